Source: an optimization exercise on an open RTL-to-GDS flow (aim: small area, a short achievable clock period and few clock cycles per item). Production flows keep margins and buffers that such runs may drop. Function was checked by simulation only, so behaviour that the tests miss may differ from the original. The runs stand in the order in which they began. Some may have run side by side, so a run need not build on the results above it, and the first need not be the original design. Not every run is shown, and edits may drop behaviour that the tests do not exercise.

<file path="design/flow/config.mk">
export PLATFORM = sky130hd
export DESIGN_NAME = order_book_table_engine_unit
export DESIGN_NICKNAME = order_book_table_engine_unit
export VERILOG_FILES = /design/flow/design.v
export SDC_FILE = /design/flow/constraint.sdc
export NUM_CORES = 4
export LEC_CHECK = 0
export CAP_MARGIN = 20
export CORE_MARGIN = 2
export CORE_UTILIZATION = 40
export SLEW_MARGIN = 20
export SYNTH_MEMORY_MAX_BITS = 8192
</file>
<file path="design/flow/constraint.sdc">
create_clock -name core_clock -period 10.0 [get_ports {clk}]
set_input_delay 2.0000 -clock core_clock [delete_from_list [all_inputs] [get_ports {clk}]]
set_output_delay 2.0000 -clock core_clock [all_outputs]
set_load 0.01 [all_outputs]
</file>
<file path="design/flow/design.v">
`default_nettype none
package obte_pkg;
  localparam logic [2:0] KIND_ADD     = 3'd0;
  localparam logic [2:0] KIND_CANCEL  = 3'd1;
  localparam logic [2:0] KIND_REDUCE  = 3'd2;
  localparam logic [2:0] KIND_REPLACE = 3'd3;
  localparam logic [2:0] KIND_DUMP    = 3'd4;
  localparam logic [2:0] ST_DONE      = 3'd0;
  localparam logic [2:0] ST_NOT_FOUND = 3'd1;
  localparam logic [2:0] ST_FULL      = 3'd2;
  localparam logic [2:0] ST_DUMP      = 3'd3;
  localparam logic [2:0] ST_EMPTY     = 3'd4;
  localparam logic [1:0] WR_NEW   = 2'd0;
  localparam logic [1:0] WR_UPD   = 2'd1;
  localparam logic [1:0] WR_SHIFT = 2'd2;
  localparam logic [2:0] OSRC_NEW  = 3'd0;
  localparam logic [2:0] OSRC_RD   = 3'd1;
  localparam logic [2:0] OSRC_MOD  = 3'd2;
  localparam logic [2:0] OSRC_ID   = 3'd3;
  localparam logic [2:0] OSRC_ZERO = 3'd4;
  localparam logic signed [31:0] QTY_MIN = 32'sh8000_0000;
  typedef struct packed {
    logic [31:0]        id;
    logic               side;
    logic signed [31:0] qty;
    logic [31:0]        price;
  } entry_t;
  typedef struct packed {
    logic       ld_in;
    logic       rd_en;
    logic       idx_top;
    logic       idx_dec;
    logic       idx_inc;
    logic       wr_en;
    logic [1:0] wr_sel;
    logic       cnt_inc;
    logic       cnt_dec;
    logic       out_ld;
    logic [2:0] out_src;
    logic [2:0] out_status;
    logic       out_last;
  } cmd_t;
  typedef struct packed {
    logic count_zero;
    logic count_full;
    logic idx_zero;
    logic idx_end;
    logic match;
    logic out_free;
  } sts_t;
endpackage
`default_nettype wire
`default_nettype none
module obte_ram #(
  parameter int W = 97,
  parameter int D = 32
) (
  input  wire logic                               clk,
  input  wire logic                               we,
  input  wire logic [((D > 1) ? $clog2(D) : 1)-1:0] waddr,
  input  wire logic [W-1:0]                       wdata,
  input  wire logic                               re,
  input  wire logic [((D > 1) ? $clog2(D) : 1)-1:0] raddr,
  output logic      [W-1:0]                       rdata
);
  logic [W-1:0] mem [D];
  always_ff @(posedge clk) begin
    if (we) begin
      mem[waddr] <= wdata;
    end
    if (re) begin
      rdata <= mem[raddr];
    end
  end
endmodule
`default_nettype wire
`default_nettype none
module obte_dp #(
  parameter int CAPACITY = 32
) (
  input  wire logic                  clk,
  input  wire logic                  rst_n,
  input  wire logic [2:0]            in_kind,
  input  wire logic [31:0]           in_order_id,
  input  wire logic                  in_side,
  input  wire logic [30:0]           in_quantity,
  input  wire logic [31:0]           in_price,
  input  wire obte_pkg::cmd_t        cmd,
  output obte_pkg::sts_t             sts,
  output logic                       out_valid,
  input  wire logic                  out_stall,
  output logic [2:0]                 out_status,
  output logic [31:0]                out_id,
  output logic                       out_side,
  output logic signed [31:0]         out_quantity,
  output logic [31:0]                out_price,
  output logic                       out_last
);
  localparam int AW = (CAPACITY > 1) ? $clog2(CAPACITY) : 1;
  localparam int CW = $clog2(CAPACITY + 1);
  localparam int EW = 97;   
  logic [2:0]       kind_r;
  logic [31:0]      id_r;
  logic             side_r;
  logic [30:0]      qty_r;
  logic [31:0]      price_r;
  logic [CW-1:0]    count_r, count_nxt;
  logic [AW-1:0]    idx_r, idx_nxt;
  logic             out_valid_r, out_valid_nxt;
  logic [AW-1:0]    wr_addr;
  obte_pkg::entry_t wr_e, new_e, mod_e, rd_e, res_e;
  logic [EW-1:0]    rd_bits;
  logic signed [32:0] diff;
  obte_ram #(.W(EW), .D(CAPACITY)) u_ram (
    .clk   (clk),
    .we    (cmd.wr_en),
    .waddr (wr_addr),
    .wdata (wr_e),
    .re    (cmd.rd_en),
    .raddr (idx_r),
    .rdata (rd_bits)
  );
  assign rd_e = rd_bits;
  always_ff @(posedge clk) begin
    if (cmd.ld_in) begin
      kind_r  <= in_kind;
      id_r    <= in_order_id;
      side_r  <= in_side;
      qty_r   <= in_quantity;
      price_r <= in_price;
    end
  end
  always_comb begin
    new_e.id    = id_r;
    new_e.side  = side_r;
    new_e.qty   = $signed({1'b0, qty_r});
    new_e.price = price_r;
    diff  = $signed({rd_e.qty[31], rd_e.qty}) - $signed({2'b00, qty_r});
    mod_e = rd_e;
    if (kind_r == obte_pkg::KIND_REDUCE) begin
      mod_e.qty = (diff[32] != diff[31]) ? obte_pkg::QTY_MIN : diff[31:0];
    end else begin
      mod_e.qty   = $signed({1'b0, qty_r});
      mod_e.price = price_r;
    end
  end
  always_comb begin
    case (cmd.wr_sel)
      obte_pkg::WR_NEW: begin
        wr_addr = count_r[AW-1:0];
        wr_e    = new_e;
      end
      obte_pkg::WR_UPD: begin
        wr_addr = idx_r;
        wr_e    = mod_e;
      end
      default: begin
        wr_addr = idx_r - AW'(1);
        wr_e    = rd_e;
      end
    endcase
  end
  always_comb begin
    count_nxt = count_r;
    if (cmd.cnt_inc) begin
      count_nxt = count_r + CW'(1);
    end else if (cmd.cnt_dec) begin
      count_nxt = count_r - CW'(1);
    end
    idx_nxt = idx_r;
    if (cmd.idx_top) begin
      idx_nxt = AW'(count_r - CW'(1));
    end else if (cmd.idx_dec) begin
      idx_nxt = idx_r - AW'(1);
    end else if (cmd.idx_inc) begin
      idx_nxt = idx_r + AW'(1);
    end
  end
  always_ff @(posedge clk) begin
    if (!rst_n) begin
      count_r <= '0;
      idx_r   <= '0;
    end else begin
      count_r <= count_nxt;
      idx_r   <= idx_nxt;
    end
  end
  assign sts.count_zero = (count_r == '0);
  assign sts.count_full = (count_r == CW'(CAPACITY));
  assign sts.idx_zero   = (idx_r == '0);
  assign sts.idx_end    = ((CW'(idx_r) + CW'(1)) == count_r);
  assign sts.match      = (rd_e.id == id_r);
  assign sts.out_free   = !out_valid_r || !out_stall;
  always_comb begin
    res_e = '0;
    case (cmd.out_src)
      obte_pkg::OSRC_NEW: res_e = new_e;
      obte_pkg::OSRC_RD:  res_e = rd_e;
      obte_pkg::OSRC_MOD: res_e = mod_e;
      obte_pkg::OSRC_ID:  res_e.id = id_r;
      default:            res_e = '0;
    endcase
  end
  always_comb begin
    out_valid_nxt = out_valid_r;
    if (cmd.out_ld) begin
      out_valid_nxt = 1'b1;
    end else if (!out_stall) begin
      out_valid_nxt = 1'b0;
    end
  end
  always_ff @(posedge clk) begin
    if (!rst_n) begin
      out_valid_r <= 1'b0;
    end else begin
      out_valid_r <= out_valid_nxt;
    end
  end
  always_ff @(posedge clk) begin
    if (cmd.out_ld) begin
      out_status   <= cmd.out_status;
      out_id       <= res_e.id;
      out_side     <= res_e.side;
      out_quantity <= res_e.qty;
      out_price    <= res_e.price;
      out_last     <= cmd.out_last;
    end
  end
  assign out_valid = out_valid_r;
endmodule
`default_nettype wire
`default_nettype none
module obte_ctrl (
  input  wire logic           clk,
  input  wire logic           rst_n,
  input  wire logic           in_valid,
  output logic                in_stall,
  input  wire logic [2:0]     in_kind,
  input  wire obte_pkg::sts_t sts,
  output obte_pkg::cmd_t      cmd
);
  localparam logic [3:0] S_IDLE  = 4'd0;
  localparam logic [3:0] S_DISP  = 4'd1;
  localparam logic [3:0] S_ADD   = 4'd2;
  localparam logic [3:0] S_FULL  = 4'd3;
  localparam logic [3:0] S_NF    = 4'd4;
  localparam logic [3:0] S_EMPTY = 4'd5;
  localparam logic [3:0] S_SRD   = 4'd6;
  localparam logic [3:0] S_SCMP  = 4'd7;
  localparam logic [3:0] S_UPD   = 4'd8;
  localparam logic [3:0] S_CXL   = 4'd9;
  localparam logic [3:0] S_CRD   = 4'd10;
  localparam logic [3:0] S_CWR   = 4'd11;
  localparam logic [3:0] S_DRD   = 4'd12;
  localparam logic [3:0] S_DOUT  = 4'd13;
  logic [3:0] state_r, state_nxt;
  logic [2:0] kind_r, kind_nxt;
  assign in_stall = (state_r != S_IDLE);
  always_comb begin
    state_nxt = state_r;
    kind_nxt  = kind_r;
    cmd       = '0;
    case (state_r)
      S_IDLE: begin
        if (in_valid) begin
          cmd.ld_in = 1'b1;
          kind_nxt  = in_kind;
          state_nxt = S_DISP;
        end
      end
      S_DISP: begin
        case (kind_r)
          obte_pkg::KIND_ADD:
            state_nxt = sts.count_full ? S_FULL : S_ADD;
          obte_pkg::KIND_CANCEL, obte_pkg::KIND_REDUCE, obte_pkg::KIND_REPLACE: begin
            if (sts.count_zero) begin
              state_nxt = S_NF;
            end else begin
              cmd.idx_top = 1'b1;
              state_nxt   = S_SRD;
            end
          end
          obte_pkg::KIND_DUMP: begin
            if (sts.count_zero) begin
              state_nxt = S_EMPTY;
            end else begin
              cmd.idx_top = 1'b1;
              state_nxt   = S_DRD;
            end
          end
          default: state_nxt = S_IDLE;
        endcase
      end
      S_ADD: begin
        if (sts.out_free) begin
          cmd.wr_en      = 1'b1;
          cmd.wr_sel     = obte_pkg::WR_NEW;
          cmd.cnt_inc    = 1'b1;
          cmd.out_ld     = 1'b1;
          cmd.out_src    = obte_pkg::OSRC_NEW;
          cmd.out_status = obte_pkg::ST_DONE;
          cmd.out_last   = 1'b1;
          state_nxt      = S_IDLE;
        end
      end
      S_FULL: begin
        if (sts.out_free) begin
          cmd.out_ld     = 1'b1;
          cmd.out_src    = obte_pkg::OSRC_ID;
          cmd.out_status = obte_pkg::ST_FULL;
          cmd.out_last   = 1'b1;
          state_nxt      = S_IDLE;
        end
      end
      S_NF: begin
        if (sts.out_free) begin
          cmd.out_ld     = 1'b1;
          cmd.out_src    = obte_pkg::OSRC_ID;
          cmd.out_status = obte_pkg::ST_NOT_FOUND;
          cmd.out_last   = 1'b1;
          state_nxt      = S_IDLE;
        end
      end
      S_EMPTY: begin
        if (sts.out_free) begin
          cmd.out_ld     = 1'b1;
          cmd.out_src    = obte_pkg::OSRC_ZERO;
          cmd.out_status = obte_pkg::ST_EMPTY;
          cmd.out_last   = 1'b1;
          state_nxt      = S_IDLE;
        end
      end
      S_SRD: begin
        cmd.rd_en = 1'b1;
        state_nxt = S_SCMP;
      end
      S_SCMP: begin
        if (sts.match) begin
          state_nxt = (kind_r == obte_pkg::KIND_CANCEL) ? S_CXL : S_UPD;
        end else if (sts.idx_zero) begin
          state_nxt = S_NF;
        end else begin
          cmd.idx_dec = 1'b1;
          state_nxt   = S_SRD;
        end
      end
      S_UPD: begin
        if (sts.out_free) begin
          cmd.wr_en      = 1'b1;
          cmd.wr_sel     = obte_pkg::WR_UPD;
          cmd.out_ld     = 1'b1;
          cmd.out_src    = obte_pkg::OSRC_MOD;
          cmd.out_status = obte_pkg::ST_DONE;
          cmd.out_last   = 1'b1;
          state_nxt      = S_IDLE;
        end
      end
      S_CXL: begin
        if (sts.out_free) begin
          cmd.out_ld     = 1'b1;
          cmd.out_src    = obte_pkg::OSRC_RD;
          cmd.out_status = obte_pkg::ST_DONE;
          cmd.out_last   = 1'b1;
          if (sts.idx_end) begin
            cmd.cnt_dec = 1'b1;
            state_nxt   = S_IDLE;
          end else begin
            cmd.idx_inc = 1'b1;
            state_nxt   = S_CRD;
          end
        end
      end
      S_CRD: begin
        cmd.rd_en = 1'b1;
        state_nxt = S_CWR;
      end
      S_CWR: begin
        cmd.wr_en  = 1'b1;
        cmd.wr_sel = obte_pkg::WR_SHIFT;
        if (sts.idx_end) begin
          cmd.cnt_dec = 1'b1;
          state_nxt   = S_IDLE;
        end else begin
          cmd.idx_inc = 1'b1;
          state_nxt   = S_CRD;
        end
      end
      S_DRD: begin
        cmd.rd_en = 1'b1;
        state_nxt = S_DOUT;
      end
      S_DOUT: begin
        if (sts.out_free) begin
          cmd.out_ld     = 1'b1;
          cmd.out_src    = obte_pkg::OSRC_RD;
          cmd.out_status = obte_pkg::ST_DUMP;
          cmd.out_last   = sts.idx_zero;
          if (sts.idx_zero) begin
            state_nxt = S_IDLE;
          end else begin
            cmd.idx_dec = 1'b1;
            state_nxt   = S_DRD;
          end
        end
      end
      default: state_nxt = S_IDLE;
    endcase
  end
  always_ff @(posedge clk) begin
    if (!rst_n) begin
      state_r <= S_IDLE;
      kind_r  <= obte_pkg::KIND_ADD;
    end else begin
      state_r <= state_nxt;
      kind_r  <= kind_nxt;
    end
  end
endmodule
`default_nettype wire
`default_nettype none
module order_book_table_engine_unit #(
  parameter int CAPACITY = 32
) (
  input  wire logic          clk,
  input  wire logic          rst_n,
  input  wire logic          in_valid,
  output logic               in_stall,
  input  wire logic [2:0]    in_kind,
  input  wire logic [31:0]   in_order_id,
  input  wire logic          in_side,
  input  wire logic [30:0]   in_quantity,
  input  wire logic [31:0]   in_price,
  output logic               out_valid,
  input  wire logic          out_stall,
  output logic [2:0]         out_status,
  output logic [31:0]        out_id,
  output logic               out_side,
  output logic signed [31:0] out_quantity,
  output logic [31:0]        out_price,
  output logic               out_last
);
  obte_pkg::cmd_t cmd;
  obte_pkg::sts_t sts;
  obte_ctrl u_ctrl (
    .clk      (clk),
    .rst_n    (rst_n),
    .in_valid (in_valid),
    .in_stall (in_stall),
    .in_kind  (in_kind),
    .sts      (sts),
    .cmd      (cmd)
  );
  obte_dp #(.CAPACITY(CAPACITY)) u_dp (
    .clk          (clk),
    .rst_n        (rst_n),
    .in_kind      (in_kind),
    .in_order_id  (in_order_id),
    .in_side      (in_side),
    .in_quantity  (in_quantity),
    .in_price     (in_price),
    .cmd          (cmd),
    .sts          (sts),
    .out_valid    (out_valid),
    .out_stall    (out_stall),
    .out_status   (out_status),
    .out_id       (out_id),
    .out_side     (out_side),
    .out_quantity (out_quantity),
    .out_price    (out_price),
    .out_last     (out_last)
  );
endmodule
`default_nettype wire
</file>
<file path="design/flow/run.sh">
#!/bin/bash
# synth_recipe.tcl (not shown) runs the flow's synth.tcl, then flattens the netlist and writes it again
# the make line also repeats each setting of config.mk as NAME=value (left out here)
make -C /OpenROAD-flow-scripts/flow DESIGN_CONFIG=/design/flow/config.mk WORK_HOME=/design/flow/orfs CLKGATE_MAP_FILE= SYNTH_SCRIPT=/design/flow/synth_recipe.tcl finish
</file>
==> results.txt, run 1 <==
* Pre-antenna DRT Iters at 6
* CTS resizes at 0
* Cells after synthesis at 5744
* Slew Limit Fails at 0
* Die area at between 300000 and 400000 um^2
* Yosys reg bits at around 3400
* Initial antenna violation count at 15
* Htree depth at 5
* Setup Fix Bufs, Post-CTS at 0
* Core Box Area at roughly 330000 um^2
* Chip height at about 580 um
* Buffers & Inverters on Critical Path at 4
* CTS Hold Buffers Added at 0
* CP max-delay cell: nor2_4
* Critical path endpoint category: flip-flop
* Crit path time final at just over 6 ns
* Ports at 206
* CP required at roughly 11 ns
* Total number of vias at 62400
* Seq/Total Area, Yosys at 0.772
* Clock root cell: clkbuf_16
* Crit path max fanout at 39
* Routed wire length at approximately 340 mm
* Post-Route Setup TNS at 0 ns
* CP dominant cell by count: buf_4
* FILL cells at between 20000 and 30000
* GR Util All Layers at 0.197
* Antenna viol nets, final at 0
* Area taken by multi-input logic gates at 29300 um^2
* Post-synth ARST share at 0
* Slew @ Worst Pin at about 1.2 ns
* Vias per cell at a little under 6
* Max Fclk at 164 MHz
* Synth Warn # at 3
* Gp weighted congestion at approximately 0.8
* CTS Sinks at around 3400
* Num CTS Buffers at around 350
* Drt wl/cell at a little over 30 um
* Syn nets at 5884
* Post-Syn Area per Cell at between 20 and 25 um^2
* Largest net degree at the start of global routing at about 150
* Initial Util at 0.402
* Top_reg_cell synth: edfxtp_1
* Mapped cell area at between 100000 and 150000 um^2
* Buffers added on ports at between 200 and 250
* Max-cap violation count at 0
* Clock latency on the worst-skew pair at 0.94 ns
* Share of cells above drive strength 1 at 0.285
* Delay-heaviest family, CP: buffers and inverters
* NumNets Final at 6283
* Number of flops mapped to enable cells by yosys at around 3400
* R2R cell count at 15
* Unrepaired setup endpoints after global routing: no
* CP peak stage delay at approximately 0.90 ns
* Max_slew headroom at 0.172
* Fin. Hold Viols at 0
* Skew final at around 0.052 ns
* Setup violations, final at 0
* Clk pin slew, worst setup/hold paths at about 0.060 ns
* HPWL after DPL at ~180 mm
* R2R setup slack at 4.47 ns
* First-pass GRT wire length at 480 mm
* FF+latch area at between 100000 and 150000 um^2
* CTS tree: built
* Drt first-iter violations at 6723
* Crit path from: out_stall
* Status: finished clean
* Crit path depth at 11
* Critical Path AT at roughly 6.6 ns
* Grt ovf at 0
* Row cnt at approximately 210
* R2R Path End: u_dp.u_ram.mem[1][46]
* Post-route DRC at 0
* Reg2Reg Launch Point: u_dp.u_ram.rdata[37]
* Crit path launch type: input port
* HP Class: reg2reg
* Crit Path Category: in2reg
* Vias in the first global route at about 64000
* Worst Setup EP: u_dp.u_ram.mem[5][15]
* Clock buffer depth at 4
* Netlist cell types at 78
* Die width at approximately 580 um
* CP cell instances: clkdlybuf4s50_1 -> nand2_1 -> nand3_2 -> buf_4 -> nand2_2 -> buf_4 -> o22ai_1 -> a31oi_1 -> nand3_1 -> nor2_4 -> buf_4
* Period utilization at 0.610
* Layout area overhead at 14.6%
-- worst register-to-register path, cell delays in order, from the launching register on --
cell      delay [ns]
edfxtp_1        0.42
ha_1            0.39
a21o_1          0.18
a21o_1          0.20
a221oi_2        0.50
o21ai_2         0.22
a2111o_1        0.41
a21oi_1         0.23
nand2b_1        0.14
a21oi_1         0.07
ha_1            0.40
nor2_1          0.14
buf_4           0.23
nand2_1         0.47
o21ai_0         0.40
a211o_1         0.79
-- layout by cell type, fill, tap and decap left out, types with 8 or more instances in the layout --
cell / n
buf_4: 105
nor2_1: 62
and3_1: 8
clkdlybuf4s50_1: 204
bufinv_16: 31
nand2_1: 163
clkinvlp_4: 9
inv_1: 47
nand3_1: 34
nand2b_1: 12
a21oi_1: 55
xnor2_1: 28
a211oi_1: 10
a22o_1: 68
edfxtp_1: 3401
clkinv_2: 56
nand2_2: 20
a211o_1: 8
nor2b_1: 9
xor2_1: 46
mux4_2: 970
a21o_1: 17
nor3_1: 25
clkbuf_1: 70
mux2_2: 129
o21ai_0: 42
nor4_1: 11
dfxtp_1: 14
a22oi_1: 35
ha_1: 36
clkbuf_16: 362
nor2_4: 35
clkinv_1: 77
o21ai_1: 8
inv_6: 9
diode_2: 36
and2_1: 11
a221o_1: 13
buf_12: 29
-- layer usage --
metal	up-vias	track usage	wire, um	part of all wire
li1	25400	-	-	-
met1	34200	0.272	140000	0.42
met2	2306	0.327	166000	0.49
met3	505	0.0269	19700	0.059
met4	4	0.0593	10700	0.032
met5	-	0	23	0.000068
-- Yosys cell counts (12+ instances only) --
| master | count | area (um^2) |
|---|---|---|
| inv_1 | 48 | 180 |
| nand2_1 | 183 | 687 |
| clkbuf_1 | 181 | 679 |
| nor3_1 | 26 | 130 |
| buf_1 | 25 | 93.8 |
| buf_2 | 79 | 395 |
| edfxtp_1 | 3401 | 102000 |
| a22oi_1 | 35 | 263 |
| a21o_1 | 17 | 128 |
| ha_1 | 36 | 450 |
| mux4_2 | 970 | 21800 |
| a21oi_1 | 56 | 280 |
| nor2_1 | 97 | 364 |
| a221o_1 | 16 | 160 |
| xor2_1 | 46 | 403 |
| nand3_1 | 36 | 180 |
| buf_6 | 12 | 135 |
| a22o_1 | 68 | 596 |
| o21ai_0 | 45 | 225 |
| mux2_2 | 129 | 1450 |
| dfxtp_1 | 19 | 380 |
| xnor2_1 | 28 | 245 |
| nand2b_1 | 14 | 87.6 |
-- worst min-delay path by stage --
stage                                start                to  slack, ns  cells past startpoint
after global placement    u_ctrl.kind_r[1]  u_ctrl.kind_r[1]       0.51                      2
after floorplan           u_ctrl.kind_r[1]  u_ctrl.kind_r[1]       0.46                      2
after global routing      u_ctrl.kind_r[1]  u_ctrl.kind_r[1]       0.55                      2
final                     u_ctrl.kind_r[1]  u_ctrl.kind_r[1]       0.53                      2
after detailed placement  u_ctrl.kind_r[1]  u_ctrl.kind_r[1]       0.52                      2
after CTS                 u_ctrl.kind_r[1]  u_ctrl.kind_r[1]       0.52                      2
-- state kept, by name, indices dropped and copies added, names as in the netlist --
| signal | flops |
|---|---|
| u_dp.qty_r | 31 |
| u_dp.u_ram.mem | 3104 |
| u_ctrl.state_r | 4 |
| u_dp.count_r | 6 |
| u_dp.out_last | 1 |
| u_dp.out_price | 32 |
| u_dp.side_r | 1 |
| u_dp.u_ram.rdata | 97 |
| u_dp.out_valid_r | 1 |
| u_dp.price_r | 32 |
| u_ctrl.kind_r | 3 |
| u_dp.out_quantity | 32 |
| u_dp.kind_r | 3 |
| u_dp.idx_r | 5 |
| u_dp.id_r | 32 |
| u_dp.out_id | 32 |
| u_dp.out_side | 1 |
| u_dp.out_status | 3 |
-- final cells by class --
cell class	instances	share of cell area
Multi-Input combinational cell	1978	0.192
Timing Repair Buffer	341	0.0227
Tap cell	4366	0.0359
Sequential cell	3420	0.673
Inverter	48	0.00122
Clock inverter	198	0.0127
Clock buffer	432	0.0612
Antenna cell	36	0.000592
-- stage by stage --
step / cells / hold WS [ns] / cell area, um^2 / utilization / setup slack (ns)
finish: 10800 / 0.528 / 152000 / 0.461 / 3.90
global route: 10800 / 0.552 / 152000 / 0.461 / 3.62
CTS: 10800 / 0.523 / 152000 / 0.460 / 3.96
detailed placement: 10200 / 0.516 / 141000 / 0.426 / 2.98
global placement: 10100 / 0.508 / 141000 / 0.426 / 2.86
floorplan: 5744 / 0.457 / 133000 / - / 1.16
-- logic make-up (layout without fill, tap and decap cells) --
kind of cell,Yosys count,in the layout,synth area share
XOR/XNOR,75,75,0.00500
multiplexers,1101,1101,0.176
other,0,36,0
flip-flops,3420,3420,0.772
AND/OR/NAND/NOR,427,427,0.0147
adder cells (fa/ha/maj),37,37,0.00354
buffers and inverters,346,1019,0.0112
AO/OA/AOI/OAI,338,338,0.0183
Testbench counts, summed over its fixed seeds: cycles 107,177, items 4,000.
Power of run 1 is not shown: the default activity estimate is doubtful for this run.
==> run 2, diff against run 1 <==
==> design/flow/design.v (replaced) <==
`default_nettype none
package obte_pkg;
  localparam logic [2:0] KIND_ADD     = 3'd0;
  localparam logic [2:0] KIND_CANCEL  = 3'd1;
  localparam logic [2:0] KIND_REDUCE  = 3'd2;
  localparam logic [2:0] KIND_REPLACE = 3'd3;
  localparam logic [2:0] KIND_DUMP    = 3'd4;
  localparam logic [2:0] ST_DONE      = 3'd0;
  localparam logic [2:0] ST_NOT_FOUND = 3'd1;
  localparam logic [2:0] ST_FULL      = 3'd2;
  localparam logic [2:0] ST_DUMP      = 3'd3;
  localparam logic [2:0] ST_EMPTY     = 3'd4;
  localparam logic [1:0] WR_NEW   = 2'd0;
  localparam logic [1:0] WR_UPD   = 2'd1;
  localparam logic [1:0] WR_SHIFT = 2'd2;
  localparam logic [2:0] OSRC_NEW  = 3'd0;
  localparam logic [2:0] OSRC_RD   = 3'd1;
  localparam logic [2:0] OSRC_MOD  = 3'd2;
  localparam logic [2:0] OSRC_ID   = 3'd3;
  localparam logic [2:0] OSRC_ZERO = 3'd4;
  localparam logic signed [31:0] QTY_MIN = 32'sh8000_0000;
  typedef struct packed {
    logic [31:0]        id;
    logic               side;
    logic signed [31:0] qty;
    logic [31:0]        price;
  } entry_t;
  typedef struct packed {
    logic       ld_in;
    logic       rd_en;
    logic       idx_top;
    logic       idx_dec;
    logic       idx_inc;
    logic       wr_en;
    logic [1:0] wr_sel;
    logic       cnt_inc;
    logic       cnt_dec;
    logic       out_ld;
    logic [2:0] out_src;
    logic [2:0] out_status;
    logic       out_last;
  } cmd_t;
  typedef struct packed {
    logic count_zero;
    logic count_full;
    logic idx_zero;
    logic idx_end;
    logic match;
    logic out_free;
  } sts_t;
endpackage
`default_nettype wire
`default_nettype none
module order_book_table_engine_unit #(
  parameter int CAPACITY = 32
) (
  input  wire logic          clk,
  input  wire logic          rst_n,
  input  wire logic          in_valid,
  output logic               in_stall,
  input  wire logic [2:0]    in_kind,
  input  wire logic [31:0]   in_order_id,
  input  wire logic          in_side,
  input  wire logic [30:0]   in_quantity,
  input  wire logic [31:0]   in_price,
  output logic               out_valid,
  input  wire logic          out_stall,
  output logic [2:0]         out_status,
  output logic [31:0]        out_id,
  output logic               out_side,
  output logic signed [31:0] out_quantity,
  output logic [31:0]        out_price,
  output logic               out_last
);
  localparam int N  = 32;
  localparam int AW = 5;
  logic [N-1:0]      vld;           
  logic [N-1:0]      shd;           
  logic [N*AW-1:0]   prv;           
  logic [N*AW-1:0]   dpn;           
  logic [AW-1:0]     head;          
  logic [5:0]        cnt;           
  logic [N-1:0]      fre;           
  logic [N*32-1:0]   tid;
  logic [N-1:0]      tsd;
  logic [N*32-1:0]   tqty;
  logic [N*32-1:0]   tprc;
  logic        a_v;
  logic [2:0]  a_kind;
  logic [31:0] a_id;
  logic        a_side;
  logic [30:0] a_q;
  logic [31:0] a_prc;
  logic        b_v;
  logic [2:0]  b_kind;
  logic [31:0] b_id;
  logic        b_side;
  logic [30:0] b_q;
  logic [31:0] b_prc;
  logic [N-1:0] b_ms;               
  logic [AW-1:0] b_dcnt;            
  logic        r_v;
  logic [N-1:0] r_g;                
  logic [2:0]  r_st;
  logic        r_last;
  logic [31:0] r_id;                
  logic [30:0] r_q;
  logic [31:0] r_prc;               
  logic        r_sub;               
  logic        r_qn;                
  logic        r_rdq;               
  logic        r_rdp;               
  logic        r_wp;                
  logic        sk_v;
  logic [2:0]  sk_st;
  logic [31:0] sk_id;
  logic        sk_sd;
  logic [31:0] sk_qty;
  logic [31:0] sk_prc;
  logic        sk_last;
  function automatic logic [AW-1:0] enc(input logic [N-1:0] oh);
    enc = '0;
    for (int i = 0; i < N; i++) begin
      if (oh[i]) enc = enc | i[AW-1:0];
    end
  endfunction
  function automatic logic [N-1:0] dec(input logic [AW-1:0] b);
    dec = '0;
    dec[b] = 1'b1;
  endfunction
  logic go;         
  logic x_last;     
  logic b_load;
  assign go     = !sk_v;
  assign x_last = !(b_kind == 3'd4 && b_dcnt != '0);
  assign b_load = go && (!b_v || x_last);
  assign in_stall = a_v && !b_load;
  logic          b_add, b_cxl, b_red, b_rep, b_dmp;
  logic          hit, full;
  logic          do_add, do_cxl;
  logic [AW-1:0] s_bin, n_bin, prev_sel, head_nx;
  logic [N-1:0]  u_vec, t_vec, vld_nx;
  logic [5:0]    cnt_nx;
  logic [N-1:0]  fre_nx;
  assign b_add = (b_kind == 3'd0);
  assign b_cxl = (b_kind == 3'd1);
  assign b_red = (b_kind == 3'd2);
  assign b_rep = (b_kind == 3'd3);
  assign b_dmp = (b_kind == 3'd4);
  assign hit   = |b_ms;
  assign full  = cnt[5];
  assign s_bin = enc(b_ms);
  assign n_bin = enc(fre);
  always_comb begin
    prev_sel = '0;
    for (int i = 0; i < N; i++) begin
      prev_sel = prev_sel | (prv[i*AW +: AW] & {AW{b_ms[i]}});
    end
  end
  assign do_add = go && b_v && b_add && !full;
  assign do_cxl = go && b_v && b_cxl && hit;
  always_comb begin
    for (int i = 0; i < N; i++) begin
      u_vec[i] = (prv[i*AW +: AW] == s_bin);
      t_vec[i] = vld[i] && shd[i] && (dpn[i*AW +: AW] == s_bin);
    end
  end
  assign vld_nx  = (vld | (do_add ? fre : '0)) & ~(do_cxl ? b_ms : '0);
  assign cnt_nx  = cnt + {5'd0, do_add} - {5'd0, do_cxl};
  assign head_nx = do_add ? n_bin : ((do_cxl && s_bin == head) ? prev_sel : head);
  assign fre_nx  = ~vld_nx & (vld_nx + N'(1));
  always_ff @(posedge clk) begin
    if (!rst_n) begin
      vld  <= '0;
      cnt  <= '0;
      fre  <= N'(1);
    end else begin
      vld  <= vld_nx;
      cnt  <= cnt_nx;
      fre  <= fre_nx;
    end
  end
  always_ff @(posedge clk) begin
    head <= head_nx;
  end
  for (genvar i = 0; i < N; i++) begin : g_slot
    always_ff @(posedge clk) begin
      if (do_add && fre[i]) begin
        shd[i]              <= 1'b0;
        prv[i*AW +: AW]     <= head;
        tid[i*32 +: 32]     <= b_id;
        tsd[i]              <= b_side;
      end
      if (do_add && b_ms[i]) begin
        shd[i]              <= 1'b1;
        dpn[i*AW +: AW]     <= n_bin;
      end
      if (do_cxl && u_vec[i]) begin
        prv[i*AW +: AW]     <= prev_sel;
      end
      if (do_cxl && t_vec[i]) begin
        shd[i]              <= 1'b0;
      end
    end
  end
  always_ff @(posedge clk) begin
    if (!rst_n) begin
      a_v <= 1'b0;
    end else if (!in_stall) begin
      a_v <= in_valid;
    end
  end
  always_ff @(posedge clk) begin
    if (!in_stall) begin
      a_kind <= in_kind;
      a_id   <= in_order_id;
      a_side <= in_side;
      a_q    <= in_quantity;
      a_prc  <= in_price;
    end
  end
  logic [N-1:0] raw, ms_nx, head_oh;
  logic         same;
  always_comb begin
    for (int i = 0; i < N; i++) begin
      raw[i] = vld[i] && !shd[i] && (tid[i*32 +: 32] == a_id);
    end
  end
  assign same    = b_v && (a_id == b_id);
  assign head_oh = dec(head_nx) & {N{cnt_nx != '0}};
  always_comb begin
    if (a_kind == 3'd4) begin
      ms_nx = head_oh;
    end else if (same && b_add && !full) begin
      ms_nx = fre;
    end else if (same && b_cxl && hit) begin
      ms_nx = t_vec;
    end else begin
      ms_nx = raw;
    end
  end
  always_ff @(posedge clk) begin
    if (!rst_n) begin
      b_v <= 1'b0;
    end else if (b_load) begin
      b_v <= a_v;
    end
  end
  always_ff @(posedge clk) begin
    if (b_load) begin
      b_kind <= a_kind;
      b_id   <= a_id;
      b_side <= a_side;
      b_q    <= a_q;
      b_prc  <= a_prc;
      b_ms   <= ms_nx;
      b_dcnt <= (cnt_nx == '0) ? '0 : AW'(cnt_nx - 6'd1);
    end else if (go && b_v) begin
      b_ms   <= dec(prev_sel);
      b_dcnt <= b_dcnt - AW'(1);
    end
  end
  always_ff @(posedge clk) begin
    if (!rst_n) begin
      r_v <= 1'b0;
    end else if (go) begin
      r_v <= b_v && (b_kind <= 3'd4);
    end
  end
  always_ff @(posedge clk) begin
    if (go) begin
      r_g    <= (b_add && !full) ? fre : (b_add ? '0 : b_ms);
      r_last <= !(b_dmp && b_dcnt != '0);
      r_id   <= ((b_add && full) || (!b_add && !b_dmp && !hit)) ? b_id : '0;
      r_q    <= b_q;
      r_prc  <= ((b_add && !full) || (b_rep && hit)) ? b_prc : '0;
      r_sub  <= b_red && hit;
      r_qn   <= (b_add && !full) || (b_rep && hit);
      r_rdq  <= (b_cxl || b_dmp) && hit;
      r_rdp  <= (b_cxl || b_red || b_dmp) && hit;
      r_wp   <= (b_add && !full) || (b_rep && hit);
      if (b_add) begin
        r_st <= full ? 3'd2 : 3'd0;
      end else if (b_dmp) begin
        r_st <= hit ? 3'd3 : 3'd4;
      end else begin
        r_st <= hit ? 3'd0 : 3'd1;
      end
    end
  end
  logic [31:0]        sel_id, sel_qty, sel_prc;
  logic               sel_sd;
  logic signed [32:0] diff;
  logic [31:0]        sat, wq;
  logic [2:0]         o_st;
  logic [31:0]        o_id, o_qty, o_prc;
  logic               o_sd, o_last;
  logic               push;
  always_comb begin
    sel_id  = '0;
    sel_sd  = 1'b0;
    sel_qty = '0;
    sel_prc = '0;
    for (int i = 0; i < N; i++) begin
      sel_id  = sel_id  | (tid[i*32 +: 32]  & {32{r_g[i]}});
      sel_sd  = sel_sd  | (tsd[i]           & r_g[i]);
      sel_qty = sel_qty | (tqty[i*32 +: 32] & {32{r_g[i]}});
      sel_prc = sel_prc | (tprc[i*32 +: 32] & {32{r_g[i]}});
    end
  end
  assign diff  = $signed({sel_qty[31], sel_qty}) - $signed({2'b00, r_q});
  assign sat   = (diff[32] != diff[31]) ? 32'h8000_0000 : diff[31:0];
  assign wq    = r_sub ? sat : {1'b0, r_q};
  assign o_st  = r_st;
  assign o_id  = sel_id | r_id;
  assign o_sd  = sel_sd;
  assign o_qty = r_rdq ? sel_qty : ((r_sub || r_qn) ? wq : '0);
  assign o_prc = r_rdp ? sel_prc : r_prc;
  assign o_last = r_last;
  assign push  = go && r_v;
  for (genvar i = 0; i < N; i++) begin : g_wr
    always_ff @(posedge clk) begin
      if (push && r_g[i] && (r_sub || r_qn)) begin
        tqty[i*32 +: 32] <= wq;
      end
      if (push && r_g[i] && r_wp) begin
        tprc[i*32 +: 32] <= r_prc;
      end
    end
  end
  always_ff @(posedge clk) begin
    if (!rst_n) begin
      out_valid <= 1'b0;
      sk_v      <= 1'b0;
    end else if (!out_valid || !out_stall) begin
      if (sk_v) begin
        out_valid <= 1'b1;
        sk_v      <= 1'b0;
      end else begin
        out_valid <= push;
      end
    end else if (push) begin
      sk_v <= 1'b1;
    end
  end
  always_ff @(posedge clk) begin
    if (!out_valid || !out_stall) begin
      if (sk_v) begin
        out_status   <= sk_st;
        out_id       <= sk_id;
        out_side     <= sk_sd;
        out_quantity <= sk_qty;
        out_price    <= sk_prc;
        out_last     <= sk_last;
      end else begin
        out_status   <= o_st;
        out_id       <= o_id;
        out_side     <= o_sd;
        out_quantity <= o_qty;
        out_price    <= o_prc;
        out_last     <= o_last;
      end
    end
    if (out_valid && out_stall && !sk_v) begin
      sk_st   <= o_st;
      sk_id   <= o_id;
      sk_sd   <= o_sd;
      sk_qty  <= o_qty;
      sk_prc  <= o_prc;
      sk_last <= o_last;
    end
  end
endmodule
`default_nettype wire
==> results.txt, run 2 <==
* Status: finished clean (unchanged)
* Leading area contributor after synthesis: edfxtp_1 (unchanged)
* Ports at 206 (unchanged)
* Clock root cell: clkbuf_16 (unchanged)
* Setup violations, final at 0 (unchanged)
* Htree depth at 5 (unchanged)
* Die area at 424000 um^2 (was 337000 um^2)
* Row cnt at 237 (was 211)
* Chip height at 651 um (was 580 um)
* Antenna viol nets, final at 0 (unchanged)
* Crit Path Category: reg2reg (was in2reg)
* Xor and xnor area share after synthesis at 0.0741 (was 0.00500)
* Slew @ Worst Pin at 1.38 ns (was 1.23 ns)
* Worst Setup EP: tqty[368] (was u_dp.u_ram.mem[5][15])
* Main combinational cell family by area after synthesis: compound AO/OA/AOI/OAI gates (was multiplexers)
* Crit path max fanout at 32 (was 39)
* R2R cell count at 22 (was 15)
* Delay-heaviest family, CP: compound AO/OA/AOI/OAI gates (was buffers and inverters)
* Syn nets at 10700 (was 5884)
* Max Fclk at 115 MHz (was 164 MHz)
* Yosys reg bits at 4108 (was 3420)
* Critical path endpoint category: flip-flop (unchanged)
* Pre-antenna DRT Iters at 9 (was 6)
* Post-Route Setup TNS at 0 ns (unchanged)
* Max-cap violation count at 0 (unchanged)
* Clock buffer depth at 4 (unchanged)
* Ranking of synthesized cells by area: edfxtp_1 72%, xnor2_1 4.2%, a22oi_1 3.8% (was edfxtp_1 77%, mux4_2 16%, mux2_2 1.1%)
* Drt first-iter violations at 22900 (was 6723)
* Num CTS Buffers at 439 (was 354)
* CTS tree: built (unchanged)
* Most frequent cells in the layout: 3996 x edfxtp_1, 838 x a22oi_1, 799 x xnor2_1 (was 3401 x edfxtp_1, 970 x mux4_2, 362 x clkbuf_16)
* Vias per cell at 6.82 (was 5.77)
* Commonest cells in the netlist: 3996 x edfxtp_1, 838 x a22oi_1, 807 x xnor2_1, 609 x xor2_1, 500 x clkbuf_1 (was 3401 x edfxtp_1, 970 x mux4_2, 183 x nand2_1, 181 x clkbuf_1, 129 x mux2_2)
* CP required at 10.68 ns (was 10.53 ns)
* CP peak stage delay at 0.86 ns (was 0.90 ns)
* First-pass GRT wire length at 1050 mm (was 480 mm)
* Routed wire length at 814 mm (was 336 mm)
* Layout area overhead at 14.9% (was 14.6%)
* Drt wl/cell at 48.1 um (was 31.1 um)
* Post-Syn Area per Cell at 15.8 um^2 (was 23.1 um^2)
* Synth Warn # at 1 (was 3)
* GR Util All Layers at 0.372 (was 0.197)
* Unrepaired setup endpoints after global routing: no (unchanged)
* Commonest non-fill, non-tap cell in the layout: edfxtp_1 (unchanged)
* CTS Hold Buffers Added at 0 (unchanged)
* Cells after synthesis at 10600 (was 5744)
* R2R Path End: tqty[368] (was u_dp.u_ram.mem[1][46])
* NumNets Final at 11200 (was 6283)
* Post-synthesis mux area share at 0.0148 (was 0.176)
* CTS Sinks at 4108 (was 3420)
* Synth top area share at 0.716 (was 0.769)
* Core Box Area at 417000 um^2 (was 331000 um^2)
* Crit path launch type: flip-flop (was input port)
* Buffers & Inverters on Critical Path at 3 (was 4)
* Post-synthesis simple-gate area fraction at 0.0634 (was 0.0147)
* Crit path depth at 22 (was 11)
* Setup Fix Bufs, Post-CTS at 0 (unchanged)
* Most frequent cell after synthesis: edfxtp_1 (unchanged)
* HPWL after DPL at 524 mm (was 178 mm)
* Buffers added on ports at 205 (unchanged)
* Slew Limit Fails at 0 (unchanged)
* Vias in the first global route at 106000 (was 64100)
* Netlist cell types at 92 (was 78)
* Clock latency on the worst-skew pair at 1.05 ns (was 0.94 ns)
* Top flop regs: tid (1024), tprc (1024), tqty (1024) (was u_dp.u_ram.mem (3104), u_dp.u_ram.rdata (97))
* Skew final at 0.0751 ns (was 0.0522 ns)
* Total number of vias at 115000 (was 62400)
* Post-synth ARST share at 0 (unchanged)
* Clk pin slew, worst setup/hold paths at 0.06 ns (about the same)
* CP max-delay cell: edfxtp_1 (was nor2_4)
* Adder-cell share of the synthesized area at 0.00375 (was 0.00354)
* HP Class: reg2reg (unchanged)
* Post-route DRC at 0 (unchanged)
* R2R setup slack at 1.33 ns (was 4.47 ns)
* Crit path from: r_g[3] (was out_stall)
* Period utilization at 0.867 (was 0.610)
* Seq/Total Area, Yosys at 0.730 (was 0.772)
* Share of cells above drive strength 1 at 0.134 (was 0.285)
* Crit path time final at 8.67 ns (was 6.10 ns)
* Initial antenna violation count at 77 (was 15)
* Grt ovf at 0 (unchanged)
* CTS resizes at 0 (unchanged)
* CP cell instances: a22o_1 -> a221oi_1 -> nand3_1 -> or4_1 -> inv_1 -> ha_1 -> fa_1 -> nor2b_1 -> o2111ai_1 -> a21oi_1 -> o21ai_0 -> o221ai_1 -> o41ai_1 -> nor3_1 -> nor3_1 -> nand2b_1 -> a21oi_1 -> ha_1 -> nand2b_1 -> buf_4 -> o32a_1 -> inv_1 (was clkdlybuf4s50_1 -> nand2_1 -> nand3_2 -> buf_4 -> nand2_2 -> buf_4 -> o22ai_1 -> a31oi_1 -> nand3_1 -> nor2_4 -> buf_4)
* Mapped cell area at 167000 um^2 (was 133000 um^2)
* Number of flops mapped to enable cells by yosys at 3996 (was 3401)
* Largest net degree at the start of global routing at 65 (was 151)
* Max_slew headroom at 0.0682 (was 0.172)
* Top_reg_cell synth: edfxtp_1 (unchanged)
* Gp weighted congestion at 1.08 (was 0.812)
* Die width at 651 um (was 580 um)
* Reg2Reg Launch Point: r_g[3] (was u_dp.u_ram.rdata[37])
* Critical Path AT at 9.35 ns (was 6.64 ns)
* Compound-Gate Fraction of Synth Area at 0.0958 (was 0.0183)
* Fin. Hold Viols at 0 (unchanged)
* Initial Util at 0.402 (about the same)
## run 2: cell count changes in the layout (fill, tap and decap cells not counted), moves of 119 or more
cell	previous run	this run
nand2_1	163	292
a22oi_1	35	838
edfxtp_1	3401	3996
a22o_1	68	343
a221oi_1	2	356
nor2_1	62	181
nor4_1	11	149
xnor2_1	28	799
mux4_2	970	0
nand3_1	34	242
xor2_1	46	607
buf_4	105	483
nand4_1	6	448
## run 2: cell families (layout without fill, tap and decap cells)
group | after synthesis | in the layout
XOR/XNOR | 1417 | 1417
AO/OA/AOI/OAI | 2080 | 2080
flip-flops | 4108 | 4108
buffers and inverters | 804 | 1618
adder cells (fa/ha/maj) | 49 | 49
other | 0 | 33
AND/OR/NAND/NOR | 1896 | 1896
multiplexers | 222 | 222
## run 2: layout make-up
cell class | instances | area (um^2)
inverter | 110 | 470
sequential | 4108 | 122000
clock buffer | 552 | 11500
tap | 5497 | 6880
multi-input combinational | 5664 | 42900
fill | 36100 | 225000
timing repair buffer | 712 | 6050
clock inverter | 244 | 2250
antenna | 33 | 82.6
## run 2: worst min-delay path by stage
stage          cells past startpoint  startpoint   endpoint  slack [ns]
5_1_grt                            0      a_q[8]     b_q[8]        0.43
2_1_floorplan                      0    a_prc[0]   b_prc[0]        0.40
3_5_place_dp                       0    a_prc[2]   b_prc[2]        0.40
4_1_cts                            0    a_prc[2]   b_prc[2]        0.41
6_report                           0    a_prc[2]   b_prc[2]        0.41
3_3_place_gp                       0   a_prc[28]  b_prc[28]        0.41
## run 2: stage by stage
stage	std cells	instance area [um^2]	setup slack (ns)	hold WS [ns]	util
2_1_floorplan	10600	167000	0.690	0.400	-
3_3_place_gp	16100	178000	1.23	0.407	0.427
3_5_place_dp	16100	178000	1.73	0.405	0.428
4_1_cts	16900	192000	1.69	0.414	0.461
5_1_grt	16900	192000	1.10	0.428	0.461
6_report	16900	192000	1.33	0.412	0.461
## run 2: layer usage
metal  wire (um)  GRT usage  share of wire  up-vias
li1            -          -              -    43100
met1      310000      0.505           0.38    60100
met2      344000      0.539           0.42    10300
met3      107000      0.110           0.13     1886
met4       52500      0.197          0.064       46
met5         303    0.00102        0.00037        -
## run 2: worst register-to-register path: cells and delay by family (launching register included)
kind | cells | cell delay (ns)
AOI/OAI and AO/OA | 9 | 3.33
and+or+nand+nor | 7 | 2.01
buffers and inverters | 3 | 1.24
DFF | 1 | 0.86
adders and majority gates | 3 | 0.87
Testbench counts for the RTL of run 2, summed over its fixed seeds: cycles 6,954, items 4,000.
Power of run 2 is not shown: the default activity estimate is doubtful for this run.
==> run 3, diff against run 2 <==
--- a/design/flow/design.v
+++ b/design/flow/design.v
@@ -86,10 +86,4 @@
   logic [N*32-1:0]   tqty;
   logic [N*32-1:0]   tprc;
-  logic        a_v;
-  logic [2:0]  a_kind;
-  logic [31:0] a_id;
-  logic        a_side;
-  logic [30:0] a_q;
-  logic [31:0] a_prc;
   logic        b_v;
   logic [2:0]  b_kind;
@@ -100,16 +94,4 @@
   logic [N-1:0] b_ms;               
   logic [AW-1:0] b_dcnt;            
-  logic        r_v;
-  logic [N-1:0] r_g;                
-  logic [2:0]  r_st;
-  logic        r_last;
-  logic [31:0] r_id;                
-  logic [30:0] r_q;
-  logic [31:0] r_prc;               
-  logic        r_sub;               
-  logic        r_qn;                
-  logic        r_rdq;               
-  logic        r_rdp;               
-  logic        r_wp;                
   logic        sk_v;
   logic [2:0]  sk_st;
@@ -132,8 +114,12 @@
   logic x_last;     
   logic b_load;
-  assign go     = !sk_v;
-  assign x_last = !(b_kind == 3'd4 && b_dcnt != '0);
-  assign b_load = go && (!b_v || x_last);
-  assign in_stall = a_v && !b_load;
+  assign go       = !sk_v;
+  assign x_last   = !(b_kind == 3'd4 && b_dcnt != '0);
+  assign b_load   = !b_v || (go && x_last);
+  logic          stl, push;
+  logic          b_v_nx, sk_v_nx, x_last_nx;
+  logic [2:0]    b_kind_nx;
+  logic [AW-1:0] b_dcnt_nx, b_dcnt_ld;
+  assign in_stall = stl;
   logic          b_add, b_cxl, b_red, b_rep, b_dmp;
   logic          hit, full;
@@ -142,5 +128,4 @@
   logic [N-1:0]  u_vec, t_vec, vld_nx;
   logic [5:0]    cnt_nx;
-  logic [N-1:0]  fre_nx;
   assign b_add = (b_kind == 3'd0);
   assign b_cxl = (b_kind == 3'd1);
@@ -169,14 +154,19 @@
   assign cnt_nx  = cnt + {5'd0, do_add} - {5'd0, do_cxl};
   assign head_nx = do_add ? n_bin : ((do_cxl && s_bin == head) ? prev_sel : head);
-  assign fre_nx  = ~vld_nx & (vld_nx + N'(1));
+  always_comb begin
+    logic below;
+    below = 1'b1;
+    for (int i = 0; i < N; i++) begin
+      fre[i] = below && !vld[i];
+      below  = below && vld[i];
+    end
+  end
   always_ff @(posedge clk) begin
     if (!rst_n) begin
       vld  <= '0;
       cnt  <= '0;
-      fre  <= N'(1);
     end else begin
       vld  <= vld_nx;
       cnt  <= cnt_nx;
-      fre  <= fre_nx;
     end
   end
@@ -204,31 +194,15 @@
     end
   end
-  always_ff @(posedge clk) begin
-    if (!rst_n) begin
-      a_v <= 1'b0;
-    end else if (!in_stall) begin
-      a_v <= in_valid;
-    end
-  end
-  always_ff @(posedge clk) begin
-    if (!in_stall) begin
-      a_kind <= in_kind;
-      a_id   <= in_order_id;
-      a_side <= in_side;
-      a_q    <= in_quantity;
-      a_prc  <= in_price;
-    end
-  end
   logic [N-1:0] raw, ms_nx, head_oh;
   logic         same;
   always_comb begin
     for (int i = 0; i < N; i++) begin
-      raw[i] = vld[i] && !shd[i] && (tid[i*32 +: 32] == a_id);
+      raw[i] = vld[i] && !shd[i] && (tid[i*32 +: 32] == in_order_id);
     end
   end
-  assign same    = b_v && (a_id == b_id);
+  assign same    = b_v && (in_order_id == b_id);
   assign head_oh = dec(head_nx) & {N{cnt_nx != '0}};
   always_comb begin
-    if (a_kind == 3'd4) begin
+    if (in_kind == 3'd4) begin
       ms_nx = head_oh;
     end else if (same && b_add && !full) begin
@@ -240,106 +214,114 @@
     end
   end
-  always_ff @(posedge clk) begin
-    if (!rst_n) begin
-      b_v <= 1'b0;
-    end else if (b_load) begin
-      b_v <= a_v;
-    end
+  assign b_dcnt_ld = (cnt_nx == '0) ? '0 : AW'(cnt_nx - 6'd1);
+  assign b_v_nx    = rst_n && (b_load ? in_valid : b_v);
+  assign b_kind_nx = b_load ? in_kind : b_kind;
+  assign b_dcnt_nx = b_load ? b_dcnt_ld : ((go && b_v) ? b_dcnt - AW'(1) : b_dcnt);
+  assign x_last_nx = !(b_kind_nx == 3'd4 && b_dcnt_nx != '0);
+  assign sk_v_nx   = rst_n && (out_valid && out_stall) && (sk_v || push);
+  always_ff @(posedge clk) begin
+    b_v    <= b_v_nx;
+    b_kind <= b_kind_nx;
+    b_dcnt <= b_dcnt_nx;
+    stl    <= b_v_nx && !(!sk_v_nx && x_last_nx);
   end
   always_ff @(posedge clk) begin
     if (b_load) begin
-      b_kind <= a_kind;
-      b_id   <= a_id;
-      b_side <= a_side;
-      b_q    <= a_q;
-      b_prc  <= a_prc;
+      b_id   <= in_order_id;
+      b_side <= in_side;
+      b_q    <= in_quantity;
+      b_prc  <= in_price;
       b_ms   <= ms_nx;
-      b_dcnt <= (cnt_nx == '0) ? '0 : AW'(cnt_nx - 6'd1);
     end else if (go && b_v) begin
       b_ms   <= dec(prev_sel);
-      b_dcnt <= b_dcnt - AW'(1);
-    end
-  end
-  always_ff @(posedge clk) begin
-    if (!rst_n) begin
-      r_v <= 1'b0;
-    end else if (go) begin
-      r_v <= b_v && (b_kind <= 3'd4);
-    end
-  end
-  always_ff @(posedge clk) begin
-    if (go) begin
-      r_g    <= (b_add && !full) ? fre : (b_add ? '0 : b_ms);
-      r_last <= !(b_dmp && b_dcnt != '0);
-      r_id   <= ((b_add && full) || (!b_add && !b_dmp && !hit)) ? b_id : '0;
-      r_q    <= b_q;
-      r_prc  <= ((b_add && !full) || (b_rep && hit)) ? b_prc : '0;
-      r_sub  <= b_red && hit;
-      r_qn   <= (b_add && !full) || (b_rep && hit);
-      r_rdq  <= (b_cxl || b_dmp) && hit;
-      r_rdp  <= (b_cxl || b_red || b_dmp) && hit;
-      r_wp   <= (b_add && !full) || (b_rep && hit);
-      if (b_add) begin
-        r_st <= full ? 3'd2 : 3'd0;
-      end else if (b_dmp) begin
-        r_st <= hit ? 3'd3 : 3'd4;
-      end else begin
-        r_st <= hit ? 3'd0 : 3'd1;
-      end
     end
   end
-  logic [31:0]        sel_id, sel_qty, sel_prc;
+  logic [31:0]        sel_id, sel_qty, sel_prc, tab_qty;
+  logic               pend_v;             
+  logic [N-1:0]       pend_g;             
+  logic [31:0]        pend_q;             
   logic               sel_sd;
-  logic signed [32:0] diff;
+  logic [31:0]        diff;
   logic [31:0]        sat, wq;
   logic [2:0]         o_st;
   logic [31:0]        o_id, o_qty, o_prc;
   logic               o_sd, o_last;
-  logic               push;
+  logic               do_mod, do_rep;
   always_comb begin
     sel_id  = '0;
     sel_sd  = 1'b0;
-    sel_qty = '0;
+    tab_qty = '0;
     sel_prc = '0;
     for (int i = 0; i < N; i++) begin
-      sel_id  = sel_id  | (tid[i*32 +: 32]  & {32{r_g[i]}});
-      sel_sd  = sel_sd  | (tsd[i]           & r_g[i]);
-      sel_qty = sel_qty | (tqty[i*32 +: 32] & {32{r_g[i]}});
-      sel_prc = sel_prc | (tprc[i*32 +: 32] & {32{r_g[i]}});
-    end
-  end
-  assign diff  = $signed({sel_qty[31], sel_qty}) - $signed({2'b00, r_q});
-  assign sat   = (diff[32] != diff[31]) ? 32'h8000_0000 : diff[31:0];
-  assign wq    = r_sub ? sat : {1'b0, r_q};
-  assign o_st  = r_st;
-  assign o_id  = sel_id | r_id;
-  assign o_sd  = sel_sd;
-  assign o_qty = r_rdq ? sel_qty : ((r_sub || r_qn) ? wq : '0);
-  assign o_prc = r_rdp ? sel_prc : r_prc;
-  assign o_last = r_last;
-  assign push  = go && r_v;
+      sel_id  = sel_id  | (tid[i*32 +: 32]  & {32{b_ms[i]}});
+      sel_sd  = sel_sd  | (tsd[i]           & b_ms[i]);
+      tab_qty = tab_qty | (tqty[i*32 +: 32] & {32{b_ms[i]}});
+      sel_prc = sel_prc | (tprc[i*32 +: 32] & {32{b_ms[i]}});
+    end
+  end
+  assign sel_qty = (pend_v && |(pend_g & b_ms)) ? pend_q : tab_qty;
+  always_comb begin
+    logic [31:0] g, p, gg, pp, gn, pn, nb;
+    nb = ~{1'b0, b_q};
+    g  = sel_qty & nb;
+    p  = sel_qty ^ nb;
+    gg = g;
+    pp = p;
+    gg[0] = g[0] | p[0];     
+    pp[0] = 1'b0;
+    for (int d = 1; d < 32; d = d * 2) begin
+      gn = gg;
+      pn = pp;
+      for (int i = d; i < 32; i++) begin
+        gn[i] = gg[i] | (pp[i] & gg[i-d]);
+        pn[i] = pp[i] & pp[i-d];
+      end
+      gg = gn;
+      pp = pn;
+    end
+    diff = p ^ {gg[30:0], 1'b1};
+  end
+  assign sat  = (sel_qty[31] && !diff[31]) ? 32'h8000_0000 : diff;
+  assign wq   = b_red ? sat : {1'b0, b_q};
+  always_comb begin
+    if (b_add) begin
+      o_st = full ? 3'd2 : 3'd0;
+    end else if (b_dmp) begin
+      o_st = hit ? 3'd3 : 3'd4;
+    end else begin
+      o_st = hit ? 3'd0 : 3'd1;
+    end
+  end
+  assign o_id   = b_dmp ? sel_id : b_id;
+  assign o_sd   = b_add ? (b_side && !full) : sel_sd;
+  assign o_qty  = b_add ? (full ? '0 : {1'b0, b_q}) :
+                  (b_red || b_rep) ? (hit ? wq : '0) : sel_qty;
+  assign o_prc  = b_add ? (full ? '0 : b_prc) :
+                  b_rep ? (hit ? b_prc : '0) : sel_prc;
+  assign o_last = x_last;
+  assign push   = go && b_v && (b_kind <= 3'd4);
+  assign do_mod = go && b_v && (b_red || b_rep) && hit;
+  assign do_rep = go && b_v && b_rep && hit;
+  always_ff @(posedge clk) begin
+    pend_v <= rst_n && (do_add || do_mod);
+    pend_g <= b_add ? fre : b_ms;
+    pend_q <= wq;
+  end
   for (genvar i = 0; i < N; i++) begin : g_wr
     always_ff @(posedge clk) begin
-      if (push && r_g[i] && (r_sub || r_qn)) begin
-        tqty[i*32 +: 32] <= wq;
+      if (pend_v && pend_g[i]) begin
+        tqty[i*32 +: 32] <= pend_q;
       end
-      if (push && r_g[i] && r_wp) begin
-        tprc[i*32 +: 32] <= r_prc;
+      if ((do_add && fre[i]) || (do_rep && b_ms[i])) begin
+        tprc[i*32 +: 32] <= b_prc;
       end
     end
   end
   always_ff @(posedge clk) begin
+    sk_v <= sk_v_nx;
     if (!rst_n) begin
       out_valid <= 1'b0;
-      sk_v      <= 1'b0;
     end else if (!out_valid || !out_stall) begin
-      if (sk_v) begin
-        out_valid <= 1'b1;
-        sk_v      <= 1'b0;
-      end else begin
-        out_valid <= push;
-      end
-    end else if (push) begin
-      sk_v <= 1'b1;
+      out_valid <= sk_v || push;
     end
   end
--- a/design/flow/config.mk
+++ b/design/flow/config.mk
@@ -6,7 +6,11 @@
 export NUM_CORES = 4
 export LEC_CHECK = 0
-export CAP_MARGIN = 20
+export CAP_MARGIN = 30
 export CORE_MARGIN = 2
 export CORE_UTILIZATION = 40
-export SLEW_MARGIN = 20
+export CTS_BUF_LIST = sky130_fd_sc_hd__clkbuf_16
+export CTS_CLUSTER_DIAMETER = 80
+export CTS_CLUSTER_SIZE = 25
+export SETUP_SLACK_MARGIN = 5
+export SLEW_MARGIN = 30
 export SYNTH_MEMORY_MAX_BITS = 8192
==> results.txt, run 3 <==
* Commonest non-fill, non-tap cell in the layout: edfxtp_1 (unchanged)
* Most frequent cell after synthesis: edfxtp_1 (unchanged)
* Grt ovf at 0 (unchanged)
* Critical path endpoint category: flip-flop (unchanged)
* Post-route DRC at 0 (unchanged)
* Drt first-iter violations at 26200 (was 22900)
* Num CTS Buffers at 209 (was 439)
* Netlist cell types at 85 (was 92)
* Share of cells above drive strength 1 at 0.145 (was 0.134)
* Clk pin slew, worst setup/hold paths at 0.10 ns (was 0.06 ns)
* Slew Limit Fails at 0 (unchanged)
* Max_slew headroom at 0.128 (was 0.0682)
* Skew final at 0.0768 ns (was 0.0751 ns)
* Status: finished clean (unchanged)
* Delay-heaviest family, CP: compound AO/OA/AOI/OAI gates (unchanged)
* Ranking of synthesized cells by area: edfxtp_1 70%, xnor2_1 4.3%, a22oi_1 4.2% (was edfxtp_1 72%, xnor2_1 4.2%, a22oi_1 3.8%)
* Routed wire length at 807 mm (was 814 mm)
* Max Fclk at 186 MHz (was 115 MHz)
* Ports at 206 (unchanged)
* Initial Util at 0.402 (about the same)
* Clock latency on the worst-skew pair at 1.08 ns (was 1.05 ns)
* Setup violations, final at 0 (unchanged)
* Yosys reg bits at 3906 (was 4108)
* Placed insts at 16000 (was 16100)
* Slew @ Worst Pin at 1.30 ns (was 1.38 ns)
* Leading area contributor after synthesis: edfxtp_1 (unchanged)
* Crit path max fanout at 14 (was 32)
* Fin. Hold Viols at 0 (unchanged)
* Synth top area share at 0.696 (was 0.716)
* CP dominant cell by count: buf_12
* Top_reg_cell synth: edfxtp_1 (unchanged)
* Mapped cell area at 162000 um^2 (was 167000 um^2)
* Seq/Total Area, Yosys at 0.715 (was 0.730)
* Crit path from: b_ms[10] (was r_g[3])
* Buffers added on ports at 205 (unchanged)
* Crit path launch type: flip-flop (unchanged)
* Total number of vias at 117000 (was 115000)
* Vias per cell at 7.07 (was 6.82)
* Cells after synthesis at 10700 (was 10600)
* Core Box Area at 403000 um^2 (was 417000 um^2)
* Critical Path AT at 6.18 ns (was 9.35 ns)
* Post-Route Setup TNS at 0 ns (unchanged)
* NumNets Final at 11200 (about the same)
* Pre-antenna DRT Iters at 9 (unchanged)
* CTS tree: built (unchanged)
* Drt wl/cell at 48.6 um (was 48.1 um)
* Crit Path Category: reg2reg (unchanged)
* Period utilization at 0.538 (was 0.867)
* Layout area overhead at 13.9% (was 14.9%)
* CP peak stage delay at 0.44 ns (was 0.86 ns)
* First-pass GRT wire length at 1030 mm (was 1050 mm)
* Gp weighted congestion at 1.13 (was 1.08)
* Clock buffer depth at 4 (unchanged)
* Crit path time final at 5.38 ns (was 8.67 ns)
* Syn nets at 10800 (was 10700)
* Die width at 640 um (was 651 um)
* CP max-delay cell: edfxtp_1 (unchanged)
* Largest net degree at the start of global routing at 78 (was 65)
* HPWL after DPL at 489 mm (was 524 mm)
* Post-synth ARST share at 0 (unchanged)
* Row cnt at 233 (was 237)
* Antenna viol nets, final at 0 (unchanged)
* Initial antenna violation count at 97 (was 77)
* Commonest cells in the netlist: 3754 x edfxtp_1, 898 x a22oi_1, 793 x xnor2_1, 593 x xor2_1, 512 x clkbuf_1 (was 3996 x edfxtp_1, 838 x a22oi_1, 807 x xnor2_1, 609 x xor2_1, 500 x clkbuf_1)
* Clock root cell: clkbuf_16 (unchanged)
* Vias in the first global route at 105000 (was 106000)
* Post-Syn Area per Cell at 15.1 um^2 (was 15.8 um^2)
* Min-delay src: b_id[22] (was a_prc[2])
* Top flop regs: tid (1024), tprc (1024), tqty (1024) (unchanged)
* Synth Warn # at 1 (unchanged)
* Number of flops mapped to enable cells by yosys at 3754 (was 3996)
* CP cell instances: buf_12 -> a221oi_2 -> nand4_1 -> o31a_4 -> buf_12 -> buf_12 -> o41ai_4 -> ha_2 -> fa_2 -> nor2b_2 -> o21ai_2 -> a21boi_2 -> o41ai_4 -> buf_6 -> a21oi_4 -> o311a_1 -> o41ai_2 -> xnor2_1 -> a221o_1 -> mux2_4 (was a22o_1 -> a221oi_1 -> nand3_1 -> or4_1 -> inv_1 -> ha_1 -> fa_1 -> nor2b_1 -> o2111ai_1 -> a21oi_1 -> o21ai_0 -> o221ai_1 -> o41ai_1 -> nor3_1 -> nor3_1 -> nand2b_1 -> a21oi_1 -> ha_1 -> nand2b_1 -> buf_4 -> o32a_1 -> inv_1)
* GR Util All Layers at 0.380 (was 0.372)
* Reg2Reg Launch Point: b_ms[10] (was r_g[3])
* HP Class: reg2reg (unchanged)
* Chip height at 640 um (was 651 um)
* Unrepaired setup endpoints after global routing: yes (was no)
* Buffers & Inverters on Critical Path at 4 (was 3)
* CP required at 10.80 ns (was 10.68 ns)
* CTS Sinks at 3906 (was 4108)
* Htree depth at 4 (was 5)
* Max-cap violation count at 0 (unchanged)
* Most frequent cells in the layout: 3754 x edfxtp_1, 895 x a22oi_1, 762 x xnor2_1 (was 3996 x edfxtp_1, 838 x a22oi_1, 799 x xnor2_1)
* Fin cells at 16600 (was 16900)
* Die area at 410000 um^2 (was 424000 um^2)
[run 3: cell families after synthesis]
kind of cell    after synthesis  share of synthesized area
simple gates               1823                     0.0606
fa+ha+maj                    50                    0.00396
flops                      3906                      0.715
xor+xnor                   1388                     0.0752
mux                         126                    0.00875
buf+inv                     902                     0.0212
compound gates             2501                      0.115
[run 3: path summary, 6_finish.rpt]
path,to,slack [ns],cells after the start
worst max-delay path,out_quantity[20],4.62,20
worst min-delay path,tid[182],0.53,0
worst max register to register,out_quantity[20],4.62,20
worst min register to register,tid[182],0.53,0
[run 3: through the flow]
stage	utilization	hold slack, ns	instance area, um^2	setup WS (ns)
floorplan	-	0.470	162000	5.00
finish	0.458	0.528	184000	4.62
global placement	0.426	0.489	171000	2.17
global route	0.458	0.559	184000	4.47
CTS	0.452	0.530	182000	4.75
detailed placement	0.427	0.507	172000	2.15
[run 3: cell type report]
cell class | instances | area (um^2)
diodes | 36 | 90.1
clock buffers | 213 | 5330
clock inverters | 126 | 1360
fillers | 35200 | 218000
inverters | 153 | 658
multi-input cells | 5889 | 45600
flip-flops and latches | 3906 | 116000
well taps | 5405 | 6760
repair buffers | 866 | 8800
repair inverters | 1 | 16.3
[run 3: routing by layer]
| layer | up-vias | GRT usage | wire length, um |
|---|---|---|---|
| met5 | - | 0.00863 | 1020 |
| met4 | 60 | 0.207 | 55300 |
| met3 | 2216 | 0.163 | 134000 |
| met2 | 11600 | 0.531 | 330000 |
| met1 | 60400 | 0.496 | 287000 |
| li1 | 43000 | - | - |
[run 3: timing repair]
action                                  4_1_cts  5_1_grt
hold buffers                                  0        0
resized for setup                           359      158
hold endpoints to repair                      0        0
setup buffers                               117       79
endpoints found under the setup margin      908      395
pin swaps                                    81       81
gates cloned                                 29        3
Testbench counts for the RTL of run 3, summed over its fixed seeds: cycles 6,938, items 4,000.
Power of run 3 is not shown: the default activity estimate is doubtful for this run.
==> run 4, diff against run 3 <==
==> design/flow/flow/run.sh (new file) <==
#!/bin/bash
set -euo pipefail
sed -i '/^export SETUP_SLACK_MARGIN/d' config.mk
echo 'export SETUP_SLACK_MARGIN = 6' >> config.mk
bash standard.sh > standard.log 2>&1
==> design/flow/standard.sh (new file) <==
#!/bin/bash
# synth_recipe.tcl (not shown) runs the flow's synth.tcl, then flattens the netlist and writes it again
# the make line also repeats each setting of config.mk as NAME=value (left out here)
make -C /OpenROAD-flow-scripts/flow DESIGN_CONFIG=/design/flow/config.mk WORK_HOME=/design/flow/orfs CLKGATE_MAP_FILE= SYNTH_SCRIPT=/design/flow/synth_recipe.tcl "${@:-finish}"
--- a/design/flow/config.mk
+++ b/design/flow/config.mk
@@ -12,5 +12,5 @@
 export CTS_CLUSTER_DIAMETER = 80
 export CTS_CLUSTER_SIZE = 25
-export SETUP_SLACK_MARGIN = 5
 export SLEW_MARGIN = 30
 export SYNTH_MEMORY_MAX_BITS = 8192
+export SETUP_SLACK_MARGIN = 6
removed: design/flow/run.sh
==> results.txt, run 4 <==
* Vias in the first global route at 105000 (about the same)
* Gp weighted congestion at 1.14 (was 1.13)
* Netlist cell types at 85 (unchanged)
* Syn nets at 10800 (unchanged)
* Commonest non-fill, non-tap cell in the layout: edfxtp_1 (unchanged)
* Largest net degree at the start of global routing at 75 (was 78)
* HP Class: reg2reg (unchanged)
* Most frequent cell after synthesis: edfxtp_1 (unchanged)
* Die area at 410000 um^2 (unchanged)
* Crit path launch type: flip-flop (unchanged)
* Antenna viol nets, final at 0 (unchanged)
* Seq/Total Area, Yosys at 0.715 (unchanged)
* Pre-antenna DRT Iters at 12 (was 9)
* Crit path from: b_ms[13] (was b_ms[10])
* Skew final at 0.119 ns (was 0.0768 ns)
* Num CTS Buffers at 203 (was 209)
* Share of cells above drive strength 1 at 0.160 (was 0.145)
* Unrepaired setup endpoints after global routing: yes (unchanged)
* HPWL after DPL at 495 mm (was 489 mm)
* Crit path depth at 31 (was 20)
* Setup violations, final at 0 (unchanged)
* Post-route DRC at 0 (unchanged)
* Routed wire length at 813 mm (was 807 mm)
* Post-Syn Area per Cell at 15.1 um^2 (unchanged)
* Top flop regs: tid (1024), tprc (1024), tqty (1024) (unchanged)
* Crit path max fanout at 5 (was 14)
* Synth Warn # at 1 (unchanged)
* Mapped cell area at 162000 um^2 (unchanged)
* Layout area overhead at 14.9% (was 13.9%)
* R2R Path End: out_quantity[1] (was out_quantity[20])
* Clk pin slew, worst setup/hold paths at 0.10 ns (about the same)
* Post-synth ARST share at 0 (unchanged)
* Initial antenna violation count at 85 (was 97)
* Yosys reg bits at 3906 (unchanged)
* End-of-flow core utilization at 0.462 (was 0.458)
* Max-cap violation count at 0 (unchanged)
* Period utilization at 0.540 (was 0.538)
* Leading area contributor after synthesis: edfxtp_1 (unchanged)
* CTS tree: built (unchanged)
* Commonest cells in the netlist: 3754 x edfxtp_1, 898 x a22oi_1, 793 x xnor2_1, 593 x xor2_1, 512 x clkbuf_1 (unchanged)
* Buffers added on ports at 205 (unchanged)
* Max_slew headroom at 0.153 (was 0.128)
* Row cnt at 233 (unchanged)
* Max Fclk at 185 MHz (was 186 MHz)
* Htree depth at 4 (unchanged)
* Clock root cell: clkbuf_16 (unchanged)
* Post-Route Setup TNS at 0 ns (unchanged)
* CTS Sinks at 3906 (unchanged)
* Initial Util at 0.402 (unchanged)
* Crit path time final at 5.40 ns (was 5.38 ns)
* Drt wl/cell at 48.9 um (was 48.6 um)
* Delay-heaviest family, CP: buffers and inverters (was compound AO/OA/AOI/OAI gates)
* Chip height at 640 um (unchanged)
* Slew @ Worst Pin at 1.26 ns (was 1.30 ns)
* Drt first-iter violations at 25600 (was 26200)
* Buffers & Inverters on Critical Path at 23 (was 4)
* Fin. Hold Viols at 0 (unchanged)
* CP dominant cell by count: buf_4 (was buf_12)
* Grt ovf at 0 (unchanged)
* Crit Path Category: reg2reg (unchanged)
* Number of flops mapped to enable cells by yosys at 3754 (unchanged)
* Cells after synthesis at 10700 (unchanged)
* Status: finished clean (unchanged)
* Worst Setup EP: out_quantity[1] (was out_quantity[20])
* Critical path endpoint category: flip-flop (unchanged)
* CP peak stage delay at 0.45 ns (was 0.44 ns)
* Ranking of synthesized cells by area: edfxtp_1 70%, xnor2_1 4.3%, a22oi_1 4.2% (unchanged)
* FILL cells at 35000 (was 35200)
* GR Util All Layers at 0.383 (was 0.380)
* Vias per cell at 7.06 (was 7.07)
* Die width at 640 um (unchanged)
* Reg2Reg Launch Point: b_ms[13] (was b_ms[10])
* CP max-delay cell: edfxtp_1 (unchanged)
* First-pass GRT wire length at 1040 mm (was 1030 mm)
* Synth top area share at 0.696 (unchanged)
* Total number of vias at 117000 (about the same)
* NumNets Final at 11200 (about the same)
* Most frequent cells in the layout: 3754 x edfxtp_1, 897 x a22oi_1, 745 x xnor2_1 (was 3754 x edfxtp_1, 895 x a22oi_1, 762 x xnor2_1)
* Top_reg_cell synth: edfxtp_1 (unchanged)
* CP required at 10.78 ns (was 10.80 ns)
* Clock latency on the worst-skew pair at 1.06 ns (was 1.08 ns)
* Clock buffer depth at 4 (unchanged)
* Slew Limit Fails at 0 (unchanged)
* R2R setup slack at 4.60 ns (was 4.62 ns)
* Core Box Area at 403000 um^2 (unchanged)
* Ports at 206 (unchanged)
* Critical Path AT at 6.18 ns (about the same)
* R2R cell count at 31 (was 20)
[run 4: cell counts after synthesis]
Identical to the previous run, type by type.
[run 4: per-layer routing]
metal / part of all wire / routed length [um] / up-vias / GRT usage
met5: 0.0011 / 879 / - / 0.00922
met4: 0.072 / 58500 / 58 / 0.211
met3: 0.16 / 133000 / 2424 / 0.165
met2: 0.41 / 332000 / 11500 / 0.538
met1: 0.36 / 290000 / 60500 / 0.495
li1: - / - / 43100 / -
[run 4: worst reg2reg max path, delay by kind of cell (launching register included)]
kind / cells / cell delay, ns
AO/OA/AOI/OAI: 6 / 1.33
buffers and inverters: 23 / 2.88
AND/OR/NAND/NOR: 1 / 0.21
flip-flops: 1 / 0.45
multiplexers: 1 / 0.27
[run 4: cell families after synthesis]
family,count (synthesis),share of synthesized area
xor gates and xnor gates,1388,0.0752
AOI/OAI and AO/OA,2501,0.115
adders and majority gates,50,0.00396
and+or+nand+nor,1823,0.0606
DFF,3906,0.715
buffers and inverters,902,0.0212
muxes,126,0.00875
[run 4: layout make-up]
type                    instances  area (um^2)  share of cell area
inverters                     153          677             0.00364
diodes                         39         97.6            0.000525
flip-flops and latches       3906       116000               0.623
multi-input cells            5888        46200               0.248
clock buffers                 205         5130              0.0276
repair inverters                1         16.3           0.0000875
well taps                    5405         6760              0.0364
repair buffers                925        10100              0.0544
clock inverters               109         1150             0.00619
[run 4: repair_timing]
item	CTS	global route
pin swaps	81	137
hold buffers	0	0
endpoints found under the setup margin	2669	1506
setup buffers	124	89
cloned	28	5
gates resized for setup	599	317
[run 4: how the worst min path moves through the flow]
stage                   from       end  cells past startpoint
global placement    b_id[25]  tid[217]                      0
detailed placement  b_id[25]  tid[217]                      0
global route        b_id[25]  tid[217]                      0
floorplan            shd[19]   shd[19]                      2
CTS                 b_id[25]  tid[217]                      0
finish              b_id[25]  tid[217]                      0
[run 4: per-stage QoR]
step	hold WS, ns	std cells	setup WS (ns)	area, um^2
final	0.474	16600	4.60	186000
after CTS	0.472	16500	4.53	183000
after floorplan	0.470	10700	5.39	162000
after global placement	0.441	16000	3.14	172000
after global routing	0.484	16600	4.46	186000
after detailed placement	0.437	16000	3.17	172000
Power of run 4 is not shown: the default activity estimate is doubtful for this run.
==> run 5, diff against run 4 <==
--- a/design/flow/design.v
+++ b/design/flow/design.v
@@ -238,14 +238,22 @@
   end
   logic [31:0]        sel_id, sel_qty, sel_prc, tab_qty;
-  logic               pend_v;             
-  logic [N-1:0]       pend_g;             
-  logic [31:0]        pend_q;             
   logic               sel_sd;
-  logic [31:0]        diff;
-  logic [31:0]        sat, wq;
-  logic [2:0]         o_st;
-  logic [31:0]        o_id, o_qty, o_prc;
-  logic               o_sd, o_last;
+  logic [2:0]         x_st;
+  logic [31:0]        x_id, x_qty, x_prc;
+  logic               x_sd;
   logic               do_mod, do_rep;
+  logic               r_v;                
+  logic [2:0]         r_st;
+  logic               r_last;
+  logic [31:0]        r_id;
+  logic               r_sd;
+  logic [31:0]        r_qty;              
+  logic [31:0]        r_prc;
+  logic [30:0]        r_q;                
+  logic               r_sub;              
+  logic               r_wr;               
+  logic [N-1:0]       r_g;
+  logic [31:0]        diff, wq;
+  logic               r_fwd;
   always_comb begin
     sel_id  = '0;
@@ -260,10 +268,56 @@
     end
   end
-  assign sel_qty = (pend_v && |(pend_g & b_ms)) ? pend_q : tab_qty;
+  assign r_fwd   = r_v && r_wr && |(r_g & b_ms);
+  assign sel_qty = r_fwd ? wq : tab_qty;
+  always_comb begin
+    if (b_add) begin
+      x_st = full ? 3'd2 : 3'd0;
+    end else if (b_dmp) begin
+      x_st = hit ? 3'd3 : 3'd4;
+    end else begin
+      x_st = hit ? 3'd0 : 3'd1;
+    end
+  end
+  assign x_id   = b_dmp ? sel_id : b_id;
+  assign x_sd   = b_add ? (b_side && !full) : sel_sd;
+  assign x_qty  = (b_add || b_rep) ? ((b_rep ? hit : !full) ? {1'b0, b_q} : '0) :
+                  sel_qty;
+  assign x_prc  = b_add ? (full ? '0 : b_prc) :
+                  b_rep ? (hit ? b_prc : '0) : sel_prc;
+  assign do_mod = go && b_v && (b_red || b_rep) && hit;
+  assign do_rep = go && b_v && b_rep && hit;
+  for (genvar i = 0; i < N; i++) begin : g_wp
+    always_ff @(posedge clk) begin
+      if ((do_add && fre[i]) || (do_rep && b_ms[i])) begin
+        tprc[i*32 +: 32] <= b_prc;
+      end
+    end
+  end
+  always_ff @(posedge clk) begin
+    if (!rst_n) begin
+      r_v <= 1'b0;
+    end else if (go) begin
+      r_v <= b_v && (b_kind <= 3'd4);
+    end
+  end
+  always_ff @(posedge clk) begin
+    if (go) begin
+      r_st   <= x_st;
+      r_last <= x_last;
+      r_id   <= x_id;
+      r_sd   <= x_sd;
+      r_qty  <= x_qty;
+      r_prc  <= x_prc;
+      r_q    <= b_q;
+      r_sub  <= b_red && hit;
+      r_wr   <= (b_add && !full) || ((b_red || b_rep) && hit);
+      r_g    <= b_add ? fre : b_ms;
+    end
+  end
   always_comb begin
     logic [31:0] g, p, gg, pp, gn, pn, nb;
-    nb = ~{1'b0, b_q};
-    g  = sel_qty & nb;
-    p  = sel_qty ^ nb;
+    nb = ~{1'b0, r_q};
+    g  = r_qty & nb;
+    p  = r_qty ^ nb;
     gg = g;
     pp = p;
@@ -282,40 +336,22 @@
     diff = p ^ {gg[30:0], 1'b1};
   end
-  assign sat  = (sel_qty[31] && !diff[31]) ? 32'h8000_0000 : diff;
-  assign wq   = b_red ? sat : {1'b0, b_q};
-  always_comb begin
-    if (b_add) begin
-      o_st = full ? 3'd2 : 3'd0;
-    end else if (b_dmp) begin
-      o_st = hit ? 3'd3 : 3'd4;
-    end else begin
-      o_st = hit ? 3'd0 : 3'd1;
-    end
-  end
-  assign o_id   = b_dmp ? sel_id : b_id;
-  assign o_sd   = b_add ? (b_side && !full) : sel_sd;
-  assign o_qty  = b_add ? (full ? '0 : {1'b0, b_q}) :
-                  (b_red || b_rep) ? (hit ? wq : '0) : sel_qty;
-  assign o_prc  = b_add ? (full ? '0 : b_prc) :
-                  b_rep ? (hit ? b_prc : '0) : sel_prc;
-  assign o_last = x_last;
-  assign push   = go && b_v && (b_kind <= 3'd4);
-  assign do_mod = go && b_v && (b_red || b_rep) && hit;
-  assign do_rep = go && b_v && b_rep && hit;
-  always_ff @(posedge clk) begin
-    pend_v <= rst_n && (do_add || do_mod);
-    pend_g <= b_add ? fre : b_ms;
-    pend_q <= wq;
-  end
-  for (genvar i = 0; i < N; i++) begin : g_wr
+  assign wq = !r_sub ? r_qty : ((r_qty[31] && !diff[31]) ? 32'h8000_0000 : diff);
+  for (genvar i = 0; i < N; i++) begin : g_wq
     always_ff @(posedge clk) begin
-      if (pend_v && pend_g[i]) begin
-        tqty[i*32 +: 32] <= pend_q;
-      end
-      if ((do_add && fre[i]) || (do_rep && b_ms[i])) begin
-        tprc[i*32 +: 32] <= b_prc;
+      if (go && r_v && r_wr && r_g[i]) begin
+        tqty[i*32 +: 32] <= wq;
       end
     end
   end
+  logic [2:0]         o_st;
+  logic [31:0]        o_id, o_qty, o_prc;
+  logic               o_sd, o_last;
+  assign push   = go && r_v;
+  assign o_st   = r_st;
+  assign o_id   = r_id;
+  assign o_sd   = r_sd;
+  assign o_qty  = wq;
+  assign o_prc  = r_prc;
+  assign o_last = r_last;
   always_ff @(posedge clk) begin
     sk_v <= sk_v_nx;
==> design/flow/run.sh (new file) <==
#!/bin/bash
# synth_recipe.tcl (not shown) runs the flow's synth.tcl, then flattens the netlist and writes it again
# the make line also repeats each setting of config.mk as NAME=value (left out here)
make -C /OpenROAD-flow-scripts/flow DESIGN_CONFIG=/design/flow/config.mk WORK_HOME=/design/flow/orfs CLKGATE_MAP_FILE= SYNTH_SCRIPT=/design/flow/synth_recipe.tcl finish
--- a/design/flow/config.mk
+++ b/design/flow/config.mk
@@ -12,5 +12,5 @@
 export CTS_CLUSTER_DIAMETER = 80
 export CTS_CLUSTER_SIZE = 25
+export SETUP_SLACK_MARGIN = 5
 export SLEW_MARGIN = 30
 export SYNTH_MEMORY_MAX_BITS = 8192
-export SETUP_SLACK_MARGIN = 6
removed: design/flow/flow/run.sh
removed: design/flow/standard.sh
==> results.txt, run 5 <==
* Number of flops mapped to enable cells by yosys at 3920 (was 3754)
* Antenna viol nets, final at 0 (unchanged)
* Yosys reg bits at 4008 (was 3906)
* Crit Path Category: in2reg (was reg2reg)
* Area taken by multi-input logic gates at 43800 um^2 (was 46200 um^2)
* CTS Sinks at 4008 (was 3906)
* Chip height at 646 um (was 640 um)
* Layout area overhead at 11.2% (was 14.9%)
* Clock buffer depth at 4 (unchanged)
* GR Util All Layers at 0.390 (was 0.383)
* First-pass GRT wire length at 1070 mm (was 1040 mm)
* Core Box Area at 410000 um^2 (was 403000 um^2)
* Crit path from: in_order_id[4] (was b_ms[13])
* Num CTS Buffers at 215 (was 203)
* Fin. Hold Viols at 0 (unchanged)
* Buffers added on ports at 205 (unchanged)
* Min-delay src: r_id[26] (was b_id[25])
* Die width at 646 um (was 640 um)
* Status: finished clean (unchanged)
* Slew Limit Fails at 0 (unchanged)
* Grt ovf at 0 (unchanged)
* CP required at 10.90 ns (was 10.78 ns)
* Largest net degree at the start of global routing at 69 (was 75)
* R2R cell count at 7 (was 31)
* FF+latch area at 119000 um^2 (was 116000 um^2)
* Placed insts at 16000 (about the same)
* Top flop regs: tid (1024), tprc (1024), tqty (1024) (unchanged)
* Most frequent cells in the layout: 3920 x edfxtp_1, 912 x a22oi_1, 796 x xnor2_1 (was 3754 x edfxtp_1, 897 x a22oi_1, 745 x xnor2_1)
* Cells after synthesis at 10600 (was 10700)
* End-of-flow core utilization at 0.448 (was 0.462)
* Critical Path AT at 6.18 ns (about the same)
* FILL cells at 35700 (was 35000)
* HPWL after DPL at 524 mm (was 495 mm)
* Period utilization at 0.528 (was 0.540)
* Hold path depth at 0 (unchanged)
* Share of cells above drive strength 1 at 0.121 (was 0.160)
* Crit path launch type: input port (was flip-flop)
* Drt wl/cell at 51.3 um (was 48.9 um)
* Initial antenna violation count at 107 (was 85)
* Unrepaired setup endpoints after global routing: yes (unchanged)
* Crit path max fanout at 27 (was 5)
* Setup violations, final at 0 (unchanged)
* Syn nets at 10700 (was 10800)
* HP Class: reg2reg (unchanged)
* Routed wire length at 842 mm (was 813 mm)
* Vias in the first global route at 104000 (was 105000)
* Seq/Total Area, Yosys at 0.724 (was 0.715)
* Skew final at 0.119 ns (about the same)
* Top_reg_cell synth: edfxtp_1 (unchanged)
* Clk pin slew, worst setup/hold paths at 0.11 ns (was 0.10 ns)
* Htree depth at 4 (unchanged)
* Clock root cell: clkbuf_16 (unchanged)
* Drt first-iter violations at 25600 (about the same)
* Slew @ Worst Pin at 1.36 ns (was 1.26 ns)
* Clock latency on the worst-skew pair at 1.08 ns (was 1.06 ns)
* Design area at 184000 um^2 (was 186000 um^2)
* Max_slew headroom at 0.0891 (was 0.153)
* Pre-antenna DRT Iters at 6 (was 12)
* Post-Syn Area per Cell at 15.6 um^2 (was 15.1 um^2)
* Row cnt at 235 (was 233)
* Reg2Reg Launch Point: vld[3] (was b_ms[13])
* Vias per cell at 7.09 (was 7.06)
* Post-Route Setup TNS at 0 ns (unchanged)
* Leading area contributor after synthesis: edfxtp_1 (unchanged)
* Placed inst area at 176000 um^2 (was 172000 um^2)
* Mapped cell area at 165000 um^2 (was 162000 um^2)
* Netlist cell types at 77 (was 85)
* Commonest non-fill, non-tap cell in the layout: edfxtp_1 (unchanged)
* Synth top area share at 0.713 (was 0.696)
* Total number of vias at 116000 (was 117000)
* Die area at 418000 um^2 (was 410000 um^2)
* Post-route DRC at 0 (unchanged)
* Gp weighted congestion at 1.13 (was 1.14)
* Crit path time final at 5.28 ns (was 5.40 ns)
* Critical path endpoint category: flip-flop (unchanged)
* Commonest cells in the netlist: 3920 x edfxtp_1, 912 x a22oi_1, 818 x xnor2_1, 596 x xor2_1, 554 x nand4_1 (was 3754 x edfxtp_1, 898 x a22oi_1, 793 x xnor2_1, 593 x xor2_1, 512 x clkbuf_1)
* Initial Util at 0.402 (about the same)
* Most frequent cell after synthesis: edfxtp_1 (unchanged)
* Synth Warn # at 1 (unchanged)
* Ranking of synthesized cells by area: edfxtp_1 71%, xnor2_1 4.3%, a22oi_1 4.1% (was edfxtp_1 70%, xnor2_1 4.3%, a22oi_1 4.2%)
* Max Fclk at 189 MHz (was 185 MHz)
* Max-cap violation count at 0 (unchanged)
* Ports at 206 (unchanged)
* NumNets Final at 10900 (was 11200)
* CTS tree: built (unchanged)
* Fin cells at 16400 (was 16600)
* Post-synth ARST share at 0 (unchanged)
-- run 5: cell count changes in the layout (fill, tap and decap cells not counted), moves of 48 or more --
cell / previous run / this run
buf_6: 133 / 38
buf_8: 56 / 8
edfxtp_1: 3754 / 3920
mux2_2: 102 / 185
nand3_1: 148 / 81
nand4_1: 491 / 554
xnor2_1: 745 / 796
-- run 5: repair_timing --
| item | 4_1_cts | 5_1_grt |
|---|---|---|
| hold endpoints to repair | 0 | 0 |
| hold buffers | 0 | 0 |
| resized for setup | 40 | 38 |
| gates cloned | 5 | 1 |
| endpoints found under the setup margin | 254 | 145 |
| pin swaps | 3 | 4 |
| setup buffers | 11 | 2 |
-- run 5: layout make-up --
cell class / count / area share
repair inverters: 3 / 0.000143
flip-flops and latches: 4008 / 0.651
repair buffers: 683 / 0.0327
clock inverters: 120 / 0.00763
inverters: 112 / 0.00286
clock buffers: 218 / 0.0297
well taps: 5451 / 0.0372
multi-input cells: 5763 / 0.238
diodes: 45 / 0.000613
-- run 5: logic make-up after synthesis --
group / Yosys count / share of synthesized area
fa+ha+maj: 50 / 0.00388
xor+xnor: 1414 / 0.0750
buf+inv: 815 / 0.0189
compound gates: 2333 / 0.107
mux: 195 / 0.0132
flops: 4008 / 0.724
simple gates: 1769 / 0.0583
-- run 5: stage by stage --
step	setup WS [ns]	hold slack, ns
3_5_place_dp	3.12	0.432
5_1_grt	4.98	0.452
3_3_place_gp	3.02	0.432
6_report	4.72	0.450
4_1_cts	4.96	0.450
2_1_floorplan	5.05	0.422
-- run 5: worst max-delay path, cell delays in order --
cell and delay (ns):
buf_2 0.42, buf_4 0.72, xor2_1 0.22, nor4_1 0.92, nand4_1 0.45, nor4_1 0.66
and3_1 0.25, o21ai_0 0.10, o21ai_0 0.14, a22oi_1 0.09, o21ai_0 0.11
-- run 5: path summary, 6_finish.rpt --
kind	end	slack, ns
setup reg to reg	tid[719]	4.89
setup / recovery	b_ms[14]	4.72
hold reg to reg	sk_id[26]	0.45
hold / removal	sk_id[26]	0.45
-- run 5: layer usage --
metal,GRT usage,routed length (um),share of wire
met1,0.524,314000,0.37
met2,0.538,339000,0.40
met3,0.176,140000,0.17
met4,0.178,48400,0.057
met5,0.00278,869,0.0010
Testbench counts for the RTL of run 5, summed over its fixed seeds: cycles 6,946, items 4,000.
Power of run 5 is not shown: the default activity estimate is doubtful for this run.
==> run 6, diff against run 5 <==
==> design/flow/flow/run.sh (new file) <==
#!/bin/bash
set -euo pipefail
sed -i '/^export SETUP_SLACK_MARGIN/d' config.mk
echo 'export SETUP_SLACK_MARGIN = 6.3' >> config.mk
bash standard.sh > standard.log 2>&1
==> design/flow/standard.sh (new file) <==
#!/bin/bash
# synth_recipe.tcl (not shown) runs the flow's synth.tcl, then flattens the netlist and writes it again
# the make line also repeats each setting of config.mk as NAME=value (left out here)
make -C /OpenROAD-flow-scripts/flow DESIGN_CONFIG=/design/flow/config.mk WORK_HOME=/design/flow/orfs CLKGATE_MAP_FILE= SYNTH_SCRIPT=/design/flow/synth_recipe.tcl "${@:-finish}"
==> design/flow/config.mk (replaced) <==
export PLATFORM = sky130hd
export DESIGN_NAME = order_book_table_engine_unit
export DESIGN_NICKNAME = order_book_table_engine_unit
export VERILOG_FILES = /design/flow/design.v
export SDC_FILE = /design/flow/constraint.sdc
export NUM_CORES = 4
export LEC_CHECK = 0
export CAP_MARGIN = 25
export CORE_MARGIN = 2
export CORE_UTILIZATION = 40
export CTS_BUF_LIST = sky130_fd_sc_hd__clkbuf_16
export CTS_CLUSTER_DIAMETER = 70
export CTS_CLUSTER_SIZE = 20
export SLEW_MARGIN = 25
export SYNTH_MEMORY_MAX_BITS = 8192
export SETUP_SLACK_MARGIN = 6.3
removed: design/flow/run.sh
==> results.txt, run 6 <==
* Status: finished clean (unchanged)
* R2R Path End: b_ms[28] (was tid[719])
* Routed wire length at 881 mm (was 842 mm)
* GR Util All Layers at 0.406 (was 0.390)
* Max Fclk at 210 MHz (was 189 MHz)
* HP Class: reg2reg (unchanged)
* Pre-antenna DRT Iters at 10 (was 6)
* Seq/Total Area, Yosys at 0.724 (unchanged)
* Crit Path Category: in2reg (unchanged)
* Placed insts at 16000 (about the same)
* Unrepaired setup endpoints after global routing: yes (unchanged)
* Critical Path AT at 5.62 ns (was 6.18 ns)
* Core Box Area at 410000 um^2 (unchanged)
* Drt first-iter violations at 25800 (was 25600)
* Top_reg_cell synth: edfxtp_1 (unchanged)
* Placed inst area at 176000 um^2 (about the same)
* Gp weighted congestion at 1.14 (was 1.13)
* Syn nets at 10700 (unchanged)
* Number of flops mapped to enable cells by yosys at 3920 (unchanged)
* Grt ovf at 0 (unchanged)
* R2R cell count at 23 (was 7)
* Chip height at 646 um (unchanged)
* Leading area contributor after synthesis: edfxtp_1 (unchanged)
* CTS tree: built (unchanged)
* Min-delay src: r_prc[30] (was r_id[26])
* Ports at 206 (unchanged)
* Crit path time final at 4.77 ns (was 5.28 ns)
* First-pass GRT wire length at 1110 mm (was 1070 mm)
* Initial antenna violation count at 113 (was 107)
* Design area at 194000 um^2 (was 184000 um^2)
* Max_slew headroom at 0.102 (was 0.0891)
* Synth Warn # at 1 (unchanged)
* Row cnt at 235 (unchanged)
* Post-synth ARST share at 0 (unchanged)
* Post-Syn Area per Cell at 15.6 um^2 (unchanged)
* Share of cells above drive strength 1 at 0.185 (was 0.121)
* Mapped cell area at 165000 um^2 (unchanged)
* Commonest cells in the netlist: 3920 x edfxtp_1, 912 x a22oi_1, 818 x xnor2_1, 596 x xor2_1, 554 x nand4_1 (unchanged)
* Antenna viol nets, final at 0 (unchanged)
* Htree depth at 5 (was 4)
* Largest net degree at the start of global routing at 102 (was 69)
* Drt wl/cell at 52.1 um (was 51.3 um)
* Fin. Hold Viols at 0 (unchanged)
* Total number of vias at 122000 (was 116000)
* Crit path launch type: input port (unchanged)
* Ranking of synthesized cells by area: edfxtp_1 71%, xnor2_1 4.3%, a22oi_1 4.1% (unchanged)
* HPWL after DPL at 543 mm (was 524 mm)
* Die area at 418000 um^2 (unchanged)
* Post-route DRC at 0 (unchanged)
* Yosys reg bits at 4008 (unchanged)
* Slew @ Worst Pin at 1.34 ns (was 1.36 ns)
* Fin cells at 16900 (was 16400)
* Vias per cell at 7.19 (was 7.09)
* Skew final at 0.0819 ns (was 0.119 ns)
* Clock buffer depth at 4 (unchanged)
* FILL cells at 34900 (was 35700)
* R2R setup slack at 5.49 ns (was 4.89 ns)
* Slew Limit Fails at 0 (unchanged)
* Hold EP: sk_prc[30] (was sk_id[26])
* Setup violations, final at 0 (unchanged)
* Critical path endpoint category: flip-flop (unchanged)
* Most frequent cells in the layout: 3920 x edfxtp_1, 909 x a22oi_1, 764 x xnor2_1 (was 3920 x edfxtp_1, 912 x a22oi_1, 796 x xnor2_1)
* End-of-flow core utilization at 0.474 (was 0.448)
* Initial Util at 0.402 (unchanged)
* Most frequent cell after synthesis: edfxtp_1 (unchanged)
* Post-Route Setup TNS at 0 ns (unchanged)
* Cells after synthesis at 10600 (unchanged)
* Layout area overhead at 17.8% (was 11.2%)
* Top flop regs: tid (1024), tprc (1024), tqty (1024) (unchanged)
* Netlist cell types at 77 (unchanged)
* Num CTS Buffers at 298 (was 215)
* Commonest non-fill, non-tap cell in the layout: edfxtp_1 (unchanged)
* Buffers added on ports at 205 (unchanged)
* Clk pin slew, worst setup/hold paths at 0.08 ns (was 0.11 ns)
* Crit path max fanout at 14 (was 27)
* Clock root cell: clkbuf_16 (unchanged)
* Hold path depth at 0 (unchanged)
* Max-cap violation count at 0 (unchanged)
* Die width at 646 um (unchanged)
* NumNets Final at 11400 (was 10900)
* Synth top area share at 0.713 (unchanged)
* CP required at 10.85 ns (was 10.90 ns)
* Clock latency on the worst-skew pair at 1.00 ns (was 1.08 ns)
* Vias in the first global route at 107000 (was 104000)
* CTS Sinks at 4008 (unchanged)
* Period utilization at 0.477 (was 0.528)
* Reg2Reg Launch Point: b_ms[18] (was vld[3])
run 6: cell counts after synthesis:
Identical to the previous run, type by type.
run 6: area by class of cell:
type,instances,area [um^2],area share
Antenna cell,74,185,0.000953
Clock buffer,308,7710,0.0397
Clock inverter,176,1840,0.00949
Inverter,112,617,0.00317
Multi-Input combinational cell,5813,46700,0.240
Sequential cell,4008,120000,0.615
Tap cell,5451,6820,0.0351
Timing Repair Buffer,990,11000,0.0566
Timing Repair inverter,2,17.5,0.0000901
run 6: worst max-delay path by stage:
stage / start / end / slack (ns)
floorplan: out_stall / sk_id[0] / 5.60
global placement: in_order_id[19] / b_ms[9] / 2.55
detailed placement: in_order_id[31] / b_ms[3] / 3.32
CTS: b_ms[26] / b_ms[21] / 5.48
global route: b_ms[27] / b_ms[21] / 5.41
finish: in_order_id[16] / b_ms[2] / 5.23
run 6: cells by family (layout without fill, tap and decap cells):
kind of cell	after synthesis	count (layout)	synth area share
DFF	4008	4008	0.724
AOI/OAI and AO/OA	2333	2376	0.107
and+or+nand+nor	1769	1778	0.0583
xor gates and xnor gates	1414	1414	0.0750
buffers and inverters	815	1588	0.0189
muxes	195	195	0.0132
adders and majority gates	50	50	0.00388
other	0	74	0
run 6: through the flow:
step / setup WS, ns / hold slack, ns
4_1_cts: 5.48 / 0.407
3_3_place_gp: 2.55 / 0.433
6_report: 5.23 / 0.413
5_1_grt: 5.41 / 0.421
2_1_floorplan: 5.60 / 0.422
3_5_place_dp: 3.32 / 0.431
run 6: what timing repair did:
item	4_1_cts	5_1_grt
cloned	70	31
setup buffers	125	136
pin swaps	111	123
hold buffers	0	0
endpoints found under the setup margin	3816	1606
gates resized for setup	822	326
run 6: critical path, stage by stage:
cell	delay (ns)
buf_2	0.10
buf_6	0.18
xnor2_1	0.96
nand4_1	0.73
nor4_2	0.96
mux2i_2	0.20
a211oi_1	0.28
a21oi_1	0.09
o21ai_2	0.08
run 6: routing by layer:
metal / vias to the layer above / GRT usage / share of wire
li1: 43700 / - / -
met1: 63200 / 0.533 / 0.36
met2: 12400 / 0.556 / 0.40
met3: 2398 / 0.203 / 0.18
met4: 78 / 0.187 / 0.063
met5: - / 0.0200 / 0.0023
Power of run 6 is not shown: the default activity estimate is doubtful for this run.
==> run 7, diff against run 6 <==
--- a/design/flow/design.v
+++ b/design/flow/design.v
@@ -86,4 +86,10 @@
   logic [N*32-1:0]   tqty;
   logic [N*32-1:0]   tprc;
+  logic        a_v;
+  logic [2:0]  a_kind;
+  logic [31:0] a_id;
+  logic        a_side;
+  logic [30:0] a_q;
+  logic [31:0] a_prc;
   logic        b_v;
   logic [2:0]  b_kind;
@@ -93,4 +99,5 @@
   logic [31:0] b_prc;
   logic [N-1:0] b_ms;               
+  logic         b_same;             
   logic [AW-1:0] b_dcnt;            
   logic        sk_v;
@@ -118,5 +125,5 @@
   assign b_load   = !b_v || (go && x_last);
   logic          stl, push;
-  logic          b_v_nx, sk_v_nx, x_last_nx;
+  logic          a_v_nx, b_v_nx, sk_v_nx, x_last_nx;
   logic [2:0]    b_kind_nx;
   logic [AW-1:0] b_dcnt_nx, b_dcnt_ld;
@@ -198,11 +205,20 @@
   always_comb begin
     for (int i = 0; i < N; i++) begin
-      raw[i] = vld[i] && !shd[i] && (tid[i*32 +: 32] == in_order_id);
+      raw[i] = vld[i] && !shd[i] && (tid[i*32 +: 32] == a_id);
     end
   end
-  assign same    = b_v && (in_order_id == b_id);
-  assign head_oh = dec(head_nx) & {N{cnt_nx != '0}};
+  assign same    = b_v && b_same;
+  logic          c_ge1, c_ge2, c_ge3, cnz_nx, dge2_ld;
+  logic [AW-1:0] c_m1, c_m2;
+  assign c_ge1 = (cnt >= 6'd1);
+  assign c_ge2 = (cnt >= 6'd2);
+  assign c_ge3 = (cnt >= 6'd3);
+  assign c_m1  = AW'(cnt - 6'd1);
+  assign c_m2  = AW'(cnt - 6'd2);
+  assign cnz_nx  = do_add ? 1'b1  : (do_cxl ? c_ge2 : c_ge1);    
+  assign dge2_ld = do_add ? c_ge1 : (do_cxl ? c_ge3 : c_ge2);    
+  assign head_oh = dec(head_nx) & {N{cnz_nx}};
   always_comb begin
-    if (in_kind == 3'd4) begin
+    if (a_kind == 3'd4) begin
       ms_nx = head_oh;
     end else if (same && b_add && !full) begin
@@ -214,22 +230,39 @@
     end
   end
-  assign b_dcnt_ld = (cnt_nx == '0) ? '0 : AW'(cnt_nx - 6'd1);
-  assign b_v_nx    = rst_n && (b_load ? in_valid : b_v);
-  assign b_kind_nx = b_load ? in_kind : b_kind;
+  assign b_dcnt_ld = !cnz_nx ? '0 : (do_add ? cnt[AW-1:0] : (do_cxl ? c_m2 : c_m1));
+  assign a_v_nx    = rst_n && (stl ? a_v : in_valid);
+  assign b_v_nx    = rst_n && (b_load ? a_v : b_v);
+  assign b_kind_nx = b_load ? a_kind : b_kind;
   assign b_dcnt_nx = b_load ? b_dcnt_ld : ((go && b_v) ? b_dcnt - AW'(1) : b_dcnt);
-  assign x_last_nx = !(b_kind_nx == 3'd4 && b_dcnt_nx != '0);
+  assign x_last_nx = !(b_kind_nx == 3'd4 &&
+                       (b_load ? dge2_ld : ((go && b_v) ? (b_dcnt > AW'(1)) : (b_dcnt != '0))));
   assign sk_v_nx   = rst_n && (out_valid && out_stall) && (sk_v || push);
   always_ff @(posedge clk) begin
+    if (!stl) begin
+      a_kind <= in_kind;
+      a_id   <= in_order_id;
+      a_side <= in_side;
+      a_q    <= in_quantity;
+      a_prc  <= in_price;
+    end
+  end
+  always_ff @(posedge clk) begin
     b_v    <= b_v_nx;
     b_kind <= b_kind_nx;
     b_dcnt <= b_dcnt_nx;
-    stl    <= b_v_nx && !(!sk_v_nx && x_last_nx);
+    a_v    <= a_v_nx;
+    if (b_load) begin
+      b_same <= stl || (in_order_id == a_id);
+    end else if (!stl) begin
+      b_same <= (in_order_id == b_id);
+    end
+    stl    <= a_v_nx && b_v_nx && !(!sk_v_nx && x_last_nx);
   end
   always_ff @(posedge clk) begin
     if (b_load) begin
-      b_id   <= in_order_id;
-      b_side <= in_side;
-      b_q    <= in_quantity;
-      b_prc  <= in_price;
+      b_id   <= a_id;
+      b_side <= a_side;
+      b_q    <= a_q;
+      b_prc  <= a_prc;
       b_ms   <= ms_nx;
     end else if (go && b_v) begin
@@ -255,5 +288,8 @@
   logic [N-1:0]       r_g;
   logic [31:0]        diff, wq;
-  logic               r_fwd;
+  logic               r_fwd, p_fwd;
+  logic               pend_v;             
+  logic [N-1:0]       pend_g;             
+  logic [31:0]        pend_q;             
   always_comb begin
     sel_id  = '0;
@@ -269,5 +305,6 @@
   end
   assign r_fwd   = r_v && r_wr && |(r_g & b_ms);
-  assign sel_qty = r_fwd ? wq : tab_qty;
+  assign p_fwd   = pend_v && |(pend_g & b_ms);
+  assign sel_qty = r_fwd ? wq : (p_fwd ? pend_q : tab_qty);
   always_comb begin
     if (b_add) begin
@@ -337,8 +374,13 @@
   end
   assign wq = !r_sub ? r_qty : ((r_qty[31] && !diff[31]) ? 32'h8000_0000 : diff);
+  always_ff @(posedge clk) begin
+    pend_v <= rst_n && go && r_v && r_wr;
+    pend_g <= r_g;
+    pend_q <= wq;
+  end
   for (genvar i = 0; i < N; i++) begin : g_wq
     always_ff @(posedge clk) begin
-      if (go && r_v && r_wr && r_g[i]) begin
-        tqty[i*32 +: 32] <= wq;
+      if (pend_v && pend_g[i]) begin
+        tqty[i*32 +: 32] <= pend_q;
       end
     end
==> results.txt, run 7 <==
* Status: complete, but fails checks (was finished clean)
* Failed Checks: antenna violations
* Post-route DRC at 0 (unchanged)
* Clock latency on the worst-skew pair at 1.09 ns (was 1.00 ns)
* Skew final at 0.111 ns (was 0.0819 ns)
* Slew Limit Fails at 0 (unchanged)
* Netlist cell types at 94 (was 77)
* R2R cell count at 9 (was 23)
* Largest net degree at the start of global routing at 91 (was 102)
* Crit path time final at 4.40 ns (was 4.77 ns)
* Antenna viol nets, final at 1 (was 0)
* Chip height at 658 um (was 646 um)
* Initial antenna violation count at 96 (was 113)
* Hold path depth at 0 (unchanged)
* Mapped cell area at 171000 um^2 (was 165000 um^2)
* Ports at 206 (unchanged)
* Most frequent cells in the layout: 4025 x edfxtp_1, 941 x a22oi_1, 702 x xnor2_1 (was 3920 x edfxtp_1, 909 x a22oi_1, 764 x xnor2_1)
* First-pass GRT wire length at 1080 mm (was 1110 mm)
* Total number of vias at 123000 (was 122000)
* Core Box Area at 426000 um^2 (was 410000 um^2)
* R2R Path End: b_ms[23] (was b_ms[28])
* Clk pin slew, worst setup/hold paths at 0.09 ns (was 0.08 ns)
* Max_slew headroom at 0.101 (was 0.102)
* Crit path max fanout at 23 (was 14)
* Clock root cell: clkbuf_16 (unchanged)
* Place WS at 4.14 ns (was 3.32 ns)
* Slew @ Worst Pin at 1.34 ns (about the same)
* CP required at 10.85 ns (about the same)
* HPWL after DPL at 499 mm (was 543 mm)
* Gp weighted congestion at 1.10 (was 1.14)
* Leading area contributor after synthesis: edfxtp_1 (unchanged)
* FILL cells at 36800 (was 34900)
* Commonest non-fill, non-tap cell in the layout: edfxtp_1 (unchanged)
* Unrepaired setup endpoints after global routing: yes (unchanged)
* Crit path launch type: flip-flop (was input port)
* Area taken by multi-input logic gates at 46600 um^2 (was 46700 um^2)
* Placed inst area at 181000 um^2 (was 176000 um^2)
* Num CTS Buffers at 300 (was 298)
* Synth top area share at 0.707 (was 0.713)
* Post-Route Setup TNS at 0 ns (unchanged)
* Synth Warn # at 1 (unchanged)
* Top flop regs: tid (1024), tprc (1024), tqty (1024) (unchanged)
* Hold EP: pend_g[26] (was sk_prc[30])
* R2R setup slack at 5.60 ns (was 5.49 ns)
* Buffers added on ports at 205 (unchanged)
* Most frequent cell after synthesis: edfxtp_1 (unchanged)
* Initial Util at 0.401 (was 0.402)
* GR Util All Layers at 0.377 (was 0.406)
* Min-delay src: r_g[26] (was r_prc[30])
* Crit Path Category: reg2reg (was in2reg)
* Design area at 197000 um^2 (was 194000 um^2)
* FF+latch area at 124000 um^2 (was 120000 um^2)
* Grt ovf at 0 (unchanged)
* Post-synth ARST share at 0 (unchanged)
* Max Fclk at 227 MHz (was 210 MHz)
* Syn nets at 11300 (was 10700)
* Post-Syn Area per Cell at 15.4 um^2 (was 15.6 um^2)
* Commonest cells in the netlist: 4025 x edfxtp_1, 944 x a22oi_1, 725 x xnor2_1, 708 x xor2_1, 511 x nand4_1 (was 3920 x edfxtp_1, 912 x a22oi_1, 818 x xnor2_1, 596 x xor2_1, 554 x nand4_1)
* Die width at 658 um (was 646 um)
* Drt first-iter violations at 26000 (was 25800)
* Worst setup margin at 5.60 ns (was 5.23 ns)
* Fin. Hold Viols at 0 (unchanged)
* Drt wl/cell at 48.3 um (was 52.1 um)
* HP Class: reg2reg (unchanged)
* Setup violations, final at 0 (unchanged)
* Die area at 432000 um^2 (was 418000 um^2)
* Yosys reg bits at 4174 (was 4008)
* CTS Hold Buffers Added at 0 (unchanged)
* Number of flops mapped to enable cells by yosys at 4025 (was 3920)
* Period utilization at 0.440 (was 0.477)
* Layout area overhead at 15.6% (was 17.8%)
* Max-cap violation count at 0 (unchanged)
* NumNets Final at 11700 (was 11400)
* Vias in the first global route at 111000 (was 107000)
* Critical Path AT at 5.25 ns (was 5.62 ns)
* CTS tree: built (unchanged)
* Pre-antenna DRT Iters at 6 (was 10)
* Seq/Total Area, Yosys at 0.725 (was 0.724)
* Share of cells above drive strength 1 at 0.156 (was 0.185)
* Clock buffer depth at 4 (unchanged)
* Ranking of synthesized cells by area: edfxtp_1 71%, a22oi_1 4.1%, xnor2_1 3.7% (was edfxtp_1 71%, xnor2_1 4.3%, a22oi_1 4.1%)
* Top_reg_cell synth: edfxtp_1 (unchanged)
* Vias per cell at 7.05 (was 7.19)
* Critical path endpoint category: flip-flop (unchanged)
* Reg2Reg Launch Point: a_id[20] (was b_ms[18])
* Routed wire length at 846 mm (was 881 mm)
* Cells after synthesis at 11100 (was 10600)
* CTS Sinks at 4174 (was 4008)
* Htree depth at 5 (unchanged)
* Row cnt at 240 (was 235)
run 7: cell count changes after synthesis, sizes merged, moves of 56 or more:
cell    before   now
mux2       185   104
dfxtp       88   149
nand2      372   428
o21ai      234   340
edfxtp    3920  4025
xor2       596   708
xnor2      818   725
run 7: how the worst max path moves through the flow:
stage | start | endpoint | slack, ns
4_1_cts | b_ms[14] | b_ms[15] | 6.06
2_1_floorplan | out_stall | sk_id[0] | 5.60
5_1_grt | b_ms[31] | b_ms[7] | 5.77
6_report | a_id[20] | b_ms[23] | 5.60
3_5_place_dp | b_ms[29] | b_ms[15] | 4.14
3_3_place_gp | in_order_id[15] | b_same | 3.97
run 7: metrics by stage:
stage                     utilization  hold WS (ns)  std cells
after floorplan                     -         0.348      11100
after global placement          0.425         0.357      16700
after detailed placement        0.425         0.359      16700
after CTS                       0.458         0.377      17400
after global routing            0.463         0.386      17400
final                           0.463         0.381      17500
run 7: cell families after synthesis:
kind of cell | after synthesis | synth area share
flip-flops | 4174 | 0.725
AO/OA/AOI/OAI | 2475 | 0.107
AND/OR/NAND/NOR | 1986 | 0.0633
XOR/XNOR | 1433 | 0.0735
buffers and inverters | 874 | 0.0196
multiplexers | 110 | 0.00725
adder cells (fa/ha/maj) | 59 | 0.00441
run 7: cell type report:
class | count | share of cell area
inverters | 123 | 0.00299
multi-input cells | 6069 | 0.236
diodes | 74 | 0.000938
clock inverters | 184 | 0.00981
flip-flops and latches | 4174 | 0.628
well taps | 5687 | 0.0360
clock buffers | 309 | 0.0392
repair buffers | 887 | 0.0472
run 7: layer usage:
layer / routed length [um] / vias up / share of wire / track usage
met3: 136000 / 2657 / 0.16 / 0.159
met2: 345000 / 12500 / 0.41 / 0.525
met4: 67600 / 69 / 0.080 / 0.244
met5: 1570 / - / 0.0019 / 0.0163
li1: - / 45000 / - / -
met1: 297000 / 63200 / 0.35 / 0.479
run 7: critical path, stage by stage (launching register included):
cell	delay, ns
edfxtp_1	0.33
buf_4	0.31
buf_6	0.46
xnor2_1	0.25
nand4_1	0.50
nor3_1	1.12
nand4_1	0.60
o211ai_1	0.31
nand3_1	0.17
o221ai_2	0.10
run 7: what timing repair did:
action                                  4_1_cts  5_1_grt
gates cloned                                 34       18
endpoints found under the setup margin     2763     1493
pin swaps                                    99       85
setup buffers                               172       32
resized for setup                           803      275
Testbench counts for the RTL of run 7, summed over its fixed seeds: cycles 6,954, items 4,000.
Power of run 7 is not shown: the default activity estimate is doubtful for this run.
==> run 8, diff against run 7 <==
==> design/flow/flow/run.sh (replaced) <==
#!/bin/bash
set -euo pipefail
sed -i '/^export SETUP_SLACK_MARGIN/d' config.mk
echo 'export SETUP_SLACK_MARGIN = 6' >> config.mk
bash standard.sh > standard.log 2>&1
--- a/design/flow/config.mk
+++ b/design/flow/config.mk
@@ -14,3 +14,3 @@
 export SLEW_MARGIN = 25
 export SYNTH_MEMORY_MAX_BITS = 8192
-export SETUP_SLACK_MARGIN = 6.3
+export SETUP_SLACK_MARGIN = 6
==> results.txt, run 8 <==
* Mapped cell area at 171000 um^2 (unchanged)
* Row cnt at 240 (unchanged)
* Status: finished clean (was complete, but fails checks)
* CTS Hold Buffers Added at 0 (unchanged)
* Ports at 206 (unchanged)
* Drt first-iter violations at 23800 (was 26000)
* Chip height at 658 um (unchanged)
* Netlist cell types at 94 (unchanged)
* Synth top area share at 0.707 (unchanged)
* Placed inst area at 181000 um^2 (about the same)
* Yosys reg bits at 4174 (unchanged)
* Setup violations, final at 0 (unchanged)
* Design area at 195000 um^2 (was 197000 um^2)
* Most frequent cell after synthesis: edfxtp_1 (unchanged)
* Antenna viol nets, final at 0 (was 1)
* GR Util All Layers at 0.386 (was 0.377)
* Vias per cell at 6.93 (was 7.05)
* Post-Syn Area per Cell at 15.4 um^2 (unchanged)
* Total number of vias at 120000 (was 123000)
* CP cell instances: buf_4 -> buf_4 -> xor2_1 -> nor4_2 -> nand4_1 -> nor4_2 -> nor3_1 -> a211o_1 -> o221ai_2 (was buf_4 -> buf_6 -> xnor2_1 -> nand4_1 -> nor3_1 -> nand4_1 -> o211ai_1 -> nand3_1 -> o221ai_2)
* Routed wire length at 859 mm (was 846 mm)
* Max_slew headroom at 0.0728 (was 0.101)
* Share of cells above drive strength 1 at 0.135 (was 0.156)
* Vias in the first global route at 110000 (was 111000)
* Post-route DRC at 0 (unchanged)
* Unrepaired setup endpoints after global routing: yes (unchanged)
* CP max-delay cell: nand4_1 (was nor3_1)
* CP required at 10.80 ns (was 10.85 ns)
* Layout area overhead at 14.2% (was 15.6%)
* Clock latency on the worst-skew pair at 1.04 ns (was 1.09 ns)
* Skew final at 0.0904 ns (was 0.111 ns)
* Delay-heaviest family, CP: simple AND/OR/NAND/NOR gates (unchanged)
* Max Fclk at 222 MHz (was 227 MHz)
* CP peak stage delay at 0.81 ns (was 1.12 ns)
* Synth Warn # at 1 (unchanged)
* Die width at 658 um (unchanged)
* Buffers & Inverters on Critical Path at 2 (unchanged)
* Post-synth ARST share at 0 (unchanged)
* Number of flops mapped to enable cells by yosys at 4025 (unchanged)
* Commonest cells in the netlist: 4025 x edfxtp_1, 944 x a22oi_1, 725 x xnor2_1, 708 x xor2_1, 511 x nand4_1 (unchanged)
* Htree depth at 5 (unchanged)
* Max-cap violation count at 0 (unchanged)
* Drt wl/cell at 49.4 um (was 48.3 um)
* Period utilization at 0.449 (was 0.440)
* Crit path launch type: flip-flop (unchanged)
* Leading area contributor after synthesis: edfxtp_1 (unchanged)
* Core Box Area at 426000 um^2 (unchanged)
* Slew Limit Fails at 0 (unchanged)
* Top_reg_cell synth: edfxtp_1 (unchanged)
* Pre-antenna DRT Iters at 8 (was 6)
* HPWL after DPL at 528 mm (was 499 mm)
* Crit path time final at 4.49 ns (was 4.40 ns)
* HP Class: reg2reg (unchanged)
* First-pass GRT wire length at 1100 mm (was 1080 mm)
* Slew @ Worst Pin at 1.39 ns (was 1.34 ns)
* Top flop regs: tid (1024), tprc (1024), tqty (1024) (unchanged)
* NumNets Final at 11600 (was 11700)
* Num CTS Buffers at 297 (was 300)
* Critical Path AT at 5.30 ns (was 5.25 ns)
* CTS tree: built (unchanged)
* Buffers added on ports at 205 (unchanged)
* Clock buffer depth at 4 (unchanged)
* Ranking of synthesized cells by area: edfxtp_1 71%, a22oi_1 4.1%, xnor2_1 3.7% (unchanged)
* CTS Sinks at 4174 (unchanged)
* R2R cell count at 9 (unchanged)
* Initial Util at 0.401 (unchanged)
* Crit path max fanout at 19 (was 23)
* Critical path endpoint category: flip-flop (unchanged)
* Gp weighted congestion at 1.12 (was 1.10)
* Crit path depth at 9 (unchanged)
* Grt ovf at 0 (unchanged)
* Cells after synthesis at 11100 (unchanged)
* Syn nets at 11300 (unchanged)
* Initial antenna violation count at 94 (was 96)
* Crit Path Category: reg2reg (unchanged)
* Commonest non-fill, non-tap cell in the layout: edfxtp_1 (unchanged)
* Largest net degree at the start of global routing at 72 (was 91)
* Die area at 432000 um^2 (unchanged)
* Clk pin slew, worst setup/hold paths at 0.08 ns (was 0.09 ns)
* Post-Route Setup TNS at 0 ns (unchanged)
* Fin. Hold Viols at 0 (unchanged)
* Hold path depth at 0 (unchanged)
* Seq/Total Area, Yosys at 0.725 (unchanged)
* Most frequent cells in the layout: 4025 x edfxtp_1, 942 x a22oi_1, 696 x xor2_1 (was 4025 x edfxtp_1, 941 x a22oi_1, 702 x xnor2_1)
* Clock root cell: clkbuf_16 (unchanged)
## run 8: cell count changes in the layout (fill, tap and decap cells not counted), moves of 21 or more
| cell | before | now |
|---|---|---|
| buf_12 | 49 | 28 |
| buf_2 | 35 | 4 |
| buf_4 | 416 | 393 |
| buf_6 | 129 | 91 |
| clkdlybuf4s15_1 | 54 | 0 |
| clkdlybuf4s50_1 | 98 | 185 |
| nand2_1 | 360 | 390 |
## run 8: per-stage QoR
stage / utilization / setup WS (ns) / std cells / hold WS [ns]
global route: 0.457 / 5.78 / 17300 / 0.333
CTS: 0.455 / 5.95 / 17300 / 0.338
detailed placement: 0.425 / 4.29 / 16700 / 0.361
finish: 0.457 / 5.51 / 17400 / 0.354
floorplan: - / 5.60 / 11100 / 0.348
global placement: 0.425 / 3.50 / 16700 / 0.368
## run 8: layout make-up
cell class,instances,area [um^2]
clock buffer,304,7610
clock inverter,182,2000
inverter,123,582
tap,5687,7120
timing repair buffer,769,7680
fill,37200,231000
sequential,4174,124000
multi-input combinational,6064,45900
antenna,82,205
## run 8: what timing repair did
item                                    in CTS  in global routing
gates resized for setup                    355                128
cloned                                      18                  0
pin swaps                                   45                 24
endpoints found under the setup margin    2386                658
setup buffers                               94                 12
## run 8: logic make-up after synthesis
logic type	after synthesis	synth area share
flip-flops	4174	0.725
XOR/XNOR	1433	0.0735
multiplexers	110	0.00725
AO/OA/AOI/OAI	2475	0.107
buffers and inverters	874	0.0196
AND/OR/NAND/NOR	1986	0.0633
adder cells (fa/ha/maj)	59	0.00441
## run 8: metal layers
metal	vias up	wire length (um)	track usage
met2	10800	357000	0.550
met5	-	1260	0.00321
met1	62500	313000	0.499
met3	2260	125000	0.147
li1	44800	-	-
met4	68	62800	0.228
## run 8: worst paths after layout
| check | from | end | slack, ns |
|---|---|---|---|
| setup / recovery | a_id[26] | b_ms[31] | 5.51 |
| hold / removal | r_g[12] | pend_g[12] | 0.35 |
| setup reg to reg | a_id[26] | b_ms[31] | 5.51 |
| hold reg to reg | r_g[12] | pend_g[12] | 0.35 |
## run 8: worst reg2reg max path, delay by kind of cell (launching register included)
family,cells,cell delay (ns)
AOI/OAI and AO/OA,2,0.45
buffers and inverters,2,1.07
xor gates and xnor gates,1,0.22
DFF,1,0.33
and+or+nand+nor,4,2.20
Power of run 8 is not shown: the default activity estimate is doubtful for this run.

-- static timing again, ports no longer ideal --
In the flow no input, the clock included, has a driving cell. The finished layouts below were timed again as built, in two steps.
Step 1, drivers: a clkbuf_16 drives clk and a buf_2 each remaining input, both assumed.
Step 2 adds t to the input delays and takes it off the output delays; t is the mean of the earliest and latest rising clock arrival at the registers after step 1. Input paths then give back, and output paths get back, about the clock's delay inside the block.
Three values: no drivers, after step 1, after step 2; two values: the first two.
run | shift t [ns] | setup slack, ns | hold slack, ns | worst setup path after step 2
run 1 | 1.005 | 3.897 / 3.961 / 2.956 | 0.528 / 0.528 / 0.528 | input to register
run 2 | 1.130 | 1.335 / 1.335 / 1.335 | 0.412 / 0.412 / 0.412 | register to register
run 3 | 1.137 | 4.621 / 4.621 / 3.555 | 0.528 / 0.528 / 0.528 | input to register
run 4 | 1.132 | 4.601 / 4.601 / 3.853 | 0.474 / 0.474 / 0.474 | input to register
run 5 | 1.137 | 4.720 / 4.807 / 3.670 | 0.450 / 0.450 / 0.450 | input to register
run 6 | 1.083 | 5.230 / 5.317 / 4.234 | 0.413 / 0.413 / 0.413 | input to register
run 7 | 1.120 | 5.595 / 5.595 / 5.284 | 0.381 / 0.381 / 0.381 | input to register
run 8 | 1.126 | 5.505 / 5.505 / 5.047 | 0.354 / 0.354 / 0.354 | input to register
For run 3, which loses most, drivers alone change the setup slack by 0.000 ns; drivers and shift together by -1.066 ns.
